This is an optimization exercise on Yosys and OpenROAD, whose aim is small area, a short achievable clock period and few clock cycles per item, not a production implementation.
Function was checked by simulation only, so behaviour that the tests miss may differ from the original.
Runs are listed by start time; runs that overlapped did not see each other's results, and the first one shown may already differ from the original design.
The series may have gaps, and a smaller design here may also do less where the tests do not look.
Power figures rest on the tool's default switching activity, not on a simulated workload.

### design/flow/design.v
`default_nettype none
package rv_core_pkg;
    typedef logic [31:0] word_t;
    typedef logic [31:0] addr_t;
    typedef logic [4:0]  reg_idx_t;
    typedef logic [5:0]  imem_idx_t;
    typedef logic [2:0]  credit_t;
    localparam credit_t QUEUE_DEPTH = 3'd4;
    localparam int      IMEM_WORDS  = 64;
    typedef enum logic [6:0] {
        OP_LUI    = 7'b0110111,
        OP_AUIPC  = 7'b0010111,
        OP_JAL    = 7'b1101111,
        OP_JALR   = 7'b1100111,
        OP_BRANCH = 7'b1100011,
        OP_LOAD   = 7'b0000011,
        OP_STORE  = 7'b0100011,
        OP_IMM    = 7'b0010011,
        OP_OP     = 7'b0110011,
        OP_FENCE  = 7'b0001111,
        OP_SYSTEM = 7'b1110011
    } opcode_t;
    typedef enum logic [2:0] {
        ALU_ADD  = 3'b000,
        ALU_SLL  = 3'b001,
        ALU_SLT  = 3'b010,
        ALU_SLTU = 3'b011,
        ALU_XOR  = 3'b100,
        ALU_SR   = 3'b101,
        ALU_OR   = 3'b110,
        ALU_AND  = 3'b111
    } alu_op_t;
    typedef enum logic [1:0] {
        A_RS1  = 2'd0,
        A_ZERO = 2'd1,
        A_PC   = 2'd2
    } alu_a_sel_t;
    typedef enum logic {
        B_RS2 = 1'b0,
        B_IMM = 1'b1
    } alu_b_sel_t;
    typedef struct packed {
        addr_t pc;
        word_t instr;
    } fetch_pkt_t;
    typedef struct packed {
        reg_idx_t   rs1;
        reg_idx_t   rs2;
        reg_idx_t   rd;
        word_t      imm;
        alu_a_sel_t alu_a_sel;
        alu_b_sel_t alu_b_sel;
        alu_op_t    alu_op;
        logic       sub_arith;
        logic       wb_en;
    } decoded_t;
    typedef struct packed {
        addr_t    pc;
        reg_idx_t rd;
        word_t    value;
        logic     wr_en;
    } retire_t;
endpackage
`default_nettype wire
`timescale 1ns/1ps
`default_nettype none
module insn_fetch (
    input  wire logic                   clk,
    input  wire logic                   reset,
    input  wire logic                   imem_we,
    input  rv_core_pkg::imem_idx_t      imem_idx,
    input  rv_core_pkg::word_t          imem_data,
    input  wire logic                   start,
    input  wire logic [6:0]             prog_len,
    input  wire logic                   credit_return,
    output logic                        push,
    output rv_core_pkg::fetch_pkt_t     pkt
);
    rv_core_pkg::word_t   imem [rv_core_pkg::IMEM_WORDS];
    rv_core_pkg::addr_t   pc;
    rv_core_pkg::credit_t credits;
    logic                 running;
    logic [6:0]           left;
    always_ff @(posedge clk) begin
        if (imem_we) begin
            imem[imem_idx] <= imem_data;
        end
    end
    assign push      = running && (credits != '0);
    assign pkt.pc    = pc;
    assign pkt.instr = imem[rv_core_pkg::imem_idx_t'(pc[31:2])];
    always_ff @(posedge clk) begin
        if (reset) begin
            running <= 1'b0;
            pc      <= '0;
            left    <= '0;
        end else if (start) begin
            running <= (prog_len != '0);
            pc      <= '0;
            left    <= prog_len;
        end else if (push) begin
            pc   <= pc + 32'd4;
            left <= left - 7'd1;
            if (left == 7'd1) begin
                running <= 1'b0;
            end
        end
    end
    always_ff @(posedge clk) begin
        if (reset || start) begin
            credits <= rv_core_pkg::QUEUE_DEPTH;
        end else if (push && !credit_return) begin
            credits <= credits - 3'd1;
        end else if (!push && credit_return) begin
            credits <= credits + 3'd1;
        end
    end
endmodule
`default_nettype wire
`timescale 1ns/1ps
`default_nettype none
module insn_queue (
    input  wire logic                   clk,
    input  wire logic                   reset,
    input  wire logic                   push,
    input  rv_core_pkg::fetch_pkt_t     push_pkt,
    input  wire logic                   pop,
    output logic                        head_valid,
    output rv_core_pkg::fetch_pkt_t     head_pkt,
    output logic                        credit_return
);
    logic [63:0] entries [rv_core_pkg::QUEUE_DEPTH];
    logic [$clog2(rv_core_pkg::QUEUE_DEPTH)-1:0] wr_ptr;
    logic [$clog2(rv_core_pkg::QUEUE_DEPTH)-1:0] rd_ptr;
    rv_core_pkg::credit_t                        count;
    always_ff @(posedge clk) begin
        if (push) begin
            entries[wr_ptr] <= push_pkt;
        end
    end
    always_ff @(posedge clk) begin
        if (reset) begin
            wr_ptr <= '0;
            rd_ptr <= '0;
            count  <= '0;
        end else begin
            if (push) begin
                wr_ptr <= wr_ptr + 1'b1;
            end
            if (pop) begin
                rd_ptr <= rd_ptr + 1'b1;
            end
            if (push && !pop) begin
                count <= count + 3'd1;
            end else if (pop && !push) begin
                count <= count - 3'd1;
            end
        end
    end
    assign head_valid = (count != '0);
    assign head_pkt   = entries[rd_ptr];
    assign credit_return = pop;
endmodule
`default_nettype wire
`timescale 1ns/1ps
`default_nettype none
module insn_decoder (
    input  rv_core_pkg::word_t    instr,
    output rv_core_pkg::decoded_t dec
);
    rv_core_pkg::reg_idx_t rs1;
    rv_core_pkg::reg_idx_t rs2;
    rv_core_pkg::reg_idx_t rd;
    logic [2:0]            funct3;
    rv_core_pkg::opcode_t  opcode;
    rv_core_pkg::word_t    imm_u;
    rv_core_pkg::word_t    imm_i;
    assign rs2    = instr[24:20];
    assign rs1    = instr[19:15];
    assign funct3 = instr[14:12];
    assign rd     = instr[11:7];
    assign opcode = rv_core_pkg::opcode_t'(instr[6:0]);
    assign imm_u = {instr[31:12], 12'h000};
    assign imm_i = {{20{instr[31]}}, instr[31:20]};
    always_comb begin
        dec    = '0;
        dec.rd = rd;
        case (opcode)
            rv_core_pkg::OP_LUI: begin
                dec.imm       = imm_u;
                dec.alu_a_sel = rv_core_pkg::A_ZERO;
                dec.alu_b_sel = rv_core_pkg::B_IMM;
                dec.alu_op    = rv_core_pkg::ALU_ADD;
                dec.wb_en     = 1'b1;
            end
            rv_core_pkg::OP_AUIPC: begin
                dec.imm       = imm_u;
                dec.alu_a_sel = rv_core_pkg::A_PC;
                dec.alu_b_sel = rv_core_pkg::B_IMM;
                dec.alu_op    = rv_core_pkg::ALU_ADD;
                dec.wb_en     = 1'b1;
            end
            rv_core_pkg::OP_IMM: begin
                dec.rs1       = rs1;
                dec.imm       = imm_i;
                dec.alu_a_sel = rv_core_pkg::A_RS1;
                dec.alu_b_sel = rv_core_pkg::B_IMM;
                dec.alu_op    = rv_core_pkg::alu_op_t'(funct3);
                dec.sub_arith = (funct3 == 3'b101) ? instr[30] : 1'b0;
                dec.wb_en     = 1'b1;
            end
            rv_core_pkg::OP_OP: begin
                dec.rs1       = rs1;
                dec.rs2       = rs2;
                dec.alu_a_sel = rv_core_pkg::A_RS1;
                dec.alu_b_sel = rv_core_pkg::B_RS2;
                dec.alu_op    = rv_core_pkg::alu_op_t'(funct3);
                dec.sub_arith = instr[30];
                dec.wb_en     = 1'b1;
            end
            default: begin
                dec.wb_en = 1'b0;
            end
        endcase
    end
endmodule
`default_nettype wire
`timescale 1ns/1ps
`default_nettype none
module int_alu (
    input  rv_core_pkg::decoded_t dec,
    input  rv_core_pkg::word_t    rs1_val,
    input  rv_core_pkg::word_t    rs2_val,
    input  rv_core_pkg::addr_t    pc,
    output rv_core_pkg::word_t    result
);
    rv_core_pkg::word_t op_a;
    rv_core_pkg::word_t op_b;
    logic [4:0]         shamt;
    always_comb begin
        case (dec.alu_a_sel)
            rv_core_pkg::A_PC:   op_a = pc;
            rv_core_pkg::A_ZERO: op_a = '0;
            default:             op_a = rs1_val;
        endcase
    end
    assign op_b  = (dec.alu_b_sel == rv_core_pkg::B_IMM) ? dec.imm : rs2_val;
    assign shamt = op_b[4:0];
    always_comb begin
        case (dec.alu_op)
            rv_core_pkg::ALU_ADD:  result = dec.sub_arith ? op_a - op_b : op_a + op_b;
            rv_core_pkg::ALU_SLL:  result = op_a << shamt;
            rv_core_pkg::ALU_SLT:  result = {31'd0, $signed(op_a) < $signed(op_b)};
            rv_core_pkg::ALU_SLTU: result = {31'd0, op_a < op_b};
            rv_core_pkg::ALU_XOR:  result = op_a ^ op_b;
            rv_core_pkg::ALU_SR: begin
                if (dec.sub_arith) begin
                    result = rv_core_pkg::word_t'($signed(op_a) >>> shamt);
                end else begin
                    result = op_a >> shamt;
                end
            end
            rv_core_pkg::ALU_OR:   result = op_a | op_b;
            default:               result = op_a & op_b;
        endcase
    end
endmodule
`default_nettype wire
`timescale 1ns/1ps
`default_nettype none
module exec_unit (
    input  wire logic                   clk,
    input  wire logic                   reset,
    input  wire logic                   head_valid,
    input  rv_core_pkg::fetch_pkt_t     head_pkt,
    input  wire logic                   hold,
    output logic                        pop,
    output logic                        retire_valid,
    output rv_core_pkg::retire_t        retire
);
    rv_core_pkg::word_t    regs [32];
    rv_core_pkg::decoded_t dec;
    rv_core_pkg::word_t    rs1_val;
    rv_core_pkg::word_t    rs2_val;
    rv_core_pkg::word_t    result;
    logic                  wr;
    assign pop = head_valid && !hold;
    insn_decoder i_decoder (
        .instr (head_pkt.instr),
        .dec   (dec)
    );
    assign rs1_val = regs[dec.rs1];
    assign rs2_val = regs[dec.rs2];
    int_alu i_alu (
        .dec     (dec),
        .rs1_val (rs1_val),
        .rs2_val (rs2_val),
        .pc      (head_pkt.pc),
        .result  (result)
    );
    assign wr = pop && dec.wb_en && (dec.rd != '0);
    always_ff @(posedge clk) begin
        if (reset) begin
            for (int i = 0; i < 32; i++) begin
                regs[i] <= '0;
            end
        end else if (wr) begin
            regs[dec.rd] <= result;
        end
    end
    always_ff @(posedge clk) begin
        if (reset) begin
            retire_valid <= 1'b0;
        end else begin
            retire_valid <= pop;
        end
    end
    always_ff @(posedge clk) begin
        if (pop) begin
            retire <= {head_pkt.pc, dec.rd, result, wr};
        end
    end
endmodule
`default_nettype wire
`timescale 1ns/1ps
`default_nettype none
module rv_core_top (
    input  wire logic                   clk,
    input  wire logic                   reset,
    input  wire logic                   imem_we,
    input  rv_core_pkg::imem_idx_t      imem_idx,
    input  rv_core_pkg::word_t          imem_data,
    input  wire logic                   start,
    input  wire logic [6:0]             prog_len,
    input  wire logic                   hold,
    output logic                        retire_valid,
    output rv_core_pkg::retire_t        retire
);
    logic                    push;
    rv_core_pkg::fetch_pkt_t push_pkt;
    logic                    credit_return;
    logic                    head_valid;
    rv_core_pkg::fetch_pkt_t head_pkt;
    logic                    pop;
    insn_fetch i_fetch (
        .clk           (clk),
        .reset         (reset),
        .imem_we       (imem_we),
        .imem_idx      (imem_idx),
        .imem_data     (imem_data),
        .start         (start),
        .prog_len      (prog_len),
        .credit_return (credit_return),
        .push          (push),
        .pkt           (push_pkt)
    );
    insn_queue i_queue (
        .clk           (clk),
        .reset         (reset),
        .push          (push),
        .push_pkt      (push_pkt),
        .pop           (pop),
        .head_valid    (head_valid),
        .head_pkt      (head_pkt),
        .credit_return (credit_return)
    );
    exec_unit i_exec (
        .clk           (clk),
        .reset         (reset),
        .head_valid    (head_valid),
        .head_pkt      (head_pkt),
        .hold          (hold),
        .pop           (pop),
        .retire_valid  (retire_valid),
        .retire        (retire)
    );
endmodule
`default_nettype wire
### design/flow/run.sh
#!/bin/bash
# synth_recipe.tcl (not shown) runs the flow's synth.tcl, then flattens the netlist and writes it again
# the make line also repeats each setting of config.mk as NAME=value (left out here)
make -C /OpenROAD-flow-scripts/flow DESIGN_CONFIG=/design/flow/config.mk WORK_HOME=/design/flow/orfs CLKGATE_MAP_FILE= SYNTH_SCRIPT=/design/flow/synth_recipe.tcl finish
### design/flow/config.mk
export PLATFORM = sky130hd
export DESIGN_NAME = rv_core_top
export DESIGN_NICKNAME = rv_core_top
export VERILOG_FILES = /design/flow/design.v
export SDC_FILE = /design/flow/constraint.sdc
export NUM_CORES = 4
export LEC_CHECK = 0
export CAP_MARGIN = 20
export CORE_MARGIN = 2
export CORE_UTILIZATION = 40
export SLEW_MARGIN = 20
### design/flow/constraint.sdc
create_clock -name core_clock -period 9.0 [get_ports {clk}]
set_input_delay 1.8000 -clock core_clock [delete_from_list [all_inputs] [get_ports {clk}]]
set_output_delay 1.8000 -clock core_clock [all_outputs]
set_load 0.01 [all_outputs]
==> results of run 1 <==
## critical path: stages (launching register included)
cell      delay [ns]
dfxtp_4         0.53
mux4_2          0.57
buf_4           0.20
and3b_1         0.48
and3_4          0.52
buf_12          0.53
nand2_1         0.13
nand3_1         0.11
nand3_1         0.11
o311ai_0        0.16
nand3_1         0.54
a32oi_1         0.78
ha_1            0.36
or3_1           0.45
or3_1           0.35
o311ai_0        0.54
buf_4           0.22
a32oi_1         0.18
a31oi_1         0.19
o311ai_0        0.15
buf_4           0.18
xnor2_1         0.15
o211ai_1        0.15
nor4_4          0.43
buf_12          0.25
nor3_1          0.09
## worst max path at each step
stage / start / end / slack [ns]
5_1_grt: register / i_exec.regs[21][30]$_SDFFCE_PN0P_ / 0.0009
3_5_place_dp: register / i_exec.regs[8][30]$_SDFFCE_PN0P_ / 0.007
3_3_place_gp: register / i_exec.regs[1][30]$_SDFFCE_PN0P_ / -0.04
2_1_floorplan: register / i_exec.regs[10][30]$_SDFFCE_PN0P_ / 1.53
6_report: register / i_exec.regs[3][30]$_SDFFCE_PN0P_ / 0.20
4_1_cts: register / i_exec.regs[19][30]$_SDFFCE_PN0P_ / 0.27
## per-stage QoR
step / setup WS (ns) / hold slack (ns)
2_1_floorplan: 1.53 / 0.458
3_3_place_gp: -0.0428 / 0.470
3_5_place_dp: 0.00660 / 0.493
4_1_cts: 0.267 / 0.492
5_1_grt: 0.000892 / 0.512
6_report: 0.203 / 0.496
## registers in the layout, indices dropped and copies added, names as in the netlist, named ones only
name and cells:
i_queue.entries 248, i_queue.rd_ptr 2, i_exec.retire_valid 1, i_queue.count 3
i_fetch.credits 3, i_queue.wr_ptr 2, i_fetch.running 1, i_fetch.pc 30
i_fetch.left 7, i_exec.regs 1024, i_exec.retire 68, i_fetch.imem 2048
## routing by layer
metal	vias up	track usage
met1	54300	0.375
met4	18	0.184
li1	42200	-
met5	-	0
met2	7367	0.460
met3	1837	0.0552
## power groups by stage
stage                     Combinational [W]  Clock [W]  Sequential [W]
after detailed placement            0.00983          0          0.0187
after floorplan                     0.00526          0          0.0186
after global routing                 0.0104     0.0155          0.0184
after global placement              0.00979          0          0.0187
final                                0.0102     0.0148          0.0183
after CTS                           0.00986     0.0149          0.0183
## cells in the final DEF (no fill, tap or decap), types with 71 or more instances in the layout
cell and n:
edfxtp_1 3388, o211ai_1 107, nor2_1 1012, mux2i_1 278, clkbuf_1 78, nand2_1 824, nor3_1 345, clkinv_1 73
buf_4 511, a31oi_1 89, mux4_2 730, inv_1 178, a221oi_1 340, o21ai_0 171, mux2_2 71, o22ai_1 83
ha_1 107, a211oi_1 82, clkdlybuf4s50_1 85, a21oi_1 285, clkbuf_16 365, nand3_1 346
## area by class of cell
class                      count  area (sq um)
fill                       33800        211000
multi-input combinational   6064         49800
clock buffer                 443          9430
sequential                  3445        103000
clock inverter               210          2050
tap                         5197          6500
timing repair buffer         672          6030
inverter                     203           772
antenna                       11          27.5
## logic make-up (layout without fill, tap and decap cells)
logic type               Yosys count  count (layout)  synth area share
adder cells (fa/ha/maj)          111             111           0.00909
other                              1              45         0.0000240
XOR/XNOR                          57              57           0.00320
multiplexers                    1088            1088             0.129
buffers and inverters           1103            1528            0.0299
AO/OA/AOI/OAI                   1738            1738            0.0827
flip-flops                      3445            3445             0.659
AND/OR/NAND/NOR                 3036            3036            0.0864
==> impl_metrics.json, run 1 <==
{
  "min_period_ns": 8.80,
  "syn-cell-area_sq_um": 156000,
  "synth.top_cell.area_share": 0.652,
  "ctsLongestPathBuffers": 4,
  "antenna_found_initial": 31,
  "synth_edf_count": 3388,
  "p_per_area_nw_per_um2": 244,
  "dpl-instance-area_sq_um": 166000,
  "overflow": 0,
  "drt-wirelength-per-cell_um": 36.5,
  "wl_met1_mm": 217,
  "fin_crit_sh": 0.977,
  "outcome": "finished clean",
  "hold_start": "i_fetch.pc[12]$_SDFFE_PP0P_",
  "fp.dieArea_sq_um": 395000,
  "h-tree-depth": 5,
  "synth-warning-count": 5,
  "whs_path_depth": 0,
  "worst_pin_slew_ns": 1.25,
  "numCtsBuffers": 358,
  "synthTopCellsByArea": "edfxtp_1 (65%), mux4_2 (11%), nor2_1 (2.6%)",
  "synth-async-reset-ratio": 0,
  "port_buffers": 118,
  "instances_no_fill": 16200,
  "design.core.area_sq_um": 389000,
  "power.leakage_nw": 58.1,
  "layout.nets": 10900,
  "min_to": "i_queue.entries[2][44]$_DFFE_PP_",
  "clkSinkCount": 3445,
  "synth.distinct_cells": 116,
  "clockPowerShare": 0.341,
  "route.met3.wl_mm": 59.3,
  "cap_violations": 0,
  "drtIter0Drc": 16100,
  "switching_share": 0.320,
  "cts_setup_buffers": 0,
  "placed_cells": 15600,
  "drc": 0,
  "rows": 229,
  "hold_buffers": 0,
  "rrSetupSlack_ns": 0.20,
  "area_delta_synth_final_pct": 13.8,
  "synth_most_common_cell": "edfxtp_1",
  "ys_ff_latch": 3445,
  "clk_pin_slew_worst_paths_ns": 0.06,
  "grt_pass1_wl_mm": 821,
  "finClkSkew_ns": 0.0929,
  "reg2regPathDepth": 25,
  "hold_viol_final": 0,
  "p_int_w": 0.0294,
  "ant_nets": 0,
  "synthCells": 10600,
  "cts_tree": "built",
  "fmax_ghz": 0.114,
  "peakVddDrop_v": 0.000219,
  "initial_utilization": 0.401,
  "grt_pass1_vias": 104000,
  "finalSetupViolations": 0,
  "worstSetupEndpointType": "register",
  "timing.rr.end": "i_exec.regs[3][30]$_SDFFCE_PN0P_",
  "drive_gt1_frac": 0.203,
  "post-route-util": 0.457,
  "synth_common_cells": "edfxtp_1 (3388), nor2_1 (1085), nand2_1 (856)",
  "dr_wl_met2_mm": 271,
  "setup-tns-final_ns": 0,
  "relSlewSlack": 0.161,
  "crit_type": "register to register",
  "final_cell_area_sq_um": 178000,
  "synth_top_area_cell": "edfxtp_1",
  "holdCritPathClass": "register to register",
  "worstPathRequired_ns": 9.68,
  "drt-total-wl_mm": 592,
  "grt_use_total": 0.293,
  "dp.final_hpwl_mm": 363,
  "die_h_um": 629,
  "yosysSeqAreaShare": 0.659,
  "grt_max_degree": 138,
  "cp-start-kind": "register",
  "rsz0062_at_grt": "no",
  "io_pins": 121,
  "slew_viol_final": 0,
  "finalWeightedCongestion": 0.989,
  "firstDrtPassIters": 22,
  "post_cts_resize_count": 1,
  "syn_avg_cell_area_sq_um": 14.7,
  "dr_total_vias": 106000,
  "power.total_w": 0.0433,
  "seqPwrFrac": 0.424,
  "crit_arrival_ns": 9.48,
  "insertion_delay_ns": 0.99,
  "highest_layer": "met5",
  "die_x_um": 629,
  "pwr-share-comb": 0.235,
  "synth_ff_type": "edfxtp_1",
  "p_sw_w": 0.0138,
  "via_per_inst": 6.51,
  "cts-root-buf": "clkbuf_16",
  "crit_fanout": 102
}
Testbench counts, summed over its fixed seeds: cycles 10,310, instructions 10,022.
==> inputs of run 2 (changes only) <==
==> design/flow/design.v (replaced) <==
`default_nettype none
package rv_core_pkg;
    typedef logic [31:0] word_t;
    typedef logic [31:0] addr_t;
    typedef logic [4:0]  reg_idx_t;
    typedef logic [5:0]  imem_idx_t;
    typedef logic [2:0]  credit_t;
    localparam credit_t QUEUE_DEPTH = 3'd4;
    localparam int      IMEM_WORDS  = 64;
    typedef enum logic [6:0] {
        OP_LUI    = 7'b0110111,
        OP_AUIPC  = 7'b0010111,
        OP_JAL    = 7'b1101111,
        OP_JALR   = 7'b1100111,
        OP_BRANCH = 7'b1100011,
        OP_LOAD   = 7'b0000011,
        OP_STORE  = 7'b0100011,
        OP_IMM    = 7'b0010011,
        OP_OP     = 7'b0110011,
        OP_FENCE  = 7'b0001111,
        OP_SYSTEM = 7'b1110011
    } opcode_t;
    typedef enum logic [2:0] {
        ALU_ADD  = 3'b000,
        ALU_SLL  = 3'b001,
        ALU_SLT  = 3'b010,
        ALU_SLTU = 3'b011,
        ALU_XOR  = 3'b100,
        ALU_SR   = 3'b101,
        ALU_OR   = 3'b110,
        ALU_AND  = 3'b111
    } alu_op_t;
    typedef enum logic [1:0] {
        A_RS1  = 2'd0,
        A_ZERO = 2'd1,
        A_PC   = 2'd2
    } alu_a_sel_t;
    typedef enum logic {
        B_RS2 = 1'b0,
        B_IMM = 1'b1
    } alu_b_sel_t;
    typedef struct packed {
        addr_t pc;
        word_t instr;
    } fetch_pkt_t;
    typedef struct packed {
        reg_idx_t   rs1;
        reg_idx_t   rs2;
        reg_idx_t   rd;
        word_t      imm;
        alu_a_sel_t alu_a_sel;
        alu_b_sel_t alu_b_sel;
        alu_op_t    alu_op;
        logic       sub_arith;
        logic       wb_en;
    } decoded_t;
    typedef struct packed {
        addr_t    pc;
        reg_idx_t rd;
        word_t    value;
        logic     wr_en;
    } retire_t;
endpackage
`default_nettype wire
`timescale 1ns/1ps
`default_nettype none
module rv_core_top (
    input  wire logic                   clk,
    input  wire logic                   reset,
    input  wire logic                   imem_we,
    input  rv_core_pkg::imem_idx_t      imem_idx,
    input  rv_core_pkg::word_t          imem_data,
    input  wire logic                   start,
    input  wire logic [6:0]             prog_len,
    input  wire logic                   hold,
    output logic                        retire_valid,
    output rv_core_pkg::retire_t        retire
);
    logic [26:0] imem [64];
    logic [1:0]  w_cls;
    logic        w_b31;
    always_comb begin
        w_b31 = imem_data[31];
        case (imem_data[6:0])
            7'b0110111: w_cls = 2'b10;
            7'b0010111: w_cls = 2'b11;
            7'b0010011: w_cls = 2'b01;
            7'b0110011: begin w_cls = 2'b00; w_b31 = 1'b1; end
            default:    begin w_cls = 2'b00; w_b31 = 1'b0; end
        endcase
    end
    always_ff @(posedge clk) begin
        if (imem_we) begin
            imem[imem_idx] <= {w_cls, w_b31, imem_data[30:7]};
        end
    end
    logic        reset_q;
    logic        active;       
    logic [6:0]  rem;
    logic        chk;          
    logic        fknown;       
    logic [6:0]  flen;
    logic [6:0]  fi;           
    logic        f_v;
    logic [6:0]  f_idx;
    logic [26:0] f_w;
    logic        e_v;
    logic [6:0]  e_idx;
    logic [4:0]  e_rd;
    logic        e_wr;
    logic [31:0] e_a;
    logic [31:0] e_b;
    logic        e_fa;         
    logic        e_fb;         
    logic [2:0]  e_f3;
    logic        e_alt;
    logic        e_sub;
    logic [6:0]  r_idx;
    logic [4:0]  r_rd;
    logic [31:0] r_val;
    logic        r_wr;
    logic [31:0] regs [32];
    logic fire, advance, fetch_en, ovf, wflush, flush, last_fetch;
    assign ovf        = chk && (fi >= flen);
    assign fire       = e_v && active && !hold && !ovf;
    assign advance    = !e_v || fire;
    assign fetch_en   = !f_v || advance;
    assign wflush     = imem_we && ({1'b0, imem_idx} <= fi);
    assign flush      = reset_q || wflush || ovf;
    assign last_fetch = fknown && (fi == flen - 7'd1);
    always_ff @(posedge clk) begin
        reset_q <= reset;
    end
    always_ff @(posedge clk) begin
        if (reset) begin
            active <= 1'b0;
            chk    <= 1'b0;
        end else if (start && prog_len != 7'd0) begin
            active <= 1'b1;
            rem    <= prog_len;
            chk    <= 1'b1;
        end else begin
            chk <= 1'b0;
            if (fire) begin
                rem <= rem - 7'd1;
                if (rem == 7'd1) begin
                    active <= 1'b0;
                end
            end
        end
    end
    always_ff @(posedge clk) begin
        if (reset) begin
            fknown <= 1'b0;
        end else if (start && prog_len != 7'd0) begin
            fknown <= 1'b1;
            flen   <= prog_len;
        end else if (!flush && fetch_en && last_fetch) begin
            fknown <= 1'b0;
        end
    end
    always_ff @(posedge clk) begin
        if (flush) begin
            fi  <= '0;
            f_v <= 1'b0;
        end else if (fetch_en) begin
            f_v <= 1'b1;
            fi  <= last_fetch ? 7'd0 : fi + 7'd1;
        end
    end
    logic [26:0] f_rd;
    always_comb begin
        f_rd = '0;
        for (int k = 0; k < 64; k++) begin
            f_rd = f_rd | (imem[k] & {27{fi[5:0] == 6'(k)}});
        end
    end
    always_ff @(posedge clk) begin
        if (fetch_en) begin
            f_idx <= fi;
            f_w   <= f_rd;
        end
    end
    logic [1:0]  d_cls;
    logic        d_isop, d_isimm, d_isu, d_wr, d_alt;
    logic [4:0]  d_rd, d_rs1, d_rs2;
    logic [2:0]  d_f3;
    logic [31:0] d_imm, d_rv1, d_rv2;
    assign d_cls   = f_w[26:25];
    assign d_isop  = (d_cls == 2'b00) && f_w[24];
    assign d_isimm = (d_cls == 2'b01);
    assign d_isu   = d_cls[1];
    assign d_rd    = f_w[4:0];
    assign d_rs1   = d_isu ? 5'd0 : f_w[12:8];
    assign d_rs2   = f_w[17:13];
    assign d_f3    = d_isu ? 3'b000 : f_w[7:5];
    assign d_wr    = (d_isop || d_isimm || d_isu) && (d_rd != 5'd0);
    assign d_alt   = f_w[23] && (d_isop || (d_isimm && f_w[7:5] == 3'b101));
    always_comb begin
        if (d_isu) begin
            d_imm = {f_w[24:5], 3'b000, (d_cls[0] ? f_idx : 7'd0), 2'b00};
        end else begin
            d_imm = {{20{f_w[24]}}, f_w[24:13]};
        end
    end
    logic d_f1, d_f2;
    assign d_f1 = r_wr && (r_rd == d_rs1);
    assign d_f2 = r_wr && (r_rd == d_rs2);
    always_comb begin
        d_rv1 = r_val & {32{d_f1}};
        d_rv2 = r_val & {32{d_f2}};
        for (int k = 1; k < 32; k++) begin
            d_rv1 = d_rv1 | (regs[k] & {32{!d_f1 && d_rs1 == 5'(k)}});
            d_rv2 = d_rv2 | (regs[k] & {32{!d_f2 && d_rs2 == 5'(k)}});
        end
    end
    always_ff @(posedge clk) begin
        if (flush) begin
            e_v <= 1'b0;
        end else if (advance) begin
            e_v <= f_v;
        end
    end
    always_ff @(posedge clk) begin
        if (advance) begin
            e_idx <= f_idx;
            e_rd  <= d_rd;
            e_wr  <= d_wr;
            e_a   <= d_rv1;
            e_b   <= d_isop ? d_rv2 : d_imm;
            e_fa  <= e_v && e_wr && (e_rd == d_rs1);
            e_fb  <= e_v && e_wr && (e_rd == d_rs2) && d_isop;
            e_f3  <= d_f3;
            e_alt <= d_alt;
            e_sub <= (d_f3 == 3'b000 && d_alt) || d_f3 == 3'b010 || d_f3 == 3'b011;
        end
    end
    logic [31:0] opa, opb, opb_x, sum, res;
    logic        cout, lt_s, lt_u;
    logic [4:0]  sh;
    assign opa   = e_fa ? r_val : e_a;
    assign opb   = e_fb ? r_val : e_b;
    assign opb_x = opb ^ {32{e_sub}};
    assign {cout, sum} = {1'b0, opa} + {1'b0, opb_x} + {32'd0, e_sub};
    assign lt_u  = !cout;
    assign lt_s  = (opa[31] != opb[31]) ? opa[31] : sum[31];
    assign sh    = opb[4:0];
    always_comb begin
        case (e_f3)
            3'b000:  res = sum;
            3'b001:  res = opa << sh;
            3'b010:  res = {31'd0, lt_s};
            3'b011:  res = {31'd0, lt_u};
            3'b100:  res = opa ^ opb;
            3'b101:  res = 32'($signed({e_alt && opa[31], opa}) >>> sh);
            3'b110:  res = opa | opb;
            default: res = opa & opb;
        endcase
    end
    always_ff @(posedge clk) begin
        retire_valid <= !reset && fire;
    end
    always_ff @(posedge clk) begin
        if (fire) begin
            r_idx <= e_idx;
            r_rd  <= e_rd;
            r_val <= res;
        end
    end
    always_ff @(posedge clk) begin
        if (reset_q) begin
            r_wr <= 1'b0;
        end else if (fire) begin
            r_wr <= e_wr;
        end
    end
    assign retire = {25'd0, r_idx, 2'b00, r_rd, r_val, r_wr};
    assign regs[0] = '0;
    for (genvar i = 1; i < 32; i++) begin : g_reg
        always_ff @(posedge clk) begin
            if (reset_q || (r_wr && r_rd == 5'(i))) begin
                regs[i] <= reset_q ? 32'd0 : r_val;
            end
        end
    end
endmodule
`default_nettype wire
--- a/design/flow/config.mk
+++ b/design/flow/config.mk
@@ -8,4 +8,5 @@
 export CAP_MARGIN = 20
 export CORE_MARGIN = 2
 export CORE_UTILIZATION = 40
+export SETUP_SLACK_MARGIN = 5
 export SLEW_MARGIN = 20
==> run 2 against run 1 <==
Core utilization up 2.1 points. Clock-buffer cell count fell by 82. Power shrank 18%. Die area fell by 24%. Clock power fell by 11%. Via count is 14% lower.
==> impl_metrics.json, run 2 <==
{
  "outcome": "finished clean",
  "final_common_cell": "edfxtp_1",
  "grt_max_degree": 77,
  "yosysSeqAreaShare": 0.734,
  "syn_avg_cell_area_sq_um": 15.7,
  "regMostFlops": "imem",
  "fin_crit_sh": 0.465,
  "die_x_um": 549,
  "grt_pass1_vias": 83000,
  "drt-total-wl_mm": 579,
  "min_period_ns": 4.19,
  "layout.nets": 8285,
  "relSlewSlack": 0.180,
  "dp.final_hpwl_mm": 319,
  "cts_tree": "built",
  "overflow": 0,
  "via_per_inst": 7.37,
  "nFillCells": 25100,
  "ant_nets": 0,
  "crit_fanout": 30,
  "synthCells": 7596,
  "p_sw_w": 0.0105,
  "finalWeightedCongestion": 0.951,
  "antenna_found_initial": 39,
  "rows": 200,
  "dr_total_vias": 90800,
  "design.core.area_sq_um": 296000,
  "drc": 0,
  "syn-cell-area_sq_um": 119000,
  "finalSetupViolations": 0,
  "placed_cells": 11600,
  "rrSetupSlack_ns": 4.81,
  "instances_no_fill": 12300,
  "insertion_delay_ns": 1.00,
  "switching_share": 0.295,
  "clk_pin_slew_worst_paths_ns": 0.06,
  "synth_common_cells": "edfxtp_1 (2896), a22oi_1 (641), a221oi_1 (632)",
  "peakVddDrop_v": 0.000175,
  "rsz0062_at_grt": "yes",
  "finClkSkew_ns": 0.0912,
  "area_delta_synth_final_pct": 18.9,
  "multi_input_area_sq_um": 32200,
  "grt_use_total": 0.370,
  "numCtsBuffers": 309,
  "reg.largest.list": "imem x1728, regs x992",
  "slowest_stage": "buf_6",
  "crit_arrival_ns": 4.81,
  "worst_pin_slew_ns": 1.23,
  "final_cell_area_sq_um": 141000,
  "power.leakage_nw": 46.2,
  "h-tree-depth": 5,
  "synth.top_cell.area_share": 0.731,
  "slew_viol_final": 0,
  "synth-warning-count": 2,
  "crit_type": "register to register",
  "worstSetupEndpointType": "register",
  "largest_reg_flops": 1728,
  "drtIter0Drc": 19700,
  "seqPwrFrac": 0.449,
  "synth-async-reset-ratio": 0,
  "dpl-instance-area_sq_um": 128000,
  "clockPowerShare": 0.368,
  "worstPathRequired_ns": 9.62,
  "cap_violations": 0,
  "synth_edf_count": 2896,
  "ctsLongestPathBuffers": 4,
  "synth.distinct_cells": 73,
  "synth_top_area_cell": "edfxtp_1",
  "synth_most_common_cell": "edfxtp_1",
  "fmax_ghz": 0.239,
  "hold_buffers": 0,
  "p_per_area_nw_per_um2": 251,
  "mostFrequentLayoutCells": "edfxtp_1 (2896), a22oi_1 (640), a22o_1 (608), a221oi_1 (605), buf_4 (471)",
  "grt_pass1_wl_mm": 754,
  "clkSinkCount": 2911,
  "holdCritPathClass": "register to register",
  "ff_latch_area_sq_um": 87300,
  "die_h_um": 549,
  "synthTopCellsByArea": "edfxtp_1 (73%), a221oi_1 (4.7%), a22o_1 (4.5%)",
  "pwr-share-comb": 0.182,
  "cts-root-buf": "clkbuf_16",
  "cpPeakStageDelay_ns": 0.62,
  "initial_utilization": 0.401,
  "firstDrtPassIters": 7,
  "io_pins": 121,
  "setup-tns-final_ns": 0,
  "hold_slack_ns": 0.419,
  "ys_ff_latch": 2911,
  "port_buffers": 95,
  "fp.dieArea_sq_um": 302000,
  "cp_cell_sequence": "buf_4 > buf_4 > xor2_1 > nor3_4 > buf_12 > buf_12 > nor4_2 > buf_6 > a22o_1 > a221oi_1 > nand4_1 > o31a_1",
  "p_int_w": 0.0250,
  "cp-start-kind": "register",
  "drt-wirelength-per-cell_um": 46.9,
  "synth_ff_type": "edfxtp_1",
  "drive_gt1_frac": 0.179,
  "hold_viol_final": 0
}
## run 2: stage by stage
| stage | utilization | worst slack (ns) | total power, W |
|---|---|---|---|
| after floorplan | - | 4.81 | 0.0192 |
| after global placement | 0.431 | 3.62 | 0.0218 |
| after detailed placement | 0.432 | 3.67 | 0.0218 |
| after CTS | 0.471 | 4.89 | 0.0348 |
| after global routing | 0.477 | 4.79 | 0.0361 |
| final | 0.477 | 4.81 | 0.0355 |
## run 2: kinds of logic after synthesis
kind of cell / Yosys count / synth area share
AO/OA/AOI/OAI: 2427 / 0.161
XOR/XNOR: 86 / 0.00633
adder cells (fa/ha/maj): 117 / 0.0124
buffers and inverters: 602 / 0.0199
flip-flops: 2911 / 0.734
multiplexers: 148 / 0.0127
other: 1 / 0.0000315
AND/OR/NAND/NOR: 1304 / 0.0541
## run 2: final timing paths
check | start | endpoint | cells past startpoint
worst max-delay path | r_rd[0]$_DFFE_PP_ | e_b[16]$_DFFE_PP_ | 12
worst min-delay path | e_idx[3]$_DFFE_PP_ | r_idx[3]$_DFFE_PP_ | 0
worst max register to register | r_rd[0]$_DFFE_PP_ | e_b[16]$_DFFE_PP_ | 12
worst min register to register | e_idx[3]$_DFFE_PP_ | r_idx[3]$_DFFE_PP_ | 0
## run 2: final cells by class
type | count | area share
diodes | 28 | 0.000496
clock buffers | 361 | 0.0564
clock inverters | 194 | 0.0153
inverters | 104 | 0.00280
multi-input cells | 4107 | 0.228
flip-flops and latches | 2911 | 0.617
well taps | 3939 | 0.0349
repair buffers | 685 | 0.0452
## run 2: what timing repair did
item | 4_1_cts | 5_1_grt
gates cloned | 1 | 9
resized for setup | 145 | 182
setup endpoints to repair | 302 | 271
pin swaps | 14 | 37
setup buffers | 89 | 93
## run 2: layer usage
| layer | vias up | global-route usage | wire length, um |
|---|---|---|---|
| met1 | 45600 | 0.467 | 193000 |
| met4 | 40 | 0.270 | 53900 |
| met3 | 2411 | 0.122 | 90500 |
| met5 | - | 0 | 433 |
| li1 | 33000 | - | - |
| met2 | 9718 | 0.532 | 241000 |
## run 2: power groups by stage
stage,registers (W),logic (W),clock network (W)
after floorplan,0.0160,0.00315,0
after global placement,0.0162,0.00559,0
after detailed placement,0.0162,0.00554,0
after CTS,0.0159,0.00584,0.0130
after global routing,0.0160,0.00660,0.0135
final,0.0159,0.00646,0.0131
## run 2: worst max-delay path: cells and delay by family (launching register included)
| kind | cells | cell delay [ns] |
|---|---|---|
| AND/OR/NAND/NOR | 3 | 0.87 |
| AO/OA/AOI/OAI | 3 | 0.88 |
| buffers and inverters | 5 | 1.27 |
| XOR/XNOR | 1 | 0.33 |
| flip-flops | 1 | 0.47 |
Testbench counts for the RTL of run 2, summed over its fixed seeds: cycles 10,182, instructions 10,022.
==> inputs of run 3 (changes only) <==
--- a/design/flow/design.v
+++ b/design/flow/design.v
@@ -112,7 +112,7 @@
     logic [31:0] e_b;
     logic        e_fa;         
     logic        e_fb;         
-    logic [2:0]  e_f3;
+    logic [7:0]  e_op;
     logic        e_alt;
     logic        e_sub;
     logic [6:0]  r_idx;
@@ -221,42 +221,69 @@
             e_v <= f_v;
         end
     end
+    logic [7:0] d_op;
+    logic       d_sub;
+    always_comb begin
+        d_op = '0;
+        d_op[d_f3] = 1'b1;
+    end
+    assign d_sub = (d_f3 == 3'b000 && d_alt) || d_f3 == 3'b010 || d_f3 == 3'b011;
     always_ff @(posedge clk) begin
         if (advance) begin
             e_idx <= f_idx;
             e_rd  <= d_rd;
             e_wr  <= d_wr;
             e_a   <= d_rv1;
-            e_b   <= d_isop ? d_rv2 : d_imm;
+            e_b   <= (d_isop ? d_rv2 : d_imm) ^ {32{d_sub}};
             e_fa  <= e_v && e_wr && (e_rd == d_rs1);
             e_fb  <= e_v && e_wr && (e_rd == d_rs2) && d_isop;
-            e_f3  <= d_f3;
+            e_op  <= d_op;
             e_alt <= d_alt;
-            e_sub <= (d_f3 == 3'b000 && d_alt) || d_f3 == 3'b010 || d_f3 == 3'b011;
+            e_sub <= d_sub;
         end
     end
-    logic [31:0] opa, opb, opb_x, sum, res;
+    logic [31:0] opa, opb, sum, res, c;
+    logic [31:0] g0, p0;
     logic        cout, lt_s, lt_u;
     logic [4:0]  sh;
-    assign opa   = e_fa ? r_val : e_a;
-    assign opb   = e_fb ? r_val : e_b;
-    assign opb_x = opb ^ {32{e_sub}};
-    assign {cout, sum} = {1'b0, opa} + {1'b0, opb_x} + {32'd0, e_sub};
-    assign lt_u  = !cout;
-    assign lt_s  = (opa[31] != opb[31]) ? opa[31] : sum[31];
-    assign sh    = opb[4:0];
+    assign opa = e_fa ? r_val : e_a;
+    assign opb = e_fb ? (r_val ^ {32{e_sub}}) : e_b;
+    assign sh  = opb[4:0];
+    assign g0 = opa & opb;
+    assign p0 = opa ^ opb;
+    logic [31:0] gk [6];
+    logic [31:0] pk [6];
     always_comb begin
-        case (e_f3)
-            3'b000:  res = sum;
-            3'b001:  res = opa << sh;
-            3'b010:  res = {31'd0, lt_s};
-            3'b011:  res = {31'd0, lt_u};
-            3'b100:  res = opa ^ opb;
-            3'b101:  res = 32'($signed({e_alt && opa[31], opa}) >>> sh);
-            3'b110:  res = opa | opb;
-            default: res = opa & opb;
-        endcase
+        gk[0] = g0;
+        pk[0] = p0;
+        gk[0][0] = g0[0] | (p0[0] & e_sub);
+        for (int l = 0; l < 5; l++) begin
+            for (int i = 0; i < 32; i++) begin
+                if (i >= (1 << l)) begin
+                    gk[l+1][i] = gk[l][i] | (pk[l][i] & gk[l][i - (1 << l)]);
+                    pk[l+1][i] = pk[l][i] & pk[l][i - (1 << l)];
+                end else begin
+                    gk[l+1][i] = gk[l][i];
+                    pk[l+1][i] = pk[l][i];
+                end
+            end
+        end
     end
+    assign c    = {gk[5][30:0], e_sub};
+    assign sum  = p0 ^ c;
+    assign cout = gk[5][31];
+    assign lt_u = !cout;
+    assign lt_s = (opa[31] == opb[31]) ? opa[31] : sum[31];
+    logic [31:0] r_sll, r_sr;
+    assign r_sll = opa << sh;
+    assign r_sr  = 32'($signed({e_alt && opa[31], opa}) >>> sh);
+    assign res = (sum   & {32{e_op[0]}})
+               | (r_sll & {32{e_op[1]}})
+               | {31'd0, (lt_s && e_op[2]) || (lt_u && e_op[3])}
+               | ((opa ^ opb) & {32{e_op[4]}})
+               | (r_sr  & {32{e_op[5]}})
+               | ((opa | opb) & {32{e_op[6]}})
+               | ((opa & opb) & {32{e_op[7]}});
     always_ff @(posedge clk) begin
         retire_valid <= !reset && fire;
     end
==> design/flow/flow/run.sh (new file) <==
#!/bin/bash
# Own layout flow: the standard flow (standard synthesis included), with the ports
# buffered by buf_4 cells instead of the default delay-cell port buffers, and the timing
# repair aimed below the target period. Each tool's output goes to its own log here.
set -euo pipefail
bash standard.sh \
    "BUFFER_PORTS_ARGS=-buffer_cell sky130_fd_sc_hd__buf_4" \
    "SETUP_SLACK_MARGIN=6" \
    finish > standard_flow.log 2>&1
==> design/flow/standard.sh (new file) <==
#!/bin/bash
# synth_recipe.tcl (not shown) runs the flow's synth.tcl, then flattens the netlist and writes it again
# the make line also repeats each setting of config.mk as NAME=value (left out here)
make -C /OpenROAD-flow-scripts/flow DESIGN_CONFIG=/design/flow/config.mk WORK_HOME=/design/flow/orfs CLKGATE_MAP_FILE= SYNTH_SCRIPT=/design/flow/synth_recipe.tcl "${@:-finish}"
--- a/design/flow/config.mk
+++ b/design/flow/config.mk
@@ -7,6 +7,8 @@
 export LEC_CHECK = 0
 export CAP_MARGIN = 20
 export CORE_MARGIN = 2
-export CORE_UTILIZATION = 40
+export CORE_UTILIZATION = 60
+export CTS_CLUSTER_DIAMETER = 80
+export CTS_CLUSTER_SIZE = 30
 export SETUP_SLACK_MARGIN = 5
 export SLEW_MARGIN = 20
removed: design/flow/run.sh
==> run 3 against run 2 <==
The flow now stops in global routing (5_1_grt). Synthesized cell count fell by 1.1%. Synthesized area rose by 0.41%.
==> impl_metrics.json, run 3 <==
{
  "grt_use_total": 0.632,
  "synth_ff_type": "edfxtp_1",
  "synth_edf_count": 2901,
  "synth_common_cells": "edfxtp_1 (2901), a221oi_1 (751), a22o_1 (706)",
  "outcome": "did not finish",
  "tool.error": "[ERROR GRT-0232] Routing congestion too high. Check the congestion heatmap in the GUI.",
  "finalWeightedCongestion": 1.01,
  "clkSinkCount": 2916,
  "h-tree-depth": 4,
  "rows": 163,
  "synth_top_area_cell": "edfxtp_1",
  "cts-root-buf": "clkbuf_16",
  "placed_cells": 10100,
  "dp.final_hpwl_mm": 298,
  "synthTopCellsByArea": "edfxtp_1 (73%), a221oi_1 (5.5%), a22o_1 (5.2%)",
  "grt_max_degree": 65,
  "haltStage": "global routing (5_1_grt)",
  "synth.top_cell.area_share": 0.729,
  "die_x_um": 450,
  "syn_avg_cell_area_sq_um": 15.9,
  "port_buffers": 95,
  "ys_ff_latch": 2916,
  "ctsLongestPathBuffers": 3,
  "synth-warning-count": 4,
  "synth-async-reset-ratio": 0,
  "synth_most_common_cell": "edfxtp_1",
  "io_pins": 121,
  "syn-cell-area_sq_um": 119000,
  "die_h_um": 450,
  "yosysSeqAreaShare": 0.732,
  "numCtsBuffers": 135,
  "initial_utilization": 0.604,
  "synthCells": 7513,
  "overflow": 5,
  "synth.distinct_cells": 86
}
run 3: power by group through the flow:
stage / Clock [W] / Combinational, W / Sequential (W)
3_5_place_dp: 0 / 0.00570 / 0.0165
2_1_floorplan: 0 / 0.00352 / 0.0161
3_3_place_gp: 0 / 0.00571 / 0.0165
4_1_cts: 0.00749 / 0.00717 / 0.0161
run 3: repair_timing:
item                                     CTS
gates resized for setup                 1081
endpoints found under the setup margin  1308
pin swaps                                310
setup buffers                            598
hold buffers                               0
hold endpoints to repair                   0
gates cloned                              88
run 3: per-layer routing:
metal | GRT overflow | global-route usage
met1 | 0 | 0.689
met2 | 1 | 0.807
met3 | 4 | 0.405
met4 | 0 | 0.587
met5 | 0 | 0.188
run 3: per-stage QoR:
stage	util	area, sq um	setup WS [ns]	total power, W
2_1_floorplan	-	121000	5.08	0.0196
3_3_place_gp	0.641	127000	4.16	0.0222
3_5_place_dp	0.641	127000	4.18	0.0222
4_1_cts	0.729	144000	5.42	0.0308
run 3: kinds of logic after synthesis:
family                     count (synthesis)  synth area share
adders and majority gates                 94           0.00997
other                                      1         0.0000314
and+or+nand+nor                         1178            0.0495
AOI/OAI and AO/OA                       2439             0.165
buffers and inverters                    618            0.0222
xor gates and xnor gates                 111           0.00820
muxes                                    156            0.0137
DFF                                     2916             0.732
run 3: worst max path at each step:
stage / from / end / slack [ns] / cells after the start
2_1_floorplan: imem_we / imem[55][0]$_DFFE_PP_ / 5.08 / 2
3_3_place_gp: f_w[17]$_DFFE_PN_ / e_b[29]$_DFFE_PP_ / 4.16 / 10
3_5_place_dp: e_sub$_DFFE_PP_ / r_val[30]$_DFFE_PP_ / 4.18 / 12
4_1_cts: e_sub$_DFFE_PP_ / r_val[30]$_DFFE_PP_ / 5.42 / 12
Testbench counts for the RTL of run 3, summed over its fixed seeds: cycles 10,182, instructions 10,022.
==> inputs of run 4 (changes only) <==
--- a/design/flow/design.v
+++ b/design/flow/design.v
@@ -114,11 +114,16 @@
     logic        e_fb;         
     logic [7:0]  e_op;
     logic        e_alt;
+    logic [4:0]  e_sh;
+    logic        e_inva;
     logic        e_sub;
     logic [6:0]  r_idx;
     logic [4:0]  r_rd;
     logic [31:0] r_val;
-    logic        r_wr;
+    logic        r_out;
+    logic [4:0]  w_rd;
+    logic [31:0] w_val;
+    logic        w_wr;
     logic [31:0] regs [32];
     logic fire, advance, fetch_en, ovf, wflush, flush, last_fetch;
     assign ovf        = chk && (fi >= flen);
@@ -204,16 +209,19 @@
         end
     end
     logic d_f1, d_f2;
-    assign d_f1 = r_wr && (r_rd == d_rs1);
-    assign d_f2 = r_wr && (r_rd == d_rs2);
+    logic [31:0] d_rf1, d_rf2;
+    assign d_f1 = w_wr && (w_rd == d_rs1);
+    assign d_f2 = w_wr && (w_rd == d_rs2);
     always_comb begin
-        d_rv1 = r_val & {32{d_f1}};
-        d_rv2 = r_val & {32{d_f2}};
+        d_rf1 = '0;
+        d_rf2 = '0;
         for (int k = 1; k < 32; k++) begin
-            d_rv1 = d_rv1 | (regs[k] & {32{!d_f1 && d_rs1 == 5'(k)}});
-            d_rv2 = d_rv2 | (regs[k] & {32{!d_f2 && d_rs2 == 5'(k)}});
+            d_rf1 = d_rf1 | (regs[k] & {32{d_rs1 == 5'(k)}});
+            d_rf2 = d_rf2 | (regs[k] & {32{d_rs2 == 5'(k)}});
         end
     end
+    assign d_rv1 = d_f1 ? w_val : d_rf1;
+    assign d_rv2 = d_f2 ? w_val : d_rf2;
     always_ff @(posedge clk) begin
         if (flush) begin
             e_v <= 1'b0;
@@ -233,22 +241,24 @@
             e_idx <= f_idx;
             e_rd  <= d_rd;
             e_wr  <= d_wr;
-            e_a   <= d_rv1;
-            e_b   <= (d_isop ? d_rv2 : d_imm) ^ {32{d_sub}};
+            e_a   <= d_rv1 ^ {32{d_sub}};
+            e_b   <= d_isop ? d_rv2 : d_imm;
             e_fa  <= e_v && e_wr && (e_rd == d_rs1);
             e_fb  <= e_v && e_wr && (e_rd == d_rs2) && d_isop;
             e_op  <= d_op;
             e_alt <= d_alt;
+            e_sh  <= (d_op[1] || d_op[5]) ? (d_isop ? d_rv2[4:0] : d_imm[4:0]) : 5'd0;
             e_sub <= d_sub;
+            e_inva <= d_sub && e_v && e_wr && (e_rd == d_rs1);
         end
     end
     logic [31:0] opa, opb, sum, res, c;
     logic [31:0] g0, p0;
     logic        cout, lt_s, lt_u;
     logic [4:0]  sh;
-    assign opa = e_fa ? r_val : e_a;
-    assign opb = e_fb ? (r_val ^ {32{e_sub}}) : e_b;
-    assign sh  = opb[4:0];
+    assign opa = e_fa ? (w_val ^ {32{e_inva}}) : e_a;
+    assign opb = e_fb ? w_val : e_b;
+    assign sh  = e_fb ? w_val[4:0] : e_sh;
     assign g0 = opa & opb;
     assign p0 = opa ^ opb;
     logic [31:0] gk [6];
@@ -256,7 +266,6 @@
     always_comb begin
         gk[0] = g0;
         pk[0] = p0;
-        gk[0][0] = g0[0] | (p0[0] & e_sub);
         for (int l = 0; l < 5; l++) begin
             for (int i = 0; i < 32; i++) begin
                 if (i >= (1 << l)) begin
@@ -269,11 +278,11 @@
             end
         end
     end
-    assign c    = {gk[5][30:0], e_sub};
-    assign sum  = p0 ^ c;
+    assign c    = {gk[5][30:0], 1'b0};
+    assign sum  = (p0 ^ {32{e_sub}}) ^ c;
     assign cout = gk[5][31];
-    assign lt_u = !cout;
-    assign lt_s = (opa[31] == opb[31]) ? opa[31] : sum[31];
+    assign lt_u = cout;
+    assign lt_s = (opa[31] == opb[31]) ? !opa[31] : sum[31];
     logic [31:0] r_sll, r_sr;
     assign r_sll = opa << sh;
     assign r_sr  = 32'($signed({e_alt && opa[31], opa}) >>> sh);
@@ -292,21 +301,28 @@
             r_idx <= e_idx;
             r_rd  <= e_rd;
             r_val <= res;
+            r_out <= e_wr;
         end
     end
     always_ff @(posedge clk) begin
         if (reset_q) begin
-            r_wr <= 1'b0;
+            w_wr <= 1'b0;
         end else if (fire) begin
-            r_wr <= e_wr;
+            w_wr <= e_wr;
         end
     end
-    assign retire = {25'd0, r_idx, 2'b00, r_rd, r_val, r_wr};
+    always_ff @(posedge clk) begin
+        if (fire && e_wr) begin
+            w_rd  <= e_rd;
+            w_val <= res;
+        end
+    end
+    assign retire = {25'd0, r_idx, 2'b00, r_rd, r_val, r_out};
     assign regs[0] = '0;
     for (genvar i = 1; i < 32; i++) begin : g_reg
         always_ff @(posedge clk) begin
-            if (reset_q || (r_wr && r_rd == 5'(i))) begin
-                regs[i] <= reset_q ? 32'd0 : r_val;
+            if (reset_q || (w_wr && w_rd == 5'(i))) begin
+                regs[i] <= reset_q ? 32'd0 : w_val;
             end
         end
     end
--- a/design/flow/config.mk
+++ b/design/flow/config.mk
@@ -7,7 +7,7 @@
 export LEC_CHECK = 0
 export CAP_MARGIN = 20
 export CORE_MARGIN = 2
-export CORE_UTILIZATION = 60
+export CORE_UTILIZATION = 50
 export CTS_CLUSTER_DIAMETER = 80
 export CTS_CLUSTER_SIZE = 30
 export SETUP_SLACK_MARGIN = 5
==> run 4 against run 3 <==
Now clean on timing, DRC and antenna. Synthesized cell count grew 6.5%. Synthesized area grew 2.2%.
==> impl_metrics.json, run 4 <==
{
  "yosysSeqAreaShare": 0.727,
  "regMostFlops": "imem",
  "largest_reg_flops": 1728,
  "p_per_area_nw_per_um2": 224,
  "cts_tree": "built",
  "io_pins": 121,
  "slowest_stage": "edfxtp_1",
  "syn_avg_cell_area_sq_um": 15.3,
  "p_sw_w": 0.0110,
  "grt_pass1_vias": 87400,
  "synth_common_cells": "edfxtp_1 (2945), a22oi_1 (910), nand2_1 (488)",
  "design.core.area_sq_um": 243000,
  "dp.final_hpwl_mm": 306,
  "mostFrequentLayoutCells": "edfxtp_1 (2945), a22oi_1 (846), buf_4 (632), a22o_1 (455), nand2_1 (448)",
  "final_cell_area_sq_um": 150000,
  "insertion_delay_ns": 0.89,
  "crit_buf_inv": 1,
  "die_x_um": 498,
  "cp_cell_sequence": "xnor2_4 > a21oi_4 > ha_4 > a211oi_2 > o21ai_1 > a21oi_2 > nand3_4 > a31oi_4 > buf_6 > mux2_4 > o21ai_2 > a211o_1",
  "syn-cell-area_sq_um": 122000,
  "p_int_w": 0.0225,
  "finalWeightedCongestion": 1.02,
  "ctsLongestPathBuffers": 3,
  "pwr-share-comb": 0.270,
  "clk_pin_slew_worst_paths_ns": 0.09,
  "final_common_cell": "edfxtp_1",
  "grt_pass1_wl_mm": 793,
  "finClkSkew_ns": 0.0608,
  "initial_utilization": 0.502,
  "fp.dieArea_sq_um": 248000,
  "worstPathRequired_ns": 9.58,
  "fin_crit_sh": 0.403,
  "drive_gt1_frac": 0.274,
  "crit_arrival_ns": 4.21,
  "synth-warning-count": 4,
  "power.total_w": 0.0335,
  "outcome": "finished clean",
  "seqPwrFrac": 0.489,
  "fmax_ghz": 0.276,
  "ant_nets": 0,
  "antenna_found_initial": 43,
  "placed_cells": 11100,
  "synth_top_area_cell": "edfxtp_1",
  "area_delta_synth_final_pct": 22.7,
  "setup_ws_ns": 5.38,
  "clkSinkCount": 2960,
  "setup-tns-final_ns": 0,
  "drtIter0Drc": 22100,
  "crit_fanout": 5,
  "reg.largest.list": "imem x1728, regs x992",
  "synth.top_cell.area_share": 0.725,
  "rows": 181,
  "h-tree-depth": 4,
  "clockPowerShare": 0.241,
  "drt-total-wl_mm": 620,
  "synth_most_common_cell": "edfxtp_1",
  "synthTopCellsByArea": "edfxtp_1 (72%), a22oi_1 (5.6%), a22o_1 (3.3%)",
  "cp-start-kind": "register",
  "via_per_inst": 8.03,
  "nFillCells": 17700,
  "cpPeakStageDelay_ns": 0.73,
  "synthCells": 7998,
  "min_period_ns": 3.62,
  "synth-async-reset-ratio": 0,
  "finalSetupViolations": 0,
  "instances_no_fill": 12100,
  "cap_violations": 0,
  "rsz0062_at_grt": "yes",
  "power.leakage_nw": 49.9,
  "firstDrtPassIters": 11,
  "synth_edf_count": 2945,
  "switching_share": 0.329,
  "ys_ff_latch": 2960,
  "grt_use_total": 0.476,
  "hold_buffers": 0,
  "dpl-instance-area_sq_um": 129000,
  "grt_max_degree": 66,
  "path_delay_family": "compound AO/OA/AOI/OAI gates",
  "worstSetupEndpointType": "register",
  "layout.nets": 8933,
  "dr_total_vias": 97400,
  "slew_viol_final": 0,
  "peakVddDrop_v": 0.000239,
  "numCtsBuffers": 142,
  "hold_viol_final": 0,
  "crit_type": "register to register",
  "drt-wirelength-per-cell_um": 51.1,
  "worst_pin_slew_ns": 1.24,
  "port_buffers": 95,
  "overflow": 0,
  "drc": 0,
  "synth_ff_type": "edfxtp_1",
  "cts-root-buf": "clkbuf_16",
  "holdCritPathClass": "register to register",
  "synth.distinct_cells": 101,
  "relSlewSlack": 0.175,
  "die_h_um": 498,
  "dp_worst_setup_slack_ns": 3.91
}
==> run 4: kinds of logic after synthesis <==
kind of cell | count (synthesis) | share of synthesized area
AOI/OAI and AO/OA | 2520 | 0.159
xor gates and xnor gates | 148 | 0.0107
adders and majority gates | 92 | 0.00943
buffers and inverters | 638 | 0.0228
DFF | 2960 | 0.727
muxes | 129 | 0.0115
other | 1 | 0.0000307
and+or+nand+nor | 1510 | 0.0593
==> run 4: path summary, 6_finish.rpt <==
| check | startpoint | endpoint | slack, ns | depth (start not counted) |
|---|---|---|---|---|
| worst max-delay path | w_val[6]$_DFFE_PP_ | r_val[29]$_DFFE_PP_ | 5.38 | 12 |
| worst min-delay path | e_idx[0]$_DFFE_PP_ | r_idx[0]$_DFFE_PP_ | 0.43 | 0 |
| worst max register to register | w_val[6]$_DFFE_PP_ | r_val[29]$_DFFE_PP_ | 5.38 | 12 |
| worst min register to register | e_idx[0]$_DFFE_PP_ | r_idx[0]$_DFFE_PP_ | 0.43 | 0 |
==> run 4: area by class of cell <==
class / count / area, sq um / share of cell area
Sequential cell: 2960 / 88800 / 0.593
Multi-Input combinational cell: 4429 / 37900 / 0.253
Timing Repair Buffer: 1134 / 13800 / 0.0920
Tap cell: 3202 / 4010 / 0.0268
Clock buffer: 152 / 3640 / 0.0243
Clock inverter: 82 / 1030 / 0.00691
Inverter: 122 / 494 / 0.00330
Antenna cell: 39 / 97.6 / 0.000652
Timing Repair inverter: 2 / 12.5 / 0.0000836
==> run 4: worst reg2reg max path: cells and delay by family (launching register included) <==
family | cells | cell delay [ns]
flip-flops | 1 | 0.73
AND/OR/NAND/NOR | 1 | 0.16
buffers and inverters | 1 | 0.14
XOR/XNOR | 1 | 0.27
adder cells (fa/ha/maj) | 1 | 0.25
AO/OA/AOI/OAI | 7 | 1.62
multiplexers | 1 | 0.18
==> run 4: what timing repair did <==
| item | in CTS | in global routing |
|---|---|---|
| pin swaps | 218 | 307 |
| cloned | 51 | 29 |
| gates resized for setup | 962 | 594 |
| hold endpoints to repair | 0 | 0 |
| endpoints found under the setup margin | 2186 | 1114 |
| setup buffers | 481 | 183 |
==> run 4: power groups by stage <==
stage | registers [W] | logic, W | clock network (W)
global route | 0.0164 | 0.00913 | 0.00842
floorplan | 0.0164 | 0.00368 | 0
global placement | 0.0167 | 0.00618 | 0
finish | 0.0164 | 0.00903 | 0.00807
CTS | 0.0163 | 0.00763 | 0.00797
detailed placement | 0.0167 | 0.00618 | 0
==> run 4: through the flow <==
step | utilization | hold slack (ns)
after floorplan | - | 0.400
after global placement | 0.532 | 0.403
after detailed placement | 0.532 | 0.405
after CTS | 0.594 | 0.429
after global routing | 0.616 | 0.433
final | 0.616 | 0.430
==> run 4: per-layer routing <==
layer | part of all wire | global-route usage | up-vias
met2 | 0.41 | 0.677 | 11300
met4 | 0.11 | 0.381 | 43
met3 | 0.17 | 0.187 | 3561
li1 | - | - | 34600
met5 | 0.00092 | 0.00174 | -
met1 | 0.31 | 0.576 | 47900
Testbench counts for the RTL of run 4, summed over its fixed seeds: cycles 10,182, instructions 10,022.
==> inputs of run 5 (changes only) <==
--- a/design/flow/design.v
+++ b/design/flow/design.v
@@ -110,13 +110,13 @@
     logic        e_wr;
     logic [31:0] e_a;
     logic [31:0] e_b;
-    logic        e_fa;         
-    logic        e_fb;         
     logic [7:0]  e_op;
     logic        e_alt;
     logic [4:0]  e_sh;
-    logic        e_inva;
-    logic        e_sub;
+    logic        e_inv;
+    logic        e_cin;
+    logic        e_asign;
+    logic        e_bsign;
     logic [6:0]  r_idx;
     logic [4:0]  r_rd;
     logic [31:0] r_val;
@@ -125,6 +125,7 @@
     logic [31:0] w_val;
     logic        w_wr;
     logic [31:0] regs [32];
+    logic [31:0] res;          
     logic fire, advance, fetch_en, ovf, wflush, flush, last_fetch;
     assign ovf        = chk && (fi >= flen);
     assign fire       = e_v && active && !hold && !ovf;
@@ -180,10 +181,18 @@
             f_rd = f_rd | (imem[k] & {27{fi[5:0] == 6'(k)}});
         end
     end
+    logic [4:0] f_rs1n;
+    logic [3:0] f_p1lo, f_p2lo;
+    logic [7:0] f_p1hi, f_p2hi;
+    assign f_rs1n = f_rd[26] ? 5'd0 : f_rd[12:8];
     always_ff @(posedge clk) begin
         if (fetch_en) begin
-            f_idx <= fi;
-            f_w   <= f_rd;
+            f_idx  <= fi;
+            f_w    <= f_rd;
+            f_p1lo <= 4'd1 << f_rs1n[1:0];
+            f_p1hi <= 8'd1 << f_rs1n[4:2];
+            f_p2lo <= 4'd1 << f_rd[14:13];
+            f_p2hi <= 8'd1 << f_rd[17:15];
         end
     end
     logic [1:0]  d_cls;
@@ -216,8 +225,8 @@
         d_rf1 = '0;
         d_rf2 = '0;
         for (int k = 1; k < 32; k++) begin
-            d_rf1 = d_rf1 | (regs[k] & {32{d_rs1 == 5'(k)}});
-            d_rf2 = d_rf2 | (regs[k] & {32{d_rs2 == 5'(k)}});
+            d_rf1 = d_rf1 | (regs[k] & {32{f_p1lo[k % 4] && f_p1hi[k / 4]}});
+            d_rf2 = d_rf2 | (regs[k] & {32{f_p2lo[k % 4] && f_p2hi[k / 4]}});
         end
     end
     assign d_rv1 = d_f1 ? w_val : d_rf1;
@@ -236,29 +245,53 @@
         d_op[d_f3] = 1'b1;
     end
     assign d_sub = (d_f3 == 3'b000 && d_alt) || d_f3 == 3'b010 || d_f3 == 3'b011;
+    logic        d_fa, d_fb, d_minv, d_same;
+    logic [31:0] d_bv;
+    assign d_fa   = e_v && e_wr && (e_rd == d_rs1);
+    assign d_fb   = e_v && e_wr && (e_rd == d_rs2) && d_isop;
+    assign d_bv   = d_isop ? d_rv2 : d_imm;
+    assign d_minv = d_sub && d_fb && !d_fa;
+    assign d_same = d_sub && d_fb && d_fa;
+    logic [31:0] d_ea, d_eb;
+    logic        d_cin, sa_res, sa_w, sa_rf, sb_res, sb_w, sb_rf, sb_imm;
+    assign d_cin  = d_sub && !d_fb;
+    assign sa_res = d_fa;
+    assign sa_w   = !d_fa && d_f1;
+    assign sa_rf  = !d_fa && !d_f1;
+    assign sb_res = d_fb;
+    assign sb_w   = !d_fb && d_isop && d_f2;
+    assign sb_rf  = !d_fb && d_isop && !d_f2;
+    assign sb_imm = !d_fb && !d_isop;
+    assign d_ea = (res & {32{sa_res}})
+                | ((w_val ^ {32{d_minv}}) & {32{sa_w}})
+                | ((d_rf1 ^ {32{d_minv}}) & {32{sa_rf}});
+    assign d_eb = (res & {32{sb_res}})
+                | ((w_val ^ {32{d_cin}}) & {32{sb_w}})
+                | ((d_rf2 ^ {32{d_cin}}) & {32{sb_rf}})
+                | ((d_imm ^ {32{d_cin}}) & {32{sb_imm}});
     always_ff @(posedge clk) begin
         if (advance) begin
-            e_idx <= f_idx;
-            e_rd  <= d_rd;
-            e_wr  <= d_wr;
-            e_a   <= d_rv1 ^ {32{d_sub}};
-            e_b   <= d_isop ? d_rv2 : d_imm;
-            e_fa  <= e_v && e_wr && (e_rd == d_rs1);
-            e_fb  <= e_v && e_wr && (e_rd == d_rs2) && d_isop;
-            e_op  <= d_op;
-            e_alt <= d_alt;
-            e_sh  <= (d_op[1] || d_op[5]) ? (d_isop ? d_rv2[4:0] : d_imm[4:0]) : 5'd0;
-            e_sub <= d_sub;
-            e_inva <= d_sub && e_v && e_wr && (e_rd == d_rs1);
+            e_idx   <= f_idx;
+            e_rd    <= d_rd;
+            e_wr    <= d_wr;
+            e_a     <= d_ea;
+            e_b     <= d_eb;
+            e_op    <= d_same ? 8'd0 : d_op;
+            e_alt   <= d_alt;
+            e_sh    <= (d_op[1] || d_op[5]) ? (d_fb ? res[4:0] : d_bv[4:0]) : 5'd0;
+            e_inv   <= d_minv;
+            e_cin   <= d_cin;
+            e_asign <= d_fa ? res[31] : d_rv1[31];
+            e_bsign <= d_fb ? res[31] : d_bv[31];
         end
     end
-    logic [31:0] opa, opb, sum, res, c;
+    logic [31:0] opa, opb, sum, c;
     logic [31:0] g0, p0;
-    logic        cout, lt_s, lt_u;
+    logic        cout, lt_s, lt_u, a31, b31;
     logic [4:0]  sh;
-    assign opa = e_fa ? (w_val ^ {32{e_inva}}) : e_a;
-    assign opb = e_fb ? w_val : e_b;
-    assign sh  = e_fb ? w_val[4:0] : e_sh;
+    assign opa = e_a;
+    assign opb = e_b;
+    assign sh  = e_sh;
     assign g0 = opa & opb;
     assign p0 = opa ^ opb;
     logic [31:0] gk [6];
@@ -278,11 +311,13 @@
             end
         end
     end
-    assign c    = {gk[5][30:0], 1'b0};
-    assign sum  = (p0 ^ {32{e_sub}}) ^ c;
-    assign cout = gk[5][31];
-    assign lt_u = cout;
-    assign lt_s = (opa[31] == opb[31]) ? !opa[31] : sum[31];
+    assign c    = {gk[5][30:0] | (pk[5][30:0] & {31{e_cin}}), e_cin};
+    assign sum  = (p0 ^ {32{e_inv}}) ^ c;
+    assign cout = gk[5][31] | (pk[5][31] & e_cin);
+    assign lt_u = e_inv ? cout : !cout;
+    assign a31  = e_asign;
+    assign b31  = e_bsign;
+    assign lt_s = (a31 != b31) ? a31 : sum[31];
     logic [31:0] r_sll, r_sr;
     assign r_sll = opa << sh;
     assign r_sr  = 32'($signed({e_alt && opa[31], opa}) >>> sh);
@@ -297,12 +332,10 @@
         retire_valid <= !reset && fire;
     end
     always_ff @(posedge clk) begin
-        if (fire) begin
-            r_idx <= e_idx;
-            r_rd  <= e_rd;
-            r_val <= res;
-            r_out <= e_wr;
-        end
+        r_idx <= e_idx;
+        r_rd  <= e_rd;
+        r_val <= res;
+        r_out <= e_wr;
     end
     always_ff @(posedge clk) begin
         if (reset_q) begin
--- a/design/flow/flow/run.sh
+++ b/design/flow/flow/run.sh
@@ -5,5 +5,5 @@
 set -euo pipefail
 bash standard.sh \
     "BUFFER_PORTS_ARGS=-buffer_cell sky130_fd_sc_hd__buf_4" \
-    "SETUP_SLACK_MARGIN=6" \
+    "SETUP_SLACK_MARGIN=5.7" \
     finish > standard_flow.log 2>&1
==> design/flow/config.mk (replaced) <==
export PLATFORM = sky130hd
export DESIGN_NAME = rv_core_top
export DESIGN_NICKNAME = rv_core_top
export VERILOG_FILES = /design/flow/design.v
export SDC_FILE = /design/flow/constraint.sdc
export NUM_CORES = 4
export LEC_CHECK = 0
export CAP_MARGIN = 10
export CORE_MARGIN = 2
export CORE_UTILIZATION = 50
export CTS_CLUSTER_DIAMETER = 60
export CTS_CLUSTER_SIZE = 24
export SETUP_SLACK_MARGIN = 5
export SLEW_MARGIN = 10
export TNS_END_PERCENT = 10
==> run 5 against run 4 <==
Clock power increased by 22%. Sequential power increased by 4%. Via count decreased by 5.1%. Clock skew decreased by 0.0033 ns. Non-clock buffer count decreased by 469. Synthesized cell count increased by 1.1%. Global-route usage decreased by 3.2 points. Core utilization decreased by 4.3 points. Sequential share of layout area increased by 4.0 points. Final cell count decreased by 2.6%. Sequential cell count increased by 24. Critical path type unchanged.
==> impl_metrics.json, run 5 <==
{
  "timing.rr.end": "e_b[7]$_DFFE_PP_",
  "fin_crit_sh": 0.427,
  "h-tree-depth": 4,
  "drc": 0,
  "syn_avg_cell_area_sq_um": 15.2,
  "grt_use_total": 0.445,
  "fmax_ghz": 0.260,
  "area_delta_synth_final_pct": 14.3,
  "synthCells": 8085,
  "fp.dieArea_sq_um": 250000,
  "cp_cell_sequence": "buf_4 > buf_4 > and2_4 > buf_4 > a22o_1 > a221oi_1 > nand3_1 > nor3_1 > a31oi_1 > xnor2_1 > mux2i_2 > a21oi_1",
  "initial_utilization": 0.501,
  "cp-endpoint": "e_b[7]$_DFFE_PP_",
  "synth_top_area_cell": "edfxtp_1",
  "grt_pass1_wl_mm": 750,
  "yosysSeqAreaShare": 0.724,
  "nFillCells": 18900,
  "finalWeightedCongestion": 0.974,
  "finalSetupViolations": 0,
  "firstDrtPassIters": 13,
  "drtIter0Drc": 21500,
  "cp-start-kind": "register",
  "clk_pin_slew_worst_paths_ns": 0.09,
  "crit_start": "f_p2lo[3]$_SDFFCE_PN0N_",
  "insertion_delay_ns": 0.93,
  "crit_fanout": 18,
  "synth-async-reset-ratio": 0,
  "path_delay_family": "buffers and inverters",
  "synth-warning-count": 4,
  "dpl-instance-area_sq_um": 129000,
  "numCtsBuffers": 190,
  "setup-tns-final_ns": 0,
  "syn-cell-area_sq_um": 123000,
  "port_buffers": 95,
  "io_pins": 121,
  "synth.distinct_cells": 94,
  "outcome": "finished clean",
  "rsz0062_at_grt": "yes",
  "hold_buffers": 0,
  "die_x_um": 500,
  "ant_nets": 0,
  "cap_violations": 0,
  "power.leakage_nw": 46.6,
  "dp.final_hpwl_mm": 307,
  "crit_buf_inv": 3,
  "worstPathRequired_ns": 9.64,
  "crit_type": "register to register",
  "design.core.area_sq_um": 245000,
  "synthTopCellsByArea": "edfxtp_1 (71%), a22oi_1 (7.6%), a221oi_1 (1.8%)",
  "final_common_cell": "edfxtp_1",
  "crit_arrival_ns": 4.48,
  "hold_viol_final": 0,
  "holdCritPathClass": "register to register",
  "relSlewSlack": 0.0771,
  "grt_pass1_vias": 84900,
  "grt_max_degree": 65,
  "synth_ff_type": "edfxtp_1",
  "synth.top_cell.area_share": 0.714,
  "clkSinkCount": 2984,
  "r2r_start": "f_p2lo[3]$_SDFFCE_PN0N_",
  "regMostFlops": "imem",
  "mostFrequentLayoutCells": "edfxtp_1 (2924), a22oi_1 (1236), buf_4 (524), nand2_1 (444), a22o_1 (250)",
  "reg2regPathDepth": 12,
  "die_h_um": 500,
  "multi_input_area_sq_um": 33800,
  "min_period_ns": 3.85,
  "ctsLongestPathBuffers": 3,
  "crit_cells": 12,
  "rrSetupSlack_ns": 5.15,
  "synth_common_cells": "edfxtp_1 (2924), a22oi_1 (1241), nand2_1 (458)",
  "rows": 182,
  "drt-wirelength-per-cell_um": 48.6,
  "reg.largest.list": "imem x1728, regs x992",
  "peakVddDrop_v": 0.000222,
  "layout.nets": 8553,
  "overflow": 0,
  "via_per_inst": 7.83,
  "cts_tree": "built",
  "drive_gt1_frac": 0.180,
  "synth_edf_count": 2924,
  "slew_viol_final": 0,
  "antenna_found_initial": 19,
  "drt-total-wl_mm": 573,
  "synth_most_common_cell": "edfxtp_1",
  "finClkSkew_ns": 0.0575,
  "worst_pin_slew_ns": 1.38,
  "final_cell_area_sq_um": 141000,
  "cpPeakStageDelay_ns": 0.57,
  "cts-root-buf": "clkbuf_16",
  "largest_reg_flops": 1728,
  "critPathMostFrequentCell": "buf_4",
  "slowest_stage": "buf_4",
  "ff_latch_area_sq_um": 89000,
  "worstSetupEndpointType": "register",
  "p_per_area_nw_per_um2": 257,
  "dr_total_vias": 92400,
  "ys_ff_latch": 2984
}
==> run 5: area by class of cell <==
| cell class | instances | share of cell area |
|---|---|---|
| Sequential cell | 2984 | 0.633 |
| Antenna cell | 26 | 0.000463 |
| Timing Repair Buffer | 665 | 0.0454 |
| Clock buffer | 198 | 0.0341 |
| Inverter | 163 | 0.00442 |
| Multi-Input combinational cell | 4408 | 0.241 |
| Tap cell | 3220 | 0.0287 |
| Clock inverter | 144 | 0.0132 |
==> run 5: per-stage QoR <==
step / total power, W / setup slack [ns] / hold WS (ns) / utilization / std cells
after floorplan: 0.0211 / 4.43 / 0.323 / - / 8109
after global placement: 0.0248 / 4.42 / 0.333 / 0.527 / 11200
after detailed placement: 0.0248 / 4.36 / 0.338 / 0.527 / 11200
after CTS: 0.0351 / 5.49 / 0.357 / 0.567 / 11700
after global routing: 0.0367 / 5.46 / 0.374 / 0.573 / 11800
final: 0.0361 / 5.15 / 0.353 / 0.573 / 11800
==> run 5: routing by layer <==
metal	global-route usage	share of wire	up-vias
met1	0.554	0.32	45800
li1	-	-	33800
met5	0	0.00043	-
met2	0.641	0.42	10100
met3	0.149	0.16	2740
met4	0.341	0.10	24
==> run 5: repair_timing <==
item / in CTS / in global routing
cloned: 13 / 12
setup buffers: 180 / 68
setup endpoints to repair: 528 / 504
resized for setup: 316 / 159
pin swaps: 63 / 41
==> run 5: power breakdown <==
part / switching (W) / internal, W
Clock: 0.00543 / 0.00443
Combinational: 0.00605 / 0.00316
Sequential: 0.000711 / 0.0163
Total: 0.0122 / 0.0239
==> run 5: worst reg2reg max path, stage by stage, from the launching register on <==
cell      delay (ns)
edfxtp_1        0.33
buf_4           0.19
buf_4           0.25
and2_4          0.53
buf_4           0.58
a22o_1          0.24
a221oi_1        0.05
nand3_1         0.12
nor3_1          0.07
a31oi_1         0.47
xnor2_1         0.22
mux2i_2         0.38
a21oi_1         0.12
==> run 5: worst min path at each step <==
stage / from / end / slack, ns / cells past startpoint
final: e_idx[1]$_DFFE_PP_ / r_idx[1]$_DFF_P_ / 0.35 / 0
after global routing: e_idx[6]$_DFFE_PP_ / r_idx[6]$_DFF_P_ / 0.37 / 0
after CTS: e_idx[6]$_DFFE_PP_ / r_idx[6]$_DFF_P_ / 0.36 / 0
after detailed placement: e_idx[6]$_DFFE_PP_ / r_idx[6]$_DFF_P_ / 0.34 / 0
after global placement: e_idx[6]$_DFFE_PP_ / r_idx[6]$_DFF_P_ / 0.33 / 0
after floorplan: e_idx[0]$_DFFE_PP_ / r_idx[0]$_DFF_P_ / 0.32 / 0
==> run 5: kinds of logic after synthesis <==
logic type / after synthesis / synth area share
AND/OR/NAND/NOR: 1609 / 0.0642
adder cells (fa/ha/maj): 91 / 0.00926
XOR/XNOR: 173 / 0.0123
flip-flops: 2984 / 0.724
other: 1 / 0.0000305
AO/OA/AOI/OAI: 2361 / 0.146
multiplexers: 141 / 0.0197
buffers and inverters: 725 / 0.0245
Testbench counts for the RTL of run 5, summed over its fixed seeds: cycles 10,182, instructions 10,022.

static timing again, ports no longer ideal:
No port has a modelled driver above. Below, the same layouts with a new extraction and two added sets of constraints.
Step 1, drivers: a clkbuf_16 drives clk and a buf_2 each remaining input, both assumed.
Step 2 times the ports against the registers' clock, not the clock port: input delays grow and output delays shrink by t, the midpoint of the rising clock arrivals with the driver on.
a / b / c = no drivers / after step 1 / after step 2; a / b = the first two.
run	t, ns	slack for setup (ns)	latest minus earliest clock arrival (ns)
run 1	1.036	0.203 / 0.203 / 0.203	0.093 / 0.093
run 2	1.053	4.814 / 4.814 / 3.972	0.092 / 0.092
run 4	0.961	5.377 / 5.377 / 4.969	0.071 / 0.071
run 5	1.014	5.154 / 5.154 / 4.486	0.079 / 0.079
After both steps every run listed still meets setup and hold. The setup slack of run 2, which loses most, moves by 0.000 ns with the drivers and by -0.842 ns with both steps.
